Context: an optimization exercise on an open-source flow, tuned for small area and a short achievable clock period. The choices shown serve that exercise and are no tape-out recipe.
The RTL was checked by simulation tests, not by an equivalence proof against the original design.
Order is by start time. A run may have started before the one above it ended, and the first run may already hold edits.
Some runs may be left out. An edit can pass the tests and still lose a function that they never use.
Power and IR drop assume default switching activity.

[flow/design.v]
`timescale 1ns/1ps
package cpu_pkg;
    localparam int reg_width = 32;
    localparam int reg_count = 16;
    localparam int imm_width = 16;
    localparam int pc_step   = 4;
    typedef logic [reg_width-1:0] t_reg;
    typedef logic [$clog2(reg_count)-1:0] t_reg_index;
    typedef t_reg t_regs [reg_count];
    typedef enum logic [1:0] {
        IT_BOTTOM   = 2'd0,
        IT_TOP      = 2'd1,
        IT_UNSIGNED = 2'd2,
        IT_SIGNED   = 2'd3
    } t_imm_type;
    typedef enum logic [3:0] {
        OP_NOP  = 4'h0,
        OP_ADD  = 4'h1,
        OP_SUB  = 4'h2,
        OP_AND  = 4'h3,
        OP_OR   = 4'h4,
        OP_XOR  = 4'h5,
        OP_LDI  = 4'h6,
        OP_JUMP = 4'h7,
        OP_BZ   = 4'h8
    } t_opcode;
    typedef struct packed {
        t_opcode                opcode;
        t_reg_index             rd;
        t_reg_index             rs1;
        t_reg_index             rs2;
        logic [imm_width-1:0]   imm;
    } t_instr;
    typedef struct packed {
        logic                   write;
        logic                   write_immediate;
        t_reg_index             index;
        t_reg                   data;
        logic [imm_width-1:0]   imm;
        t_imm_type              imm_type;
    } t_reg_update;
    typedef struct packed {
        logic                   jump;
        logic                   inc;
        logic                   branch;
        t_reg                   jump_target;
        logic [imm_width-1:0]   branch_offset;
    } t_pc_update;
endpackage
`timescale 1ns/1ps
module register_file (
    input  logic        clock,
    input  logic        reset,
    input  cpu_pkg::t_reg_update reg_update,
    input  cpu_pkg::t_reg_index  read1_index,
    input  cpu_pkg::t_reg_index  read2_index,
    input  cpu_pkg::t_reg_index  read3_index,
    output cpu_pkg::t_reg        read1_data,
    output cpu_pkg::t_reg        read2_data,
    output cpu_pkg::t_reg        read3_data
);
    cpu_pkg::t_reg regs [cpu_pkg::reg_count];
    assign read1_data = regs[read1_index];
    assign read2_data = regs[read2_index];
    assign read3_data = regs[read3_index];
    always_ff @(posedge clock or posedge reset) begin
        if (reset) begin
            for (int i = 0; i < cpu_pkg::reg_count; i++) begin
                regs[i] <= '0;
            end
        end else if (reg_update.write) begin
            regs[reg_update.index] <= reg_update.data;
        end else if (reg_update.write_immediate) begin
            case (reg_update.imm_type)
                cpu_pkg::IT_BOTTOM: begin
                    regs[reg_update.index][cpu_pkg::imm_width-1:0] <= reg_update.imm;
                end
                cpu_pkg::IT_TOP: begin
                    regs[reg_update.index][cpu_pkg::reg_width-1:cpu_pkg::imm_width] <= reg_update.imm;
                end
                cpu_pkg::IT_UNSIGNED: begin
                    regs[reg_update.index] <= {{(cpu_pkg::reg_width-cpu_pkg::imm_width){1'b0}}, reg_update.imm};
                end
                cpu_pkg::IT_SIGNED: begin
                    regs[reg_update.index] <=
                        {{(cpu_pkg::reg_width-cpu_pkg::imm_width){reg_update.imm[cpu_pkg::imm_width-1]}}, reg_update.imm};
                end
            endcase
        end
    end
endmodule
`timescale 1ns/1ps
module program_counter (
    input  logic       clock,
    input  logic       reset,
    input  cpu_pkg::t_pc_update pc_update,
    output cpu_pkg::t_reg       pc
);
    cpu_pkg::t_reg pc_q;
    cpu_pkg::t_reg branch_offset_ext;
    assign pc = pc_q;
    assign branch_offset_ext = {
        {(cpu_pkg::reg_width-cpu_pkg::imm_width){pc_update.branch_offset[cpu_pkg::imm_width-1]}},
        pc_update.branch_offset
    };
    always_ff @(posedge clock or posedge reset) begin
        if (reset) begin
            pc_q <= '0;
        end else if (pc_update.jump) begin
            pc_q <= pc_update.jump_target;
        end else if (pc_update.inc) begin
            pc_q <= pc_q + cpu_pkg::t_reg'(cpu_pkg::pc_step);
        end else if (pc_update.branch) begin
            pc_q <= pc_q + branch_offset_ext;
        end
    end
endmodule
`timescale 1ns/1ps
module execute_unit (
    input  cpu_pkg::t_instr      instr,
    input  logic        instr_valid,
    input  cpu_pkg::t_reg        rs1_data,
    input  cpu_pkg::t_reg        rs2_data,
    output cpu_pkg::t_reg_update reg_update,
    output cpu_pkg::t_pc_update  pc_update
);
    cpu_pkg::t_reg alu_result;
    logic rs1_zero;
    assign rs1_zero = (rs1_data == '0);
    always_comb begin
        case (instr.opcode)
            cpu_pkg::OP_ADD: begin
                alu_result = rs1_data + rs2_data;
            end
            cpu_pkg::OP_SUB: begin
                alu_result = rs1_data - rs2_data;
            end
            cpu_pkg::OP_AND: begin
                alu_result = rs1_data & rs2_data;
            end
            cpu_pkg::OP_OR: begin
                alu_result = rs1_data | rs2_data;
            end
            cpu_pkg::OP_XOR: begin
                alu_result = rs1_data ^ rs2_data;
            end
            default: begin
                alu_result = '0;
            end
        endcase
    end
    always_comb begin
        reg_update = '0;
        pc_update  = '0;
        if (instr_valid) begin
            case (instr.opcode)
                cpu_pkg::OP_ADD, cpu_pkg::OP_SUB, cpu_pkg::OP_AND, cpu_pkg::OP_OR, cpu_pkg::OP_XOR: begin
                    reg_update.write = 1'b1;
                    reg_update.index = instr.rd;
                    reg_update.data  = alu_result;
                    pc_update.inc    = 1'b1;
                end
                cpu_pkg::OP_LDI: begin
                    reg_update.write_immediate = 1'b1;
                    reg_update.index           = instr.rd;
                    reg_update.imm             = instr.imm;
                    reg_update.imm_type        = cpu_pkg::t_imm_type'(instr.rs2[1:0]);
                    pc_update.inc              = 1'b1;
                end
                cpu_pkg::OP_JUMP: begin
                    pc_update.jump        = 1'b1;
                    pc_update.jump_target = rs1_data;
                end
                cpu_pkg::OP_BZ: begin
                    if (rs1_zero) begin
                        pc_update.branch        = 1'b1;
                        pc_update.branch_offset = instr.imm;
                    end else begin
                        pc_update.inc = 1'b1;
                    end
                end
                default: begin
                    pc_update.inc = 1'b1;
                end
            endcase
        end
    end
endmodule
`timescale 1ns/1ps
module exec_core (
    input  logic       clock,
    input  logic       reset,
    input  cpu_pkg::t_instr     instr,
    input  logic       instr_valid,
    input  cpu_pkg::t_reg_index dbg_index,
    output cpu_pkg::t_reg       dbg_data,
    output cpu_pkg::t_reg       pc
);
    cpu_pkg::t_reg        rs1_data;
    cpu_pkg::t_reg        rs2_data;
    cpu_pkg::t_reg_update reg_update;
    cpu_pkg::t_pc_update  pc_update;
    register_file u_register_file (
        .clock       (clock),
        .reset       (reset),
        .reg_update  (reg_update),
        .read1_index (instr.rs1),
        .read2_index (instr.rs2),
        .read3_index (dbg_index),
        .read1_data  (rs1_data),
        .read2_data  (rs2_data),
        .read3_data  (dbg_data)
    );
    program_counter u_program_counter (
        .clock     (clock),
        .reset     (reset),
        .pc_update (pc_update),
        .pc        (pc)
    );
    execute_unit u_execute_unit (
        .instr       (instr),
        .instr_valid (instr_valid),
        .rs1_data    (rs1_data),
        .rs2_data    (rs2_data),
        .reg_update  (reg_update),
        .pc_update   (pc_update)
    );
endmodule
[flow/run.sh]
#!/bin/bash
# synth_recipe.tcl (not shown) runs the flow's synth.tcl, then flattens the netlist and writes it again
# the make line also repeats each setting of config.mk as NAME=value (left out here)
make -C /OpenROAD-flow-scripts/flow DESIGN_CONFIG=/design/flow/config.mk WORK_HOME=/design/flow/orfs CLKGATE_MAP_FILE= SYNTH_SCRIPT=/design/flow/synth_recipe.tcl finish
[flow/config.mk]
export PLATFORM = sky130hd
export DESIGN_NAME = exec_core
export DESIGN_NICKNAME = exec_core
export VERILOG_FILES = /design/flow/design.v
export SDC_FILE = /design/flow/constraint.sdc
export NUM_CORES = 4
export LEC_CHECK = 0
export CAP_MARGIN = 20
export CORE_MARGIN = 2
export CORE_UTILIZATION = 35
export SETUP_SLACK_MARGIN = 0.2
export SLEW_MARGIN = 20
[flow/constraint.sdc]
create_clock -name core_clock -period 8.0 [get_ports {clock}]
set_input_delay 1.6000 -clock core_clock [delete_from_list [all_inputs] [get_ports {clock}]]
set_output_delay 1.6000 -clock core_clock [all_outputs]
set_load 0.01 [all_outputs]
==> results of run 1 <==
==> critical path: cells and delay by family <==
family                   cells  cell delay, ns
AND/OR/NAND/NOR              6            1.95
adder cells (fa/ha/maj)      1            0.24
buffers and inverters        5            1.19
XOR/XNOR                     1            0.13
AO/OA/AOI/OAI               12            2.89
==> stage by stage <==
stage | setup WS, ns | total power, uW | hold WS (ns) | instances
after CTS | 0.814 | 8060 | 0.526 | 6329
after floorplan | -1.00 | 3980 | 0.472 | 4631
after detailed placement | 0.152 | 4870 | 0.512 | 6210
final | 0.544 | 8110 | 0.539 | 6341
after global routing | 0.207 | 8340 | 0.566 | 6329
after global placement | 0.0925 | 4860 | 0.499 | 6208
==> cells in the mapped netlist (all sizes together) (12+ instances only) <==
master and count:
nand2 572, dfrtp 544, o21ai 526, a21oi 324, nor2 315, clkbuf 303, a22oi 249, ha 127
mux2i 117, a221oi 112, inv 105, nand3 98, a22o 91, buf 89, xnor2 70, mux2 64
nand4 59, a31oi 52, nor3 48, and2 45, o31ai 45, nor2b 43, o22ai 43, o22a 42
nand2b 39, nand3b 38, and3 33, a21o 32, a32oi 25, o2bb2ai 22, xor2 22, o211ai 21
a32o 20, a211oi 19, or3 19, o21a 17, o32ai 17, nor3b 16, mux4 15, or2 14
or3b 14, a222oi 13, o221ai 13, and3b 12, nor4 12
==> registers in the layout, summed over array words and instances, names as in the netlist <==
| name | count |
|---|---|
| u_program_counter.pc_q | 32 |
| u_register_file.regs | 512 |
==> power breakdown <==
part | switching [uW] | total [uW] | internal (uW)
registers | 230 | 3110 | 2890
clock network | 1370 | 3210 | 1840
logic | 1120 | 1790 | 662
total | 2720 | 8110 | 5390
==> metal layers <==
layer	up-vias	global-route usage	wire length, um
met5	-	0.00651	192
met1	21160	0.532	92200
met2	3392	0.567	93200
met3	871	0.136	29700
met4	14	0.238	16700
li1	17773	-	-
==> final cells by class <==
cell class	count	area [um^2]
clock inverter	31	347
tap	1414	1770
sequential	544	13600
timing repair buffer	557	4890
clock buffer	88	1890
fill	10886	62900
multi-input combinational	3588	23100
inverter	107	405
antenna	12	30.0
==> repair_timing <==
action                     in CTS  in global routing
resized for setup               0                  1
hold buffers                    0                  0
setup endpoints to repair       0                  1
==> logic make-up after synthesis <==
group | count (synthesis)
muxes | 196
xor gates and xnor gates | 92
buffers and inverters | 499
adders and majority gates | 129
DFF | 544
AOI/OAI and AO/OA | 1765
and+or+nand+nor | 1406
==> path summary, 6_finish.rpt <==
path / to / cells after the start / slack, ns
max in group asynchronous: u_register_file.regs[8][27] / 4 / 4.63
max reg2reg: u_program_counter.pc_q[17] / 24 / 1.67
min in group asynchronous: u_program_counter.pc_q[6] / 2 / 1.42
max: u_program_counter.pc_q[17] / 25 / 0.54
min: u_register_file.regs[4][10] / 2 / 0.54
min reg2reg: u_register_file.regs[4][10] / 2 / 0.54
==> summary.md, run 1 <==
| Metric | Value |
|---|---|
| Outcome | finished clean |
| IO Count | just over 100 |
| First-pass iteration count of the detailed router | 11 |
| P_leak | 0.0193 uW |
| CP max-delay cell | or4_1 |
| Core Area | about 0.11 mm^2 |
| Sum Neg Setup Slack | 0 ns |
| Multiplexer area fraction after synthesis | 0.0579 |
| Hold path start | u_register_file.regs[4][10] |
| Post-DP HPWL | about 170 mm |
| Cell mode on critical path | buf_4 |
| Critical path startpoint | instr[20] |
| Main combinational cell family by area after synthesis | compound AO/OA/AOI/OAI gates |
| ANT nets after route | 0 |
| Syn Nets | between 4k and 5k |
| Post-CTS Setup Inserts | 0 |
| Post-synthesis async set-or-reset flop share | 1.00 |
| Hold crit path type | reg2reg |
| Clock Sinks | 544 |
| Cells after synthesis | 4631 |
| Worst reg2reg path startpoint | u_register_file.regs[6][1] |
| Worst-path clk slew | ~0.060 ns |
| Area of the die | 0.113 mm^2 |
| Iter 0 DRT Violations | about 7.0k |
| Maximum capacitance violations | 0 |
| CTS buffer count | 68 |
| Simple-gate share of the synthesized area | 0.172 |
| Slew @ Worst Pin | ~1.2 ns |
| Worst Setup Path Type | in2reg |
| Global-route wire length before repair | 321 mm |
| Via/cell ratio | around 6.8 |
| Compound-cell area share of the yosys netlist | 0.302 |
| Post-synthesis cell type count | 87 |
| Largest net degree at the start of global routing | ~150 |
| Clk_skew | between 0.04 and 0.05 ns |
| Post-Syn Area | 0.0385 mm^2 |
| Seq cells post-synth | 544 |
| Warnings, synthesis | 4 |
| TritonCTS clock tree | done |
| Commonest non-fill, non-tap cell in the layout | nand2_1 |
| Worst-path fanout max | 28 |
| Post-synth EDFFs | 0 |
| Post-layout util | 0.423 |
| Commonest cells after routing, fill and taps aside | nand2_1 (566), dfrtp_1 (544), o21ai_0 (525) |
| Worst IR Drop VDD | between 0.15 and 0.2 mV |
| Port Buffers | 102 |
| Die Span Y | approximately 340 um |
| Initial antenna violation count | 19 |
| Post-route cell area | 0.0461 mm^2 |
| Xor/xnor share of the synthesized area | 0.0209 |
| Initial Util | 0.353 |
| Layout cell share with drive strength beyond 1 | 0.151 |
| Fin. Hold Viols | 0 |
| Top cell type's share of synthesized area | 0.354 |
| Fin nets | roughly 5.0k |
| Total Wirelength | between 200 and 250 mm |
| Min Tclk post-route | approximately 7.5 ns |
| GPL Wtd Cong | roughly 1.1 |
| Synth area leaders | dfrtp_1 (35%), o21ai_0 (6.8%), nand2_1 (5.6%) |
| Clock Tree Buf Depth | 3 |
| Final setup violating endpoints | 0 |
| Slew HR | 0.165 |
| Aggregate global-route resource usage | 0.403 |
| Die X | 336 um |
| Grt ovf | 0 |
| Worst setup SP type | primary input |
| Final period util | 0.932 |
| Post-DP Area | ~0.044 mm^2 |
| H-tree Lvls | 3 |
| Adder-cell share of the synthesized area | 0.0423 |
| Routed via count | 43.2k |
| Synth area leader | dfrtp_1 |
| Syn_area_per_cell | slightly above 8 um^2 |
| FP Rows | about 120 |
| Worst Path Arrival | about 8 ns |
| Clock Root Buffer | clkbuf_16 |
| Vias in the first global route | ~40k |
| Crit. End Element | flop |
| Sequential share of the synthesized area | 0.354 |
| WP data required | roughly 8.6 ns |
| Cell Pwr Density | about 180 mW/mm^2 |
| Clk Latency, worst-skew pair | between 0.6 and 0.7 ns |
| Final Max Slew Viols | 0 |
| Routed WL per cell | approximately 37 um |
| Synthesis-to-layout area growth | 19.7% |
| RSZ-0062 raised after global routing | false |
| DRC violation count after routing | 0 |
| Max incr delay on CP | roughly 0.66 ns |
| Maximum clock frequency | approximately 0.13 GHz |
| Most used flip-flop cell after synthesis | dfrtp_1 |
==> run 2, diff against run 1 <==
==> flow/design.v (replaced) <==
`timescale 1ns/1ps
package cpu_pkg;
    localparam int reg_width = 32;
    localparam int reg_count = 16;
    localparam int imm_width = 16;
    localparam int pc_step   = 4;
    typedef logic [reg_width-1:0] t_reg;
    typedef logic [$clog2(reg_count)-1:0] t_reg_index;
    typedef t_reg t_regs [reg_count];
    typedef enum logic [1:0] {
        IT_BOTTOM   = 2'd0,
        IT_TOP      = 2'd1,
        IT_UNSIGNED = 2'd2,
        IT_SIGNED   = 2'd3
    } t_imm_type;
    typedef enum logic [3:0] {
        OP_NOP  = 4'h0,
        OP_ADD  = 4'h1,
        OP_SUB  = 4'h2,
        OP_AND  = 4'h3,
        OP_OR   = 4'h4,
        OP_XOR  = 4'h5,
        OP_LDI  = 4'h6,
        OP_JUMP = 4'h7,
        OP_BZ   = 4'h8
    } t_opcode;
    typedef struct packed {
        t_opcode                opcode;
        t_reg_index             rd;
        t_reg_index             rs1;
        t_reg_index             rs2;
        logic [imm_width-1:0]   imm;
    } t_instr;
    typedef struct packed {
        logic                   write;
        logic                   write_immediate;
        t_reg_index             index;
        t_reg                   data;
        logic [imm_width-1:0]   imm;
        t_imm_type              imm_type;
    } t_reg_update;
    typedef struct packed {
        logic                   jump;
        logic                   inc;
        logic                   branch;
        t_reg                   jump_target;
        logic [imm_width-1:0]   branch_offset;
    } t_pc_update;
endpackage
`timescale 1ns/1ps
module rf_decode (
    input  logic [3:0]  idx,
    input  logic [15:0] valid,
    output logic [15:0] sel
);
    always_comb begin
        for (int i = 0; i < 16; i++) sel[i] = (idx == 4'(i)) && valid[i];
    end
endmodule
module rf_mux (
    input  logic [15:0]  sel,
    input  logic [255:0] d,
    output logic [15:0]  q
);
    always_comb begin
        q = '0;
        for (int i = 0; i < 16; i++) q = q | (d[16*i +: 16] & {16{sel[i]}});
    end
endmodule
module rf_next (
    input  logic        we,
    input  logic        valid,
    input  logic [15:0] wd,
    input  logic [15:0] q,
    output logic [15:0] d
);
    assign d = we ? wd : (q & {16{valid}});
endmodule
module register_file (
    input  logic                 clock,
    input  logic                 reset,
    input  logic                 write_lo,
    input  logic                 write_hi,
    input  cpu_pkg::t_reg_index  write_index,
    input  cpu_pkg::t_reg        write_data,
    input  cpu_pkg::t_reg_index  read1_index,
    input  cpu_pkg::t_reg_index  read2_index,
    input  cpu_pkg::t_reg_index  read3_index,
    output cpu_pkg::t_reg        read1_data,
    output cpu_pkg::t_reg        read2_data,
    output cpu_pkg::t_reg        read3_data
);
    localparam int N = cpu_pkg::reg_count;
    localparam int H = cpu_pkg::reg_width / 2;
    logic [N*H-1:0] regs_lo;
    logic [N*H-1:0] regs_hi;
    logic [N*H-1:0] next_lo;
    logic [N*H-1:0] next_hi;
    logic [N-1:0]   valid_lo;
    logic [N-1:0]   valid_hi;
    logic [N-1:0]   we_lo;
    logic [N-1:0]   we_hi;
    always_comb begin
        for (int i = 0; i < N; i++) begin
            we_lo[i] = write_lo && (write_index == cpu_pkg::t_reg_index'(i));
            we_hi[i] = write_hi && (write_index == cpu_pkg::t_reg_index'(i));
        end
    end
    always_ff @(posedge clock or posedge reset) begin
        if (reset) begin
            valid_lo <= '0;
            valid_hi <= '0;
        end else begin
            valid_lo <= valid_lo | we_lo;
            valid_hi <= valid_hi | we_hi;
        end
    end
    for (genvar i = 0; i < N; i++) begin : g_next
        rf_next u_lo (.we(we_lo[i]), .valid(valid_lo[i]), .wd(write_data[H-1:0]),
                      .q(regs_lo[H*i +: H]), .d(next_lo[H*i +: H]));
        rf_next u_hi (.we(we_hi[i]), .valid(valid_hi[i]), .wd(write_data[2*H-1:H]),
                      .q(regs_hi[H*i +: H]), .d(next_hi[H*i +: H]));
    end
    always_ff @(posedge clock) begin
        regs_lo <= next_lo;
        regs_hi <= next_hi;
    end
    cpu_pkg::t_reg_index ridx [3];
    logic [N-1:0]        sel_lo [3];
    logic [N-1:0]        sel_hi [3];
    cpu_pkg::t_reg       rdata [3];
    assign ridx[0] = read1_index;
    assign ridx[1] = read2_index;
    assign ridx[2] = read3_index;
    for (genvar p = 0; p < 3; p++) begin : g_read
        rf_decode u_dec_lo (.idx(ridx[p]), .valid(valid_lo), .sel(sel_lo[p]));
        rf_decode u_dec_hi (.idx(ridx[p]), .valid(valid_hi), .sel(sel_hi[p]));
        rf_mux u_mux_lo (.sel(sel_lo[p]), .d(regs_lo), .q(rdata[p][H-1:0]));
        rf_mux u_mux_hi (.sel(sel_hi[p]), .d(regs_hi), .q(rdata[p][2*H-1:H]));
    end
    assign read1_data = rdata[0];
    assign read2_data = rdata[1];
    assign read3_data = rdata[2];
endmodule
`timescale 1ns/1ps
module program_counter (
    input  logic          clock,
    input  logic          reset,
    input  logic          pc_hold,
    input  logic          pc_jump,
    input  logic          pc_branch,
    input  cpu_pkg::t_reg jump_target,
    input  logic [cpu_pkg::imm_width-1:0] branch_offset,
    output cpu_pkg::t_reg pc
);
    cpu_pkg::t_reg pc_q;
    cpu_pkg::t_reg branch_offset_ext;
    assign pc = pc_q;
    assign branch_offset_ext = {
        {(cpu_pkg::reg_width-cpu_pkg::imm_width){branch_offset[cpu_pkg::imm_width-1]}},
        branch_offset
    };
    always_ff @(posedge clock or posedge reset) begin
        if (reset) begin
            pc_q <= '0;
        end else if (!pc_hold) begin
            if (pc_jump)        pc_q <= jump_target;
            else if (pc_branch) pc_q <= pc_q + branch_offset_ext;
            else                pc_q <= pc_q + cpu_pkg::t_reg'(cpu_pkg::pc_step);
        end
    end
endmodule
`timescale 1ns/1ps
module execute_unit (
    input  cpu_pkg::t_instr      instr,
    input  logic                 instr_valid,
    input  cpu_pkg::t_reg        rs1_data,
    input  cpu_pkg::t_reg        rs2_data,
    output logic                 write_lo,
    output logic                 write_hi,
    output cpu_pkg::t_reg        write_data,
    output logic                 pc_jump,
    output logic                 pc_branch,
    output logic                 pc_hold
);
    localparam int H = cpu_pkg::imm_width;
    logic is_alu, is_ldi, is_jump, is_bz, is_sub;
    logic use_sum, use_g, use_p;
    logic [1:0] kind;
    cpu_pkg::t_reg sum, g, p, imm_value;
    assign is_alu  = instr.opcode == cpu_pkg::OP_ADD || instr.opcode == cpu_pkg::OP_SUB ||
                     instr.opcode == cpu_pkg::OP_AND || instr.opcode == cpu_pkg::OP_OR ||
                     instr.opcode == cpu_pkg::OP_XOR;
    assign is_ldi  = instr.opcode == cpu_pkg::OP_LDI;
    assign is_jump = instr.opcode == cpu_pkg::OP_JUMP;
    assign is_bz   = instr.opcode == cpu_pkg::OP_BZ;
    assign is_sub  = instr.opcode == cpu_pkg::OP_SUB;
    assign kind    = instr.rs2[1:0];
    cpu_pkg::t_reg a1, x, pp;
    logic [31:0] gl [6];
    logic [31:0] pl [6];
    logic [31:0] carry;
    assign a1 = rs1_data ^ {cpu_pkg::reg_width{is_sub}};
    assign g  = a1 & rs2_data;
    assign pp = a1 ^ rs2_data;
    assign x  = rs1_data ^ rs2_data;
    assign p  = x;
    always_comb begin
        gl[0] = g;
        pl[0] = pp;
        for (int l = 0; l < 5; l++) begin
            for (int i = 0; i < 32; i++) begin
                if (i >= (1 << l)) begin
                    gl[l+1][i] = gl[l][i] | (pl[l][i] & gl[l][i - (1 << l)]);
                    pl[l+1][i] = pl[l][i] & pl[l][i - (1 << l)];
                end else begin
                    gl[l+1][i] = gl[l][i];
                    pl[l+1][i] = pl[l][i];
                end
            end
        end
        carry = {gl[5][30:0], 1'b0};
    end
    assign sum = x ^ carry;
    assign use_sum = instr.opcode == cpu_pkg::OP_ADD || instr.opcode == cpu_pkg::OP_SUB;
    assign use_g   = instr.opcode == cpu_pkg::OP_AND || instr.opcode == cpu_pkg::OP_OR;
    assign use_p   = instr.opcode == cpu_pkg::OP_OR  || instr.opcode == cpu_pkg::OP_XOR;
    assign imm_value[H-1:0] = instr.imm;
    always_comb begin
        case (kind)
            cpu_pkg::IT_TOP:    imm_value[2*H-1:H] = instr.imm;
            cpu_pkg::IT_SIGNED: imm_value[2*H-1:H] = {H{instr.imm[H-1]}};
            default:            imm_value[2*H-1:H] = '0;
        endcase
    end
    assign write_data = ({cpu_pkg::reg_width{use_sum}} & sum) |
                        ({cpu_pkg::reg_width{use_g}}   & g)   |
                        ({cpu_pkg::reg_width{use_p}}   & p)   |
                        ({cpu_pkg::reg_width{is_ldi}}  & imm_value);
    assign write_lo  = instr_valid && (is_alu || (is_ldi && kind != cpu_pkg::IT_TOP));
    assign write_hi  = instr_valid && (is_alu || (is_ldi && kind != cpu_pkg::IT_BOTTOM));
    assign pc_hold   = !instr_valid;
    assign pc_jump   = is_jump;
    assign pc_branch = is_bz && (rs1_data == '0);
endmodule
`timescale 1ns/1ps
module exec_core (
    input  logic       clock,
    input  logic       reset,
    input  cpu_pkg::t_instr     instr,
    input  logic       instr_valid,
    input  cpu_pkg::t_reg_index dbg_index,
    output cpu_pkg::t_reg       dbg_data,
    output cpu_pkg::t_reg       pc
);
    cpu_pkg::t_reg rs1_data;
    cpu_pkg::t_reg rs2_data;
    cpu_pkg::t_reg write_data;
    logic          write_lo, write_hi;
    logic          pc_jump, pc_branch, pc_hold;
    register_file u_register_file (
        .clock       (clock),
        .reset       (reset),
        .write_lo    (write_lo),
        .write_hi    (write_hi),
        .write_index (instr.rd),
        .write_data  (write_data),
        .read1_index (instr.rs1),
        .read2_index (instr.rs2),
        .read3_index (dbg_index),
        .read1_data  (rs1_data),
        .read2_data  (rs2_data),
        .read3_data  (dbg_data)
    );
    program_counter u_program_counter (
        .clock         (clock),
        .reset         (reset),
        .pc_hold       (pc_hold),
        .pc_jump       (pc_jump),
        .pc_branch     (pc_branch),
        .jump_target   (rs1_data),
        .branch_offset (instr.imm),
        .pc            (pc)
    );
    execute_unit u_execute_unit (
        .instr       (instr),
        .instr_valid (instr_valid),
        .rs1_data    (rs1_data),
        .rs2_data    (rs2_data),
        .write_lo    (write_lo),
        .write_hi    (write_hi),
        .write_data  (write_data),
        .pc_jump     (pc_jump),
        .pc_branch   (pc_branch),
        .pc_hold     (pc_hold)
    );
endmodule
--- a/flow/config.mk
+++ b/flow/config.mk
@@ -7,6 +7,7 @@
 export LEC_CHECK = 0
 export CAP_MARGIN = 20
 export CORE_MARGIN = 2
-export CORE_UTILIZATION = 35
-export SETUP_SLACK_MARGIN = 0.2
+export CORE_UTILIZATION = 50
+export SETUP_SLACK_MARGIN = 3.8
 export SLEW_MARGIN = 20
+export SYNTH_HIERARCHICAL = 1
==> run 2 against run 1 <==
- via count fell by 16%
- die area fell by 36%
- global-route usage rose by 1.7 points
- critical endpoint is now u_register_file.regs_hi[172]
- now fails the layout checks on slew limit
- synthesized cell count fell by 23%
- register-to-register slack improved by 1.4 ns
- clock skew rose by 0.0022 ns
- area after synthesis fell by 9.4%
- cell count fell by 25%
- clock power fell by 3%
- sequential share of layout area fell by 2.8 points
- sequential power rose by 2%
==> summary.md, run 2 <==
| Metric | Value |
|---|---|
| Critical R2R Capture | u_register_file.regs_hi[172] |
| Clock Sinks | 576 (+5.9%) |
| Top cell type's share of synthesized area | 0.294 (-0.0599) |
| Vias in the first global route | 32.9k (-18%) |
| Largest registers | u_register_file.regs_hi x256, u_register_file.regs_lo x256, u_program_counter.pc_q x32 |
| Cells after synthesis | 3558 (-23%) |
| Commonest non-fill, non-tap cell in the layout | dfxtp_1 |
| Hold slack | 0.506 ns (-0.0333 ns) |
| Warnings, synthesis | 18 (+14) |
| Global-route wire length before repair | 226 mm (-29%) |
| Commonest cells after routing, fill and taps aside | dfxtp_1 (512), a22o_1 (511), a22o_2 (300) |
| Post-DP HPWL | 106 mm (-36%) |
| Iter 0 DRT Violations | 5270 (-24%) |
| Synth top cells by count | a22o_1 (513), dfxtp_1 (512), a221oi_1 (388) |
| IO Count | 103 (unchanged) |
| Largest net degree at the start of global routing | 46 (-70%) |
| Post-synth EDFFs | 0 (unchanged) |
| Via/cell ratio | 7.64 (+12%) |
| Final Max Slew Viols | 2 (+2) |
| Worst IR Drop VDD | 0.190 mV (+26%) |
| Sum Neg Setup Slack | 0 ns (unchanged) |
| TritonCTS clock tree | done |
| GPL Wtd Cong | 1.02 (-3.4%) |
| ANT nets after route | 0 (unchanged) |
| Final setup violating endpoints | 0 (unchanged) |
| Slew HR | -0.0357 (-0.201) |
| DR WL met3 | 22.1 mm (-26%) |
| Worst Setup Path Type | in2reg |
| Outcome | failed layout checks |
| Sequential share of the synthesized area | 0.340 (-0.0140) |
| PnR worst setup slack | 2.40 ns (+1.86 ns) |
| Fin nets | 3886 (-23%) |
| Worst Path Arrival | 6.09 ns (-1.95 ns) |
| CP max-delay cell | a311o_2 |
| Maximum clock frequency | 0.179 GHz (+33%) |
| Area of the die | 0.0719 mm^2 (-36%) |
| CTS buffer count | 67 (-1.5%) |
| Fin. Hold Viols | 0 (unchanged) |
| Die Span Y | 268 um (-20%) |
| Syn Nets | 3660 (-24%) |
| Min Tclk post-route | 5.60 ns (-1.86 ns) |
| Synth area leader | dfxtp_1 |
| H-tree Lvls | 3 (unchanged) |
| Highest routed layer | met5 |
| Most used flip-flop cell after synthesis | dfxtp_1 |
| P_leak | 0.0173 uW (-11%) |
| Clk Latency, worst-skew pair | 0.63 ns (-0.05 ns) |
| First-pass iteration count of the detailed router | 10 (-1) |
| Aggregate global-route resource usage | 0.420 (+0.0173) |
| Critical path startpoint | instr[23] |
| Post-Syn Area | 0.0349 mm^2 (-9.4%) |
| Wire length on met2 | 66.2 mm (-29%) |
| Worst-path fanout max | 8 (-71%) |
| Core Area | 0.0688 mm^2 (-37%) |
| Post-synthesis async set-or-reset flop share | 0.111 (-0.889) |
| Seq cells post-synth | 576 (+5.9%) |
| Cell Pwr Density | 176 mW/mm^2 (-0.22%) |
| Initial antenna violation count | 3 (-16) |
| DRC violation count after routing | 0 (unchanged) |
| Synth area leaders | dfxtp_1 (29%), a22o_1 (13%), a221oi_1 (9.7%) |
| FP Rows | 96 (-21%) |
| FF-to-FF setup slack | 3.06 ns (+1.39 ns) |
| RSZ-0062 raised after global routing | true |
| Syn_area_per_cell | 9.81 um^2 (+18%) |
| CP Cell Sequence | buf_12, and2_4, and3_4, buf_4, a22o_1, a221oi_4, nand4_1, xor2_1, ha_1, nand4_1, nor3_2, o21bai_4, a31oi_4, o21ai_4, a311oi_4, a2111oi_4, buf_4, a311o_2, a22o_2 |
| Crit. End Element | flop |
| WP data required | 8.50 ns (-0.08 ns) |
| Maximum capacitance violations | 0 (unchanged) |
| Total Wirelength | 160 mm (-31%) |
| Wire length on met1 | 64.8 mm (-30%) |
| Die X | 268 um (-20%) |
| Max incr delay on CP | 0.49 ns (-0.17 ns) |
| Worst-path clk slew | 0.06 ns (about the same) |
| Routed via count | 36.4k (-16%) |
| Final period util | 0.699 (-0.233) |
| Clk_skew | 0.0461 ns (+0.00223 ns) |
| CTS Hold Bufs | 0 (unchanged) |
| SO Faults | slew limit |
| Port Buffers | 102 (unchanged) |
| Grt ovf | 0 (unchanged) |
| DP Worst Slack | 0.562 ns (+0.410 ns) |
| Clock Root Buffer | clkbuf_16 |
| Most frequent cell after synthesis | a22o_1 |
| Post-layout util | 0.644 (+0.221) |
| Slew @ Worst Pin | 1.55 ns (+0.304 ns) |
| Initial Util | 0.507 (+0.154) |
| Synthesis-to-layout area growth | 27.0% |
| Hold crit path type | reg2reg |
| Worst setup SP type | primary input |
| Post-synthesis cell type count | 86 (-1.1%) |
| FF-to-FF path depth | 17 (-29%) |
| Worst reg2reg path startpoint | u_register_file.valid_lo[5] |
| CP endpoint | u_register_file.regs_hi[172] |
| Clock Tree Buf Depth | 3 (unchanged) |
| Routed WL per cell | 33.6 um (-8.1%) |
| Layout cell share with drive strength beyond 1 | 0.378 (+0.227) |
-- run 2: cell count changes after synthesis, moves of 190 or more --
cell / change
a22oi_1: -236
a21oi_1: -249
clkbuf_1: -211
nor2_1: -190
a22o_1: +422
o21ai_0: -380
a22o_2: +320
dfxtp_1: +512
dfrtp_1: -480
a221oi_1: +276
nand2_1: -373
-- run 2: final cells by class --
class                   count  area, um^2
flip-flops and latches    576       11900
inverters                  29         109
diodes                      1        2.50
multi-input cells        2619       24200
clock buffers             102        2000
clock inverters            17         174
repair buffers            491        4790
fillers                  5487       24500
well taps                 931        1160
-- run 2: through the flow --
stage / power [uW] / instance area, um^2 / instances
after floorplan: 4080 / 36200 / 3558
after global placement: 4480 / 36400 / 4339
after detailed placement: 4500 / 36400 / 4340
after CTS: 7680 / 42600 / 4670
after global routing: 7990 / 44300 / 4765
final: 7790 / 44300 / 4766
-- run 2: modules after synthesis (local to each module, per instance), excerpt --
module	copies in the design	cells inside	cell area, um^2
rf_next	32	24	201
program_counter	1	548	4150
rf_decode	6	24	160
rf_mux	6	176	1480
register_file	1	633	11600
execute_unit	1	409	2910
-- run 2: routing by layer --
metal  vias to the layer above  global-route usage
met2                      2824               0.600
li1                      15019                   -
met3                       515               0.127
met1                     18032               0.593
met5                         -             0.00878
met4                         6               0.153
-- run 2: how the worst min path moves through the flow --
stage / startpoint / end / slack [ns] / depth (start not counted)
after floorplan: u_register_file.regs_hi[110] / u_register_file.regs_hi[110] / 0.46 / 2
after global placement: u_register_file.regs_hi[190] / u_register_file.regs_hi[190] / 0.49 / 2
after detailed placement: u_register_file.regs_hi[222] / u_register_file.regs_hi[222] / 0.50 / 2
after CTS: u_register_file.regs_lo[46] / u_register_file.regs_lo[46] / 0.50 / 2
after global routing: u_register_file.regs_lo[94] / u_register_file.regs_lo[94] / 0.53 / 2
final: u_register_file.regs_hi[222] / u_register_file.regs_hi[222] / 0.51 / 2
-- run 2: worst max-delay path: cells and delay by family --
| family | cells | cell delay, ns |
|---|---|---|
| buf+inv | 3 | 0.42 |
| simple gates | 5 | 1.23 |
| xor+xnor | 1 | 0.24 |
| compound gates | 9 | 2.23 |
| fa+ha+maj | 1 | 0.36 |
-- run 2: report_power, final --
| part | leakage (uW) | internal, uW | total, uW | switching, uW |
|---|---|---|---|---|
| clock network | 0.00107 | 1800 | 3110 | 1310 |
| registers | 0.00491 | 2950 | 3180 | 224 |
| logic | 0.0113 | 563 | 1500 | 934 |
-- run 2: cells by family (layout without fill, tap and decap cells) --
logic type / Yosys count / count (layout) / synth area share
AOI/OAI and AO/OA: 1650 / 1652 / 0.400
xor gates and xnor gates: 125 / 125 / 0.0314
adders and majority gates: 63 / 63 / 0.0228
buffers and inverters: 376 / 639 / 0.0791
DFF: 576 / 576 / 0.340
muxes: 12 / 12 / 0.00358
other: 0 / 1 / 0
and+or+nand+nor: 756 / 767 / 0.123
-- run 2: timing repair --
action / in CTS / in global routing
endpoints found under the setup margin: 580 / 576
gates resized for setup: 681 / 189
gates cloned: 15 / 10
pin swaps: 190 / 141
setup buffers: 196 / 85
==> run 3, diff against run 2 <==
--- a/flow/config.mk
+++ b/flow/config.mk
@@ -11,3 +11,4 @@
 export SETUP_SLACK_MARGIN = 3.8
 export SLEW_MARGIN = 20
 export SYNTH_HIERARCHICAL = 1
+export TNS_END_PERCENT = 10
==> run 3 against run 2 <==
- now clean on timing, DRC and antenna
- fmax grew 0.70%
- die area is the same
- core utilization shrank 5.0 points
- via count shrank 3.7%
- wire length shrank 5.4%
- flip-flop and latch count is the same
- setup slack gained 0.039 ns
- area after synthesis is the same
- critical path type unchanged
- critical endpoint is now u_register_file.regs_hi[252]
- largest cell class unchanged
- highest routed layer unchanged
==> summary.md, run 3 <==
| Metric | Value |
|---|---|
| Layout cell share with drive strength beyond 1 | 0.297 (-0.0804) |
| Synth area leader | dfxtp_1 |
| Slew @ Worst Pin | 1.21 ns (-0.341 ns) |
| ANT nets after route | 0 (unchanged) |
| Maximum clock frequency | 0.180 GHz (+0.70%) |
| Final setup violating endpoints | 0 (unchanged) |
| Synthesis-to-layout area growth | 17.3% |
| Min Tclk post-route | 5.56 ns (-0.0391 ns) |
| Clock Sinks | 576 (unchanged) |
| Worst Path Arrival | 6.08 ns (about the same) |
| First-pass iteration count of the detailed router | 7 (-3) |
| Worst Setup Path Type | in2reg |
| Post-Syn Area | 0.0349 mm^2 (unchanged) |
| Clock Tree Buf Depth | 3 (unchanged) |
| Largest net degree at the start of global routing | 62 (+35%) |
| Total Wirelength | 152 mm (-5.4%) |
| Syn Nets | 3660 (unchanged) |
| Worst-path clk slew | 0.06 ns (about the same) |
| Post-synthesis async set-or-reset flop share | 0.111 (unchanged) |
| FP Rows | 96 (unchanged) |
| Die X | 268 um (unchanged) |
| Seq cells post-synth | 576 (unchanged) |
| Most used flip-flop cell after synthesis | dfxtp_1 |
| Post-DP Area | 0.0357 mm^2 (-1.9%) |
| Maximum capacitance violations | 0 (unchanged) |
| Initial antenna violation count | 7 (+4) |
| Crit. End Element | flop |
| Worst IR Drop VDD | 0.183 mV (-3.9%) |
| P_leak | 0.0157 uW (-9.3%) |
| WP data required | 8.52 ns (+0.02 ns) |
| Die Span Y | 268 um (unchanged) |
| Via/cell ratio | 7.59 (-0.60%) |
| TritonCTS clock tree | done |
| DRC violation count after routing | 0 (unchanged) |
| Clk_skew | 0.0327 ns (-0.0134 ns) |
| Commonest cells after routing, fill and taps aside | a22o_1 (512), dfxtp_1 (512), a22o_2 (320) |
| Synth area leaders | dfxtp_1 (29%), a22o_1 (13%), a221oi_1 (9.7%) |
| Fin nets | 3737 (-3.8%) |
| Vias in the first global route | 32.2k (-2.2%) |
| Post-synth EDFFs | 0 (unchanged) |
| Global-route wire length before repair | 218 mm (-3.8%) |
| Slew HR | 0.183 (+0.219) |
| Cell Pwr Density | 190 mW/mm^2 (+8.5%) |
| Grt ovf | 0 (unchanged) |
| Sum Neg Setup Slack | 0 ns (unchanged) |
| RSZ-0062 raised after global routing | true |
| Cells after synthesis | 3558 (unchanged) |
| Routed WL per cell | 32.8 um (-2.4%) |
| Clock Root Buffer | clkbuf_16 |
| Buffer and inverter count on the worst path | 4 (+1) |
| Routed via count | 35.1k (-3.7%) |
| Syn_area_per_cell | 9.81 um^2 (unchanged) |
| CTS buffer count | 67 (unchanged) |
| Post-DP HPWL | 104 mm (-1.8%) |
| Clk Latency, worst-skew pair | 0.63 ns (about the same) |
| Post-layout util | 0.595 (-0.0497) |
| Iter 0 DRT Violations | 5514 (+4.6%) |
| Synth top cells by count | a22o_1 (513), dfxtp_1 (512), a221oi_1 (388) |
| Outcome | finished clean |
| Final Max Slew Viols | 0 (-2) |
| Worst setup SP type | primary input |
| Design Power | 7800 uW (+0.11%) |
| IO Count | 103 (unchanged) |
| Sequential share of the synthesized area | 0.340 (unchanged) |
| Post-route cell area | 0.0409 mm^2 (-7.7%) |
| Port Buffers | 102 (unchanged) |
| Aggregate global-route resource usage | 0.402 (-0.0184) |
| CP Cell Sequence | buf_12, nor2b_4, and3_4, buf_12, a22o_4, a221oi_4, nand4_1, xor2_1, ha_1, nand4_1, buf_4, a2bb2oi_4, a31oi_4, o21ai_2, a311oi_2, buf_4, a2111oi_4, nor4_4, a311o_2, a22o_2 |
| Final period util | 0.694 (-0.00489) |
| Largest registers | u_register_file.regs_hi x256, u_register_file.regs_lo x256, u_program_counter.pc_q x32 |
| GPL Wtd Cong | 0.985 (-3.2%) |
| Hold crit path type | reg2reg |
| H-tree Lvls | 3 (unchanged) |
| CP max-delay cell | a311o_2 |
| Most frequent cell after synthesis | a22o_1 |
| Post-synthesis cell type count | 86 (unchanged) |
| Initial Util | 0.507 (unchanged) |
| Max incr delay on CP | 0.50 ns (about the same) |
| Cell family with most CP delay | compound AO/OA/AOI/OAI gates |
| Worst-path fanout max | 8 (unchanged) |
| Fin. Hold Viols | 0 (unchanged) |
| Hold slack | 0.505 ns (-0.000946 ns) |
| Core Area | 0.0688 mm^2 (unchanged) |
| Area of the die | 0.0719 mm^2 (unchanged) |
| Warnings, synthesis | 18 (unchanged) |
| Top cell type's share of synthesized area | 0.294 (unchanged) |
[run 3: cell counts after synthesis]
Identical to the previous run, type by type.
[run 3: layout make-up]
class,count,area (um^2)
diodes,1,2.50
well taps,931,1160
clock buffers,93,1950
inverters,29,109
clock inverters,28,344
fillers,5782,27900
flip-flops and latches,576,11900
repair buffers,345,2990
multi-input cells,2616,22500
[run 3: per-module statistics from Yosys (local to each module, per instance), excerpt]
module           cells  flip-flops and latches  area [um^2]  times used
register_file      633                     544        11600           1
program_counter    548                      32         4150           1
execute_unit       409                       0         2910           1
rf_mux             176                       0         1480           6
rf_next             24                       0          201          32
rf_decode           24                       0          160           6
[run 3: logic make-up (layout without fill, tap and decap cells)]
| family | after synthesis | in the layout | share of synthesized area |
|---|---|---|---|
| compound gates | 1650 | 1651 | 0.400 |
| xor+xnor | 125 | 125 | 0.0314 |
| fa+ha+maj | 63 | 63 | 0.0228 |
| buf+inv | 376 | 495 | 0.0791 |
| flops | 576 | 576 | 0.340 |
| mux | 12 | 12 | 0.00358 |
| other cells | 0 | 1 | 0 |
| simple gates | 756 | 765 | 0.123 |
[run 3: through the flow]
stage / setup slack, ns / instances
after CTS: 2.53 / 4582
final: 2.44 / 4619
after global placement: 0.528 / 4366
after detailed placement: 0.493 / 4367
after floorplan: 2.53 / 3558
after global routing: 2.40 / 4618
[run 3: report_power, final]
part           leakage [uW]  internal, uW  switching, uW  total (uW)
Clock               0.00113          1910           1320        3230
Sequential          0.00491          2950            212        3170
Combinational       0.00964           507            887        1390
[run 3: worst paths after layout]
check | start | endpoint | slack, ns | cells after the start
worst max-delay path | instr[22] | u_register_file.regs_hi[252] | 2.44 | 20
worst min-delay path | u_register_file.regs_hi[221] | u_register_file.regs_hi[221] | 0.50 | 2
worst max register to register | u_register_file.valid_lo[14] | u_register_file.regs_hi[252] | 3.11 | 17
worst min register to register | u_register_file.regs_hi[221] | u_register_file.regs_hi[221] | 0.50 | 2
max in group asynchronous | reset | u_program_counter.pc_q[11] | 6.01 | 3
min in group asynchronous | reset | u_program_counter.pc_q[29] | 1.63 | 3
[run 3: layer usage]
layer | GRT usage | wire length, um | share of wire | vias to the layer above
met5 | 0 | 83 | 0.00055 | -
met4 | 0.156 | 6590 | 0.043 | 12
met3 | 0.116 | 20400 | 0.13 | 503
met2 | 0.573 | 62100 | 0.41 | 2697
met1 | 0.569 | 62400 | 0.41 | 17184
li1 | - | - | - | 14667
[run 3: timing repair]
item	4_1_cts	5_1_grt
setup endpoints to repair	576	576
hold buffers	0	0
gates cloned	8	4
resized for setup	385	113
pin swaps	76	46
setup buffers	86	32
[run 3: worst reg2reg max path, cell delays in order, from the launching register on]
cell	delay, ns
dfrtp_1	0.56
and3_2	0.42
a22o_1	0.24
a221oi_1	0.26
nand4_1	0.29
xor2_1	0.23
ha_1	0.32
nand4_1	0.22
buf_4	0.18
a2bb2oi_4	0.20
a31oi_4	0.12
o21ai_2	0.17
a311oi_2	0.11
buf_4	0.17
a2111oi_4	0.38
nor4_4	0.10
a311o_2	0.50
a22o_2	0.31
==> run 4, diff against run 3 <==
--- a/flow/design.v
+++ b/flow/design.v
@@ -154,23 +154,62 @@
     output cpu_pkg::t_reg pc
 );
     cpu_pkg::t_reg pc_q;
-    cpu_pkg::t_reg branch_offset_ext;
+    cpu_pkg::t_reg pc_next;
+    cpu_pkg::t_reg pc_step;
+    cpu_pkg::t_reg pc_branch_target;
+    logic [15:0] hi_inc, hi_dec, lo_branch;
+    logic [13:0] lo_step;
+    logic        lo_step_carry, lo_branch_carry;
     assign pc = pc_q;
-    assign branch_offset_ext = {
-        {(cpu_pkg::reg_width-cpu_pkg::imm_width){branch_offset[cpu_pkg::imm_width-1]}},
-        branch_offset
-    };
+    assign hi_inc = pc_q[31:16] + 16'd1;
+    assign hi_dec = pc_q[31:16] - 16'd1;
+    assign {lo_step_carry, lo_step} = {1'b0, pc_q[15:2]} + 15'd1;
+    assign pc_step = {lo_step_carry ? hi_inc : pc_q[31:16], lo_step, pc_q[1:0]};
+    assign {lo_branch_carry, lo_branch} = {1'b0, pc_q[15:0]} + {1'b0, branch_offset};
+    always_comb begin
+        case ({lo_branch_carry, branch_offset[15]})
+            2'b10:   pc_branch_target[31:16] = hi_inc;
+            2'b01:   pc_branch_target[31:16] = hi_dec;
+            default: pc_branch_target[31:16] = pc_q[31:16];
+        endcase
+        pc_branch_target[15:0] = lo_branch;
+    end
+    always_comb begin
+        if (pc_jump)        pc_next = jump_target;
+        else if (pc_branch) pc_next = pc_branch_target;
+        else                pc_next = pc_step;
+    end
     always_ff @(posedge clock or posedge reset) begin
         if (reset) begin
             pc_q <= '0;
         end else if (!pc_hold) begin
-            if (pc_jump)        pc_q <= jump_target;
-            else if (pc_branch) pc_q <= pc_q + branch_offset_ext;
-            else                pc_q <= pc_q + cpu_pkg::t_reg'(cpu_pkg::pc_step);
+            pc_q <= pc_next;
         end
     end
 endmodule
 `timescale 1ns/1ps
+module pfx_aoi (
+    input  logic g,
+    input  logic p,
+    input  logic g_prev,
+    input  logic p_prev,
+    output logic g_n,
+    output logic p_n
+);
+    assign g_n = ~(g | (p & g_prev));
+    assign p_n = ~(p & p_prev);
+endmodule
+module pfx_oai (
+    input  logic g_n,
+    input  logic p_n,
+    input  logic g_prev_n,
+    input  logic p_prev_n,
+    output logic g,
+    output logic p
+);
+    assign g = ~(g_n & (p_n | g_prev_n));
+    assign p = ~(p_n | p_prev_n);
+endmodule
 module execute_unit (
     input  cpu_pkg::t_instr      instr,
     input  logic                 instr_valid,
@@ -205,22 +244,25 @@
     assign pp = a1 ^ rs2_data;
     assign x  = rs1_data ^ rs2_data;
     assign p  = x;
-    always_comb begin
-        gl[0] = g;
-        pl[0] = pp;
-        for (int l = 0; l < 5; l++) begin
-            for (int i = 0; i < 32; i++) begin
-                if (i >= (1 << l)) begin
-                    gl[l+1][i] = gl[l][i] | (pl[l][i] & gl[l][i - (1 << l)]);
-                    pl[l+1][i] = pl[l][i] & pl[l][i - (1 << l)];
-                end else begin
-                    gl[l+1][i] = gl[l][i];
-                    pl[l+1][i] = pl[l][i];
+    for (genvar l = 0; l < 5; l++) begin : g_level
+        for (genvar i = 0; i < 32; i++) begin : g_bit
+            if (i >= (1 << l)) begin : g_cell
+                if (l % 2 == 0) begin : g_aoi
+                    pfx_aoi u_cell (.g(gl[l][i]), .p(pl[l][i]), .g_prev(gl[l][i - (1 << l)]),
+                                    .p_prev(pl[l][i - (1 << l)]), .g_n(gl[l+1][i]), .p_n(pl[l+1][i]));
+                end else begin : g_oai
+                    pfx_oai u_cell (.g_n(gl[l][i]), .p_n(pl[l][i]), .g_prev_n(gl[l][i - (1 << l)]),
+                                    .p_prev_n(pl[l][i - (1 << l)]), .g(gl[l+1][i]), .p(pl[l+1][i]));
                 end
+            end else begin : g_pass
+                assign gl[l+1][i] = ~gl[l][i];
+                assign pl[l+1][i] = ~pl[l][i];
             end
         end
-        carry = {gl[5][30:0], 1'b0};
     end
+    assign gl[0] = g;
+    assign pl[0] = pp;
+    assign carry = {~gl[5][30:0], 1'b0};
     assign sum = x ^ carry;
     assign use_sum = instr.opcode == cpu_pkg::OP_ADD || instr.opcode == cpu_pkg::OP_SUB;
     assign use_g   = instr.opcode == cpu_pkg::OP_AND || instr.opcode == cpu_pkg::OP_OR;
==> flow/flow/run.sh (new file) <==
#!/bin/bash
# The standard layout, with two changes to how it is made:
#  - the input and output ports get a plain buffer (buf_4) rather than the
#    delay cell buffer_ports would pick, and
#  - timing repair may swap a cell for one of another footprint, so that
#    port buffers and slow gates can be replaced by faster ones.
# The clock period, constraints, power grid and synthesis are the standard flow's own.
set -uo pipefail
bash standard.sh MATCH_CELL_FOOTPRINT=0 \
    "BUFFER_PORTS_ARGS=-buffer_cell sky130_fd_sc_hd__buf_4" \
    finish > standard_flow.log 2>&1
rc=$?
tail -n 20 standard_flow.log
exit $rc
==> flow/standard.sh (new file) <==
#!/bin/bash
# synth_recipe.tcl (not shown) runs the flow's synth.tcl, then flattens the netlist and writes it again
# the make line also repeats each setting of config.mk as NAME=value (left out here)
make -C /OpenROAD-flow-scripts/flow DESIGN_CONFIG=/design/flow/config.mk WORK_HOME=/design/flow/orfs CLKGATE_MAP_FILE= SYNTH_SCRIPT=/design/flow/synth_recipe.tcl "${@:-finish}"
--- a/flow/config.mk
+++ b/flow/config.mk
@@ -8,7 +8,7 @@
 export CAP_MARGIN = 20
 export CORE_MARGIN = 2
 export CORE_UTILIZATION = 50
-export SETUP_SLACK_MARGIN = 3.8
+export SETUP_SLACK_MARGIN = 4.0
 export SLEW_MARGIN = 20
 export SYNTH_HIERARCHICAL = 1
 export TNS_END_PERCENT = 10
removed: flow/run.sh
==> run 4 against run 3 <==
- still clean
- clock-buffer cell count unchanged
- first-iteration DRC count up 6.3%
- critical path depth down 14
- register-to-register slack improved by 0.45 ns
- core utilization is 2.0 points higher
==> summary.md, run 4 <==
| Metric | Value |
|---|---|
| Die X | 268 um (about the same) |
| Cells after synthesis | 3573 (+0.42%) |
| Synthesis-to-layout area growth | 21.2% |
| Maximum clock frequency | 0.193 GHz (+7.4%) |
| Commonest cells after routing, fill and taps aside | dfxtp_1 (512), a22o_1 (510), buf_4 (306) |
| Aggregate global-route resource usage | 0.425 (+0.0230) |
| Clock Tree Buf Depth | 3 (unchanged) |
| Post-Syn Area | 0.0349 mm^2 (about the same) |
| Inst Count DP | 4329 (-0.87%) |
| Hold worst-path end | u_register_file.regs_hi[221] |
| Final cell count without fillers | 4659 (+0.87%) |
| Total Wirelength | 162 mm (+6.6%) |
| First-pass iteration count of the detailed router | 7 (unchanged) |
| TritonCTS clock tree | done |
| Grt ovf | 0 (unchanged) |
| Slew @ Worst Pin | 1.25 ns (+0.0341 ns) |
| Fin. Hold Viols | 0 (unchanged) |
| Crit. End Element | output port |
| Worst Path Arrival | 3.57 ns (-2.51 ns) |
| Port Buffers | 102 (unchanged) |
| Clock Root Buffer | clkbuf_16 |
| Hold crit path type | reg2reg |
| Area of the die | 0.0719 mm^2 (about the same) |
| IO Count | 103 (unchanged) |
| Hold slack | 0.505 ns (+0.0000880 ns) |
| FF-to-FF path depth | 16 (-1) |
| Min Tclk post-route | 5.17 ns (-0.385 ns) |
| H-tree Lvls | 3 (unchanged) |
| Final setup violating endpoints | 0 (unchanged) |
| Critical R2R Capture | u_register_file.regs_hi[210] |
| Worst IR Drop VDD | 0.170 mV (-6.9%) |
| P_leak | 0.0161 uW (+2.8%) |
| Final period util | 0.646 (-0.0481) |
| Clk_skew | 0.0300 ns (-0.00272 ns) |
| Commonest non-fill, non-tap cell in the layout | dfxtp_1 |
| Worst-path clk slew | 0.05 ns (about the same) |
| ANT nets after route | 0 (unchanged) |
| Final Max Slew Viols | 0 (unchanged) |
| Fin nets | 3764 (+0.72%) |
| Warnings, synthesis | 20 (+2) |
| Critical path startpoint | dbg_index[0] |
| Sum Neg Setup Slack | 0 ns (unchanged) |
| Initial Util | 0.507 (about the same) |
| FP Rows | 96 (unchanged) |
| Worst-path fanout max | 16 (+8) |
| WP data required | 6.40 ns (-2.12 ns) |
| Cell Pwr Density | 183 mW/mm^2 (-3.7%) |
| Routed WL per cell | 34.7 um (+5.7%) |
| Via/cell ratio | 7.69 (+1.3%) |
| Initial antenna violation count | 3 (-4) |
| Iter 0 DRT Violations | 5861 (+6.3%) |
| Clock Sinks | 576 (unchanged) |
| GPL Wtd Cong | 1.06 (+7.1%) |
| DRC violation count after routing | 0 (unchanged) |
| Hold path start | u_register_file.regs_hi[221] |
| Syn_area_per_cell | 9.76 um^2 (-0.47%) |
| Clk Latency, worst-skew pair | 0.63 ns (about the same) |
| Worst Setup Path Type | in2out |
| Core Area | 0.0688 mm^2 (unchanged) |
| Global-route wire length before repair | 229 mm (+4.9%) |
| Maximum capacitance violations | 0 (unchanged) |
| Post-DP HPWL | 108 mm (+3.4%) |
| Largest net degree at the start of global routing | 51 (-18%) |
| Outcome | finished clean |
| Hold Path Stages | 2 (unchanged) |
| Vias in the first global route | 33.1k (+2.6%) |
| Post-layout util | 0.614 (+0.0198) |
| Largest registers | u_register_file.regs_hi x256, u_register_file.regs_lo x256, u_program_counter.pc_q x32 |
| Die Span Y | 268 um (about the same) |
| Syn Nets | 3665 (+0.14%) |
| RSZ-0062 raised after global routing | true |
| Layout cell share with drive strength beyond 1 | 0.385 (+0.0881) |
| Worst reg2reg path startpoint | u_register_file.valid_lo[5] |
| FF-to-FF setup slack | 3.56 ns (+0.45 ns) |
| CTS buffer count | 67 (unchanged) |
| CTS Hold Bufs | 0 (unchanged) |
| Worst setup SP type | primary input |
| Slew HR | 0.168 (-0.0151) |
| Routed via count | 35.8k (+2.2%) |
-- run 4: cell types whose count changed in the layout (fill, tap and decap cells not counted), sizes merged, moves of 37 or more --
cell and delta:
buf +106, nand2 +71, a21oi +47, o21ai +37, clkdlybuf4s50 -79
-- run 4: worst max path at each step --
stage,to,cells past startpoint
6_report,dbg_data[30],6
5_1_grt,u_register_file.regs_hi[82],20
4_1_cts,dbg_data[31],7
3_5_place_dp,u_register_file.regs_lo[252],15
3_3_place_gp,u_register_file.regs_lo[220],15
2_1_floorplan,u_register_file.regs_hi[10],18
-- run 4: cell type report --
cell class	count	area, um^2
well taps	931	1160
inverters	32	120
fillers	5721	26500
diodes	2	5.00
clock inverters	30	394
multi-input cells	2631	23700
repair buffers	364	3150
clock buffers	93	1940
flip-flops and latches	576	11900
-- run 4: worst max-delay path, stage by stage --
cell and delay [ns]:
buf_4 0.15, and2_1 0.22, and3_2 0.46, a221oi_2 0.48, nand4_1 0.38, buf_4 0.27
-- run 4: metrics by stage --
stage          total power, uW  instance area [um^2]  setup WS (ns)
4_1_cts                   7650                 40400           3.01
2_1_floorplan             3960                 35100           3.11
6_report                  7760                 42300           2.83
3_5_place_dp              4360                 35000           1.13
3_3_place_gp              4340                 35000           1.17
5_1_grt                   7930                 42300           2.82
-- run 4: metal layers --
layer | vias up | part of all wire | track usage
li1 | 14713 | - | -
met1 | 17721 | 0.40 | 0.589
met2 | 2812 | 0.41 | 0.613
met3 | 574 | 0.14 | 0.140
met4 | 4 | 0.047 | 0.154
met5 | - | 0.00033 | 0
-- run 4: repair_timing --
| action | 4_1_cts | 5_1_grt |
|---|---|---|
| cloned | 6 | 6 |
| endpoints found under the setup margin | 576 | 575 |
| pin swaps | 146 | 107 |
| setup buffers | 136 | 57 |
| gates resized for setup | 416 | 256 |
-- run 4: report_power, final --
| part | internal (uW) | switching [uW] |
|---|---|---|
| clock | 1920 | 1380 |
| sequential | 2960 | 228 |
| combinational | 435 | 835 |
==> run 5, diff against run 4 <==
--- a/flow/design.v
+++ b/flow/design.v
@@ -57,14 +57,45 @@
         for (int i = 0; i < 16; i++) sel[i] = (idx == 4'(i)) && valid[i];
     end
 endmodule
+module rf_or4 (
+    input  logic [3:0] sel,
+    input  logic [3:0] d,
+    output logic       y
+);
+    assign y = |(sel & d);
+endmodule
+module rf_nor2 (
+    input  logic a,
+    input  logic b,
+    output logic y
+);
+    assign y = ~(a | b);
+endmodule
+module rf_nand2 (
+    input  logic a,
+    input  logic b,
+    output logic y
+);
+    assign y = ~(a & b);
+endmodule
 module rf_mux (
     input  logic [15:0]  sel,
     input  logic [255:0] d,
     output logic [15:0]  q
 );
-    always_comb begin
-        q = '0;
-        for (int i = 0; i < 16; i++) q = q | (d[16*i +: 16] & {16{sel[i]}});
+    for (genvar b = 0; b < 16; b++) begin : g_bit
+        logic [3:0] quarter;
+        logic [1:0] half_n;
+        for (genvar k = 0; k < 4; k++) begin : g_quarter
+            logic [3:0] dq;
+            for (genvar j = 0; j < 4; j++) begin : g_pick
+                assign dq[j] = d[16*(4*k + j) + b];
+            end
+            rf_or4 u_or (.sel(sel[4*k +: 4]), .d(dq), .y(quarter[k]));
+        end
+        rf_nor2  u_lo (.a(quarter[0]), .b(quarter[1]), .y(half_n[0]));
+        rf_nor2  u_hi (.a(quarter[2]), .b(quarter[3]), .y(half_n[1]));
+        rf_nand2 u_or (.a(half_n[0]), .b(half_n[1]), .y(q[b]));
     end
 endmodule
 module rf_next (
@@ -143,6 +174,63 @@
     assign read3_data = rdata[2];
 endmodule
 `timescale 1ns/1ps
+module pc_select (
+    input  logic [31:0] taken,
+    input  logic [31:0] not_taken,
+    input  logic        branch,
+    output logic [31:0] pc_next
+);
+    assign pc_next = branch ? taken : not_taken;
+endmodule
+module and_prefix16 (
+    input  logic [15:0] x,
+    output logic [15:0] c
+);
+    always_comb begin
+        for (int i = 0; i < 16; i++) c[i] = &(x | ~((16'd1 << i) - 16'd1));
+    end
+endmodule
+module or_prefix16 (
+    input  logic [15:0] x,
+    output logic [15:0] c
+);
+    always_comb begin
+        for (int i = 0; i < 16; i++) c[i] = |(x & ((16'd1 << i) - 16'd1));
+    end
+endmodule
+module ks_add16 (
+    input  logic [15:0] a,
+    input  logic [15:0] b,
+    output logic [15:0] sum,
+    output logic        cout
+);
+    logic [15:0] gl [5];
+    logic [15:0] pl [5];
+    logic [15:0] x;
+    for (genvar i = 0; i < 16; i++) begin : g_gp
+        gen_bit_n  u_g (.a(a[i]), .b(b[i]), .g_n(gl[0][i]));
+        prop_bit_n u_p (.a(a[i]), .b(b[i]), .p_n(pl[0][i]));
+    end
+    for (genvar l = 0; l < 4; l++) begin : g_level
+        for (genvar i = 0; i < 16; i++) begin : g_bit
+            if (i >= (1 << l)) begin : g_cell
+                if (l % 2 == 0) begin : g_oai
+                    pfx_oai u_cell (.g_n(gl[l][i]), .p_n(pl[l][i]), .g_prev_n(gl[l][i - (1 << l)]),
+                                    .p_prev_n(pl[l][i - (1 << l)]), .g(gl[l+1][i]), .p(pl[l+1][i]));
+                end else begin : g_aoi
+                    pfx_aoi u_cell (.g(gl[l][i]), .p(pl[l][i]), .g_prev(gl[l][i - (1 << l)]),
+                                    .p_prev(pl[l][i - (1 << l)]), .g_n(gl[l+1][i]), .p_n(pl[l+1][i]));
+                end
+            end else begin : g_pass
+                assign gl[l+1][i] = ~gl[l][i];
+                assign pl[l+1][i] = ~pl[l][i];
+            end
+        end
+    end
+    assign x    = a ^ b;
+    assign sum  = x ^ {~gl[4][14:0], 1'b0};
+    assign cout = ~gl[4][15];
+endmodule
 module program_counter (
     input  logic          clock,
     input  logic          reset,
@@ -157,15 +245,20 @@
     cpu_pkg::t_reg pc_next;
     cpu_pkg::t_reg pc_step;
     cpu_pkg::t_reg pc_branch_target;
-    logic [15:0] hi_inc, hi_dec, lo_branch;
+    cpu_pkg::t_reg next_not_taken;
+    logic [15:0] hi_inc, hi_dec, hi_inc_c, hi_dec_c, lo_branch, lo_step_c;
     logic [13:0] lo_step;
     logic        lo_step_carry, lo_branch_carry;
     assign pc = pc_q;
-    assign hi_inc = pc_q[31:16] + 16'd1;
-    assign hi_dec = pc_q[31:16] - 16'd1;
-    assign {lo_step_carry, lo_step} = {1'b0, pc_q[15:2]} + 15'd1;
+    and_prefix16 u_hi_inc (.x(pc_q[31:16]), .c(hi_inc_c));
+    or_prefix16  u_hi_dec (.x(pc_q[31:16]), .c(hi_dec_c));
+    assign hi_inc = pc_q[31:16] ^ hi_inc_c;
+    assign hi_dec = pc_q[31:16] ^ ~hi_dec_c;
+    and_prefix16 u_lo_step (.x({2'b00, pc_q[15:2]}), .c(lo_step_c));
+    assign lo_step       = pc_q[15:2] ^ lo_step_c[13:0];
+    assign lo_step_carry = lo_step_c[14];
     assign pc_step = {lo_step_carry ? hi_inc : pc_q[31:16], lo_step, pc_q[1:0]};
-    assign {lo_branch_carry, lo_branch} = {1'b0, pc_q[15:0]} + {1'b0, branch_offset};
+    ks_add16 u_lo_branch (.a(pc_q[15:0]), .b(branch_offset), .sum(lo_branch), .cout(lo_branch_carry));
     always_comb begin
         case ({lo_branch_carry, branch_offset[15]})
             2'b10:   pc_branch_target[31:16] = hi_inc;
@@ -175,14 +268,20 @@
         pc_branch_target[15:0] = lo_branch;
     end
     always_comb begin
-        if (pc_jump)        pc_next = jump_target;
-        else if (pc_branch) pc_next = pc_branch_target;
-        else                pc_next = pc_step;
-    end
+        if (pc_hold)       next_not_taken = pc_q;
+        else if (pc_jump)  next_not_taken = jump_target;
+        else               next_not_taken = pc_step;
+    end
+    pc_select u_select (
+        .taken     (pc_branch_target),
+        .not_taken (next_not_taken),
+        .branch    (pc_branch),
+        .pc_next   (pc_next)
+    );
     always_ff @(posedge clock or posedge reset) begin
         if (reset) begin
             pc_q <= '0;
-        end else if (!pc_hold) begin
+        end else begin
             pc_q <= pc_next;
         end
     end
@@ -210,6 +309,20 @@
     assign g = ~(g_n & (p_n | g_prev_n));
     assign p = ~(p_n | p_prev_n);
 endmodule
+module gen_bit_n (
+    input  logic a,
+    input  logic b,
+    output logic g_n
+);
+    assign g_n = ~(a & b);
+endmodule
+module prop_bit_n (
+    input  logic a,
+    input  logic b,
+    output logic p_n
+);
+    assign p_n = ~(a | b);
+endmodule
 module execute_unit (
     input  cpu_pkg::t_instr      instr,
     input  logic                 instr_valid,
@@ -235,24 +348,28 @@
     assign is_bz   = instr.opcode == cpu_pkg::OP_BZ;
     assign is_sub  = instr.opcode == cpu_pkg::OP_SUB;
     assign kind    = instr.rs2[1:0];
-    cpu_pkg::t_reg a1, x, pp;
+    cpu_pkg::t_reg a1, x;
     logic [31:0] gl [6];
     logic [31:0] pl [6];
     logic [31:0] carry;
     assign a1 = rs1_data ^ {cpu_pkg::reg_width{is_sub}};
-    assign g  = a1 & rs2_data;
-    assign pp = a1 ^ rs2_data;
+    cpu_pkg::t_reg g_n, pp_n;
+    for (genvar i = 0; i < 32; i++) begin : g_gp
+        gen_bit_n  u_g (.a(a1[i]), .b(rs2_data[i]), .g_n(g_n[i]));
+        prop_bit_n u_p (.a(a1[i]), .b(rs2_data[i]), .p_n(pp_n[i]));
+    end
+    assign g  = ~g_n;
     assign x  = rs1_data ^ rs2_data;
     assign p  = x;
     for (genvar l = 0; l < 5; l++) begin : g_level
         for (genvar i = 0; i < 32; i++) begin : g_bit
             if (i >= (1 << l)) begin : g_cell
-                if (l % 2 == 0) begin : g_aoi
-                    pfx_aoi u_cell (.g(gl[l][i]), .p(pl[l][i]), .g_prev(gl[l][i - (1 << l)]),
-                                    .p_prev(pl[l][i - (1 << l)]), .g_n(gl[l+1][i]), .p_n(pl[l+1][i]));
-                end else begin : g_oai
+                if (l % 2 == 0) begin : g_oai
                     pfx_oai u_cell (.g_n(gl[l][i]), .p_n(pl[l][i]), .g_prev_n(gl[l][i - (1 << l)]),
                                     .p_prev_n(pl[l][i - (1 << l)]), .g(gl[l+1][i]), .p(pl[l+1][i]));
+                end else begin : g_aoi
+                    pfx_aoi u_cell (.g(gl[l][i]), .p(pl[l][i]), .g_prev(gl[l][i - (1 << l)]),
+                                    .p_prev(pl[l][i - (1 << l)]), .g_n(gl[l+1][i]), .p_n(pl[l+1][i]));
                 end
             end else begin : g_pass
                 assign gl[l+1][i] = ~gl[l][i];
@@ -260,9 +377,9 @@
             end
         end
     end
-    assign gl[0] = g;
-    assign pl[0] = pp;
-    assign carry = {~gl[5][30:0], 1'b0};
+    assign gl[0] = g_n;
+    assign pl[0] = pp_n;
+    assign carry = {gl[5][30:0], 1'b0};
     assign sum = x ^ carry;
     assign use_sum = instr.opcode == cpu_pkg::OP_ADD || instr.opcode == cpu_pkg::OP_SUB;
     assign use_g   = instr.opcode == cpu_pkg::OP_AND || instr.opcode == cpu_pkg::OP_OR;
@@ -283,7 +400,7 @@
     assign write_hi  = instr_valid && (is_alu || (is_ldi && kind != cpu_pkg::IT_BOTTOM));
     assign pc_hold   = !instr_valid;
     assign pc_jump   = is_jump;
-    assign pc_branch = is_bz && (rs1_data == '0);
+    assign pc_branch = instr_valid && is_bz && (rs1_data == '0);
 endmodule
 `timescale 1ns/1ps
 module exec_core (
==> flow/flow/run.sh (replaced) <==
#!/bin/bash
# The standard layout, with three changes to how it is made:
#  - the input and output ports get a plain buffer (buf_4) rather than the
#    delay cell buffer_ports would pick,
#  - timing repair may swap a cell for one of another footprint, so that
#    port buffers and slow gates can be replaced by faster ones, and
#  - synthesis maps assuming a light load on each output (ABC_LOAD_IN_FF),
#    leaving cell sizing to timing repair.
# The clock period, constraints and power grid are the standard flow's own, and
# synthesis is the standard flow's script with the same registers.
set -uo pipefail
bash standard.sh MATCH_CELL_FOOTPRINT=0 \
    "BUFFER_PORTS_ARGS=-buffer_cell sky130_fd_sc_hd__buf_4" \
    ABC_LOAD_IN_FF=1 \
    finish > standard_flow.log 2>&1
rc=$?
tail -n 20 standard_flow.log
exit $rc
--- a/flow/config.mk
+++ b/flow/config.mk
@@ -7,8 +7,9 @@
 export LEC_CHECK = 0
 export CAP_MARGIN = 20
 export CORE_MARGIN = 2
-export CORE_UTILIZATION = 50
-export SETUP_SLACK_MARGIN = 4.0
+export CORE_UTILIZATION = 55
+export CTS_BUF_LIST = sky130_fd_sc_hd__clkbuf_8
+export SETUP_SLACK_MARGIN = 3.3
 export SLEW_MARGIN = 20
 export SYNTH_HIERARCHICAL = 1
 export TNS_END_PERCENT = 10
==> run 5 against run 4 <==
- still clean on timing, DRC and antenna
- cell count grew 12%
- first-iteration DRC count is 0.36% lower
- register-to-register slack improved by 0.31 ns
- synthesized cell count is 15% higher
- sequential share of layout area increased by 1.8 points
- via count up 4.0%
- fmax grew 6.9%
- critical endpoint is now dbg_data[13]
- highest routed layer unchanged
==> summary.md, run 5 <==
| Metric | Value |
|---|---|
| Cells after synthesis | 4120 (+15%) |
| Crit. End Element | output port |
| Hold path start | u_register_file.regs_hi[157] |
| Maximum capacitance violations | 0 (unchanged) |
| Commonest cells after routing, fill and taps aside | a22oi_1 (784), nand2_1 (717), dfxtp_1 (512) |
| Clock Sinks | 576 (unchanged) |
| Multi-input gate area | 0.0227 mm^2 (-3.9%) |
| Worst Path Arrival | 3.24 ns (-0.33 ns) |
| Hold slack | 0.505 ns (+0.000252 ns) |
| Worst IR Drop VDD | 0.191 mV (+12%) |
| Post-DP HPWL | 97.7 mm (-9.4%) |
| Inst Count DP | 4971 (+15%) |
| Syn Nets | 4161 (+14%) |
| Initial Util | 0.558 (+0.0511) |
| Clock Root Buffer | clkbuf_8 |
| Worst Setup Path Type | in2out |
| Routed WL per cell | 28.4 um (-18%) |
| Worst setup SP type | primary input |
| CP max-delay cell | and3_4 |
| Post-Syn Area | 0.0345 mm^2 (-1.1%) |
| Slew @ Worst Pin | 1.20 ns (-0.0495 ns) |
| Synthesis-to-layout area growth | 15.4% |
| Clock Tree Buf Depth | 3 (unchanged) |
| Max incr delay on CP | 0.31 ns (-0.17 ns) |
| Layout cell share with drive strength beyond 1 | 0.214 (-0.171) |
| Slew HR | 0.195 (+0.0265) |
| Total Wirelength | 148 mm (-8.5%) |
| Routed via count | 37.3k (+4.0%) |
| Worst reg2reg path startpoint | u_register_file.valid_lo[14] |
| Worst-path fanout max | 8 (-8) |
| Port Buffers | 102 (unchanged) |
| TritonCTS clock tree | done |
| Worst-path clk slew | 0.06 ns (about the same) |
| Post-layout util | 0.644 (+0.0294) |
| Iter 0 DRT Violations | 5840 (-0.36%) |
| Final period util | 0.604 (-0.0419) |
| Vias in the first global route | 32.8k (-0.89%) |
| CTS Hold Bufs | 0 (unchanged) |
| Commonest non-fill, non-tap cell in the layout | a22oi_1 |
| Design Power | 7400 uW (-4.6%) |
| Sum Neg Setup Slack | 0 ns (unchanged) |
| Aggregate global-route resource usage | 0.424 (-0.00131) |
| RSZ-0062 raised after global routing | true |
| Core Area | 0.0618 mm^2 (-10%) |
| DRC violation count after routing | 0 (unchanged) |
| Cell family with most CP delay | simple AND/OR/NAND/NOR gates |
| Largest net degree at the start of global routing | 65 (+27%) |
| Final setup violating endpoints | 0 (unchanged) |
| GPL Wtd Cong | 1.03 (-2.4%) |
| ANT nets after route | 0 (unchanged) |
| Final cell count without fillers | 5210 (+12%) |
| Fin nets | 4335 (+15%) |
| CP Cell Sequence | buf_4, nor2b_4, and3_4, buf_4, a22oi_1, nand2_1, nor2_1, nand2_1, buf_4 |
| Area of the die | 0.0647 mm^2 (-10%) |
| First-pass iteration count of the detailed router | 8 (+1) |
| Critical path startpoint | dbg_index[2] |
| Grt ovf | 0 (unchanged) |
| Register area | 0.0119 mm^2 (unchanged) |
| WP data required | 6.40 ns (about the same) |
| Clk_skew | 0.0451 ns (+0.0152 ns) |
| Fin. Hold Viols | 0 (unchanged) |
| FP Rows | 91 (-5.2%) |
| Hold crit path type | reg2reg |
| Initial antenna violation count | 3 (unchanged) |
| H-tree Lvls | 3 (unchanged) |
| Final Max Slew Viols | 0 (unchanged) |
| IO Count | 103 (unchanged) |
| Via/cell ratio | 7.15 (-7.0%) |
| P_leak | 0.0165 uW (+2.5%) |
| Cell Pwr Density | 186 mW/mm^2 (+1.4%) |
| Buffer and inverter count on the worst path | 3 (+1) |
| Die X | 254 um (-5.1%) |
| Min Tclk post-route | 4.84 ns (-0.335 ns) |
| Warnings, synthesis | 26 (+30%) |
| Cell mode on critical path | buf_4 |
| Maximum clock frequency | 0.207 GHz (+6.9%) |
| Outcome | finished clean |
| Global-route wire length before repair | 209 mm (-8.7%) |
| Clk Latency, worst-skew pair | 0.75 ns (+0.12 ns) |
| Die Span Y | 254 um (-5.1%) |
| CTS buffer count | 100 (+49%) |
| Fill cells | 5503 (-3.8%) |
| Syn_area_per_cell | 8.37 um^2 (-14%) |
| Largest registers | u_register_file.regs_hi x256, u_register_file.regs_lo x256, u_program_counter.pc_q x32 |
run 5: worst reg2reg max path, stage by stage (launching register included):
cell and delay, ns:
dfrtp_1 0.55, and3_4 0.31, a22oi_1 0.20, nand2_1 0.15, nor2_2 0.26, nand2_2 0.23, xor2_2 0.24, nor2_2 0.09
nor2_2 0.17, nand2_1 0.14, nor2_1 0.29, a21oi_2 0.16, o21ai_2 0.28, nor3_1 0.10, o21bai_1 0.15, o2111ai_1 0.19
buf_6 0.23, a22o_1 0.25
run 5: final timing paths:
path | to | slack (ns) | cells past startpoint
min in group asynchronous | u_program_counter.pc_q[25] | 0.96 | 3
worst min-delay path | u_register_file.regs_hi[157] | 0.51 | 2
max in group asynchronous | u_register_file.valid_lo[0] | 6.65 | 3
worst min register to register | u_register_file.regs_hi[157] | 0.51 | 2
worst max register to register | u_register_file.regs_hi[89] | 3.87 | 17
worst max-delay path | dbg_data[13] | 3.16 | 9
run 5: cell type report:
type | instances | share of cell area
diodes | 3 | 0.000189
clock buffers | 124 | 0.0429
inverters | 63 | 0.00594
clock inverters | 54 | 0.00701
well taps | 837 | 0.0263
flip-flops and latches | 576 | 0.298
multi-input cells | 3329 | 0.571
repair buffers | 224 | 0.0489
run 5: metrics by stage:
step / cell area, um^2 / setup slack (ns)
after floorplan: 34500 / 3.31
after global placement: 35700 / 1.55
after detailed placement: 35700 / 1.57
after CTS: 38200 / 3.18
after global routing: 39800 / 3.19
final: 39800 / 3.16
run 5: layer usage:
metal	vias to the layer above	wire length, um	part of all wire	GRT usage
li1	16125	-	-	-
met1	17552	58000	0.39	0.580
met2	2999	59600	0.40	0.594
met3	572	22900	0.16	0.169
met5	-	217	0.0015	0.0150
met4	6	7190	0.049	0.160
run 5: where the power goes:
part,internal [uW],switching [uW]
Clock,1400,1350
Combinational,549,882
Sequential,2950,265
Total,4910,2500
run 5: repair_timing:
item	CTS	global route
gates resized for setup	173	298
pin swaps	4	36
setup buffers	6	36
hold endpoints to repair	0	0
endpoints found under the setup margin	512	478
cloned	0	15
==> run 6, diff against run 5 <==
--- a/flow/config.mk
+++ b/flow/config.mk
@@ -7,7 +7,7 @@
 export LEC_CHECK = 0
 export CAP_MARGIN = 20
 export CORE_MARGIN = 2
-export CORE_UTILIZATION = 55
+export CORE_UTILIZATION = 48
 export CTS_BUF_LIST = sky130_fd_sc_hd__clkbuf_8
 export SETUP_SLACK_MARGIN = 3.3
 export SLEW_MARGIN = 20
==> run 6 against run 5 <==
- cell count up 2.1%
- largest cell class unchanged
- critical path type unchanged
- combinational power is essentially flat
- clock-buffer cell count up 7
- highest routed layer unchanged
- via count down 1.6%
- critical endpoint unchanged
- worst hold slack better by 0.0049 ns
==> summary.md, run 6 <==
| Metric | Value |
|---|---|
| Slew HR | 0.181 (-0.0138) |
| Synthesis-to-layout area growth | 17.9% |
| FP Rows | 98 (+7.7%) |
| Clock Sinks | 576 (unchanged) |
| Worst-path clk slew | 0.05 ns (about the same) |
| Vias in the first global route | 32.2k (-1.7%) |
| Initial Util | 0.483 (-0.0746) |
| Worst Path Arrival | 3.22 ns (-0.02 ns) |
| ANT nets after route | 0 (unchanged) |
| Outcome | finished clean |
| Syn_area_per_cell | 8.37 um^2 (unchanged) |
| Maximum clock frequency | 0.208 GHz (+0.36%) |
| Final setup violating endpoints | 0 (unchanged) |
| Fill cells | 6639 (+21%) |
| Cells after synthesis | 4120 (unchanged) |
| TritonCTS clock tree | done |
| Fin. Hold Viols | 0 (unchanged) |
| CTS Hold Bufs | 0 (unchanged) |
| Via/cell ratio | 6.89 (-3.6%) |
| Largest net degree at the start of global routing | 65 (unchanged) |
| Fin nets | 4325 (-0.23%) |
| Sum Neg Setup Slack | 0 ns (unchanged) |
| RSZ-0062 raised after global routing | true |
| P_leak | 0.0166 uW (+0.66%) |
| Clk_skew | 0.0691 ns (+0.0240 ns) |
| Clk Latency, worst-skew pair | 0.78 ns (+0.03 ns) |
| Min Tclk post-route | 4.82 ns (-0.0172 ns) |
| Port Buffers | 102 (unchanged) |
| Post-DP HPWL | 101 mm (+2.9%) |
| Grt ovf | 0 (unchanged) |
| Die X | 272 um (+6.9%) |
| Worst setup SP type | primary input |
| Syn Nets | 4161 (unchanged) |
| IO Count | 103 (unchanged) |
| Maximum capacitance violations | 0 (unchanged) |
| Max incr delay on CP | 0.39 ns (+0.08 ns) |
| Worst-path fanout max | 8 (unchanged) |
| DRC violation count after routing | 0 (unchanged) |
| Iter 0 DRT Violations | 5353 (-8.3%) |
| Die Span Y | 272 um (+6.9%) |
| Largest registers | u_register_file.regs_hi x256, u_register_file.regs_lo x256, u_program_counter.pc_q x32 |
| WP data required | 6.40 ns (about the same) |
| Slew @ Worst Pin | 1.23 ns (+0.0318 ns) |
| Core Area | 0.0714 mm^2 (+15%) |
| Routed via count | 36.7k (-1.6%) |
| Post-layout util | 0.570 (-0.0740) |
| Commonest non-fill, non-tap cell in the layout | a22oi_1 |
| Clock Tree Buf Depth | 3 (unchanged) |
| Clock Root Buffer | clkbuf_8 |
| Layout cell share with drive strength beyond 1 | 0.228 (+0.0139) |
| Commonest cells after routing, fill and taps aside | a22oi_1 (775), nand2_1 (698), dfxtp_1 (512) |
| Total Wirelength | 151 mm (+1.9%) |
| Post-Syn Area | 0.0345 mm^2 (unchanged) |
| CTS buffer count | 103 (+3.0%) |
| Cell Pwr Density | 188 mW/mm^2 (+0.91%) |
| CP Cell Sequence | buf_6, nor2_4, and3_4, buf_4, a22oi_1, nand2_1, nor2_1, nand2_1, buf_4 |
| Worst Setup Path Type | in2out |
| Final Max Slew Viols | 0 (unchanged) |
| First-pass iteration count of the detailed router | 8 (unchanged) |
| Area of the die | 0.0740 mm^2 (+14%) |
| Final period util | 0.602 (-0.00215) |
| Crit. End Element | output port |
| GPL Wtd Cong | 0.980 (-4.8%) |
| Routed WL per cell | 28.3 um (-0.21%) |
| H-tree Lvls | 3 (unchanged) |
| Worst IR Drop VDD | 0.141 mV (-26%) |
| Aggregate global-route resource usage | 0.374 (-0.0498) |
| CP max-delay cell | nor2_4 |
| Global-route wire length before repair | 213 mm (+2.0%) |
| Hold crit path type | reg2reg |
| Initial antenna violation count | 6 (+3) |
| Warnings, synthesis | 26 (unchanged) |
-- run 6: timing repair --
item / 4_1_cts / 5_1_grt
pin swaps: 9 / 57
setup buffers: 10 / 35
endpoints found under the setup margin: 544 / 448
gates cloned: 0 / 18
resized for setup: 184 / 391
-- run 6: per-layer routing --
layer  vias up  track usage  part of all wire
met4         6        0.121             0.039
met1     17438        0.534              0.42
met5         -            0           0.00025
li1      16119            -                 -
met2      2634        0.527              0.41
met3       458        0.123              0.14
-- run 6: worst max-delay path: cells and delay by family --
family | cells | cell delay (ns)
and+or+nand+nor | 5 | 1.09
buffers and inverters | 3 | 0.44
AOI/OAI and AO/OA | 1 | 0.08
-- run 6: per-stage QoR --
step                      hold slack (ns)  instance area [um^2]  worst slack, ns  std cells  power, uW
after floorplan                     0.471                 34500             3.31       4120       4180
after global placement              0.487                 35700             1.41       5065       4580
after detailed placement            0.493                 35700             1.43       5066       4580
after CTS                           0.506                 38700             3.09       5264       7540
after global routing                0.533                 40700             3.21       5318       7890
final                               0.510                 40700             3.18       5319       7630
-- run 6: where the power goes --
part	switching (uW)	leakage [uW]	internal, uW
sequential	264	0.00489	2950
clock	1370	0.00126	1610
combinational	879	0.0105	551
-- run 6: final timing paths --
kind                                         startpoint                           to  slack, ns  depth (start not counted)
max                                        dbg_index[1]                 dbg_data[13]       3.18                          9
min                         u_register_file.regs_hi[14]  u_register_file.regs_hi[14]       0.51                          2
max reg2reg                u_register_file.valid_hi[14]    u_program_counter.pc_q[8]       3.96                         10
min reg2reg                 u_register_file.regs_hi[14]  u_register_file.regs_hi[14]       0.51                          2
max in group asynchronous                         reset    u_program_counter.pc_q[8]       6.62                          3
min in group asynchronous                         reset   u_program_counter.pc_q[27]       0.98                          3
-- run 6: area by class of cell --
type / instances / area, um^2 / share of cell area
clock buffer: 131 / 1800 / 0.0443
antenna: 2 / 5.00 / 0.000123
clock inverter: 57 / 393 / 0.00966
inverter: 63 / 236 / 0.00582
timing repair buffer: 208 / 1820 / 0.0448
sequential: 576 / 11900 / 0.292
multi-input combinational: 3332 / 23400 / 0.575
tap: 950 / 1190 / 0.0292
==> run 7, diff against run 6 <==
--- a/flow/config.mk
+++ b/flow/config.mk
@@ -7,8 +7,10 @@
 export LEC_CHECK = 0
 export CAP_MARGIN = 20
 export CORE_MARGIN = 2
-export CORE_UTILIZATION = 48
-export CTS_BUF_LIST = sky130_fd_sc_hd__clkbuf_8
+export CORE_UTILIZATION = 55
+export CTS_BUF_LIST = sky130_fd_sc_hd__clkbuf_16
+export CTS_CLUSTER_DIAMETER = 80
+export CTS_CLUSTER_SIZE = 20
 export SETUP_SLACK_MARGIN = 3.3
 export SLEW_MARGIN = 20
 export SYNTH_HIERARCHICAL = 1
==> run 7 against run 6 <==
- highest routed layer unchanged
- non-clock buffer count is 14 higher
- sequential share of layout area is 0.57 points higher
- cell count is 4.3% lower
- setup slack worse by 0.095 ns
- first-iteration DRC count is 7.8% higher
- still clean on timing, DRC and antenna
- combinational power hardly changed
- die area is 13% lower
==> summary.md, run 7 <==
| Metric | Value |
|---|---|
| Maximum capacitance violations | 0 (unchanged) |
| Routed WL per cell | 29.0 um (+2.5%) |
| Via/cell ratio | 7.28 (+5.6%) |
| CP Cell Sequence | buf_4, and2_2, and3_4, a22oi_1, nand2_1, nor2_4, nand2_4, xor2_4, nand2_2, o21ai_2, a21oi_2, o21ai_2, a21oi_2, o21ai_2, nor3_1, o21bai_1, o2111ai_1, buf_6, a22o_1 |
| Sum Neg Setup Slack | 0 ns (unchanged) |
| Final period util | 0.614 (+0.0118) |
| Worst Path Arrival | 5.39 ns (+2.17 ns) |
| Clk_skew | 0.0566 ns (-0.0125 ns) |
| Fin. Hold Viols | 0 (unchanged) |
| Worst setup SP type | primary input |
| Commonest cells after routing, fill and taps aside | a22oi_1 (783), nand2_1 (679), dfxtp_1 (512) |
| Fin nets | 4275 (-1.2%) |
| Worst reg2reg path startpoint | u_register_file.valid_lo[8] |
| FP Rows | 91 (-7.1%) |
| P_leak | 0.0161 uW (-3.1%) |
| Min Tclk post-route | 4.91 ns (+0.0947 ns) |
| Port Buffers | 102 (unchanged) |
| Routed via count | 37.0k (+1.0%) |
| Cells after synthesis | 4120 (unchanged) |
| Hold worst-path end | u_register_file.regs_hi[142] |
| CP max-delay cell | nor2_4 |
| CTS Hold Bufs | 0 (unchanged) |
| Largest registers | u_register_file.regs_hi x256, u_register_file.regs_lo x256, u_program_counter.pc_q x32 |
| Vias in the first global route | 32.1k (-0.29%) |
| Critical R2R Capture | u_register_file.regs_hi[42] |
| Hold crit path type | reg2reg |
| Crit. End Element | flop |
| Largest net degree at the start of global routing | 65 (unchanged) |
| Core Area | 0.0618 mm^2 (-13%) |
| Post-layout util | 0.645 (+0.0753) |
| ANT cells | 0 (-2) |
| Slew @ Worst Pin | 1.28 ns (+0.0556 ns) |
| Die X | 254 um (-6.5%) |
| Maximum clock frequency | 0.204 GHz (-1.9%) |
| DRC violation count after routing | 0 (unchanged) |
| First-pass iteration count of the detailed router | 10 (+2) |
| WP data required | 8.48 ns (+2.08 ns) |
| Warnings, synthesis | 26 (unchanged) |
| ANT nets after route | 0 (unchanged) |
| Hold path start | u_register_file.regs_hi[142] |
| Syn_area_per_cell | 8.37 um^2 (unchanged) |
| Final setup violating endpoints | 0 (unchanged) |
| Synthesis-to-layout area growth | 15.6% |
| Hold slack | 0.508 ns (-0.00166 ns) |
| Clock Sinks | 576 (unchanged) |
| Final Max Slew Viols | 0 (unchanged) |
| Total Wirelength | 148 mm (-2.0%) |
| FF-to-FF setup slack | 3.93 ns (-0.03 ns) |
| Max incr delay on CP | 0.28 ns (-0.11 ns) |
| Global-route wire length before repair | 207 mm (-2.7%) |
| Post-DP HPWL | 97.7 mm (-2.9%) |
| FF-to-FF path depth | 17 (+7) |
| Area of the die | 0.0647 mm^2 (-13%) |
| CTS buffer count | 38 (-63%) |
| Die Span Y | 254 um (-6.5%) |
| IO Count | 103 (unchanged) |
| RSZ-0062 raised after global routing | true |
| Layout cell share with drive strength beyond 1 | 0.227 (-0.00106) |
| Cell Pwr Density | 167 mW/mm^2 (-11%) |
| Worst-path clk slew | 0.08 ns (+0.03 ns) |
| GPL Wtd Cong | 1.03 (+5.1%) |
| Syn Nets | 4161 (unchanged) |
| TritonCTS clock tree | done |
| Clock Tree Buf Depth | 3 (unchanged) |
| Commonest non-fill, non-tap cell in the layout | a22oi_1 |
| Clk Latency, worst-skew pair | 0.62 ns (-0.16 ns) |
| Worst Setup Path Type | in2reg |
| Post-Syn Area | 0.0345 mm^2 (unchanged) |
| Iter 0 DRT Violations | 5770 (+7.8%) |
| H-tree Lvls | 2 (-1) |
| Clock Root Buffer | clkbuf_16 |
| Initial Util | 0.558 (+0.0746) |
| Aggregate global-route resource usage | 0.420 (+0.0463) |
| Hold Path Stages | 2 (unchanged) |
| Outcome | finished clean |
| Worst IR Drop VDD | 0.165 mV (+17%) |
| Slew HR | 0.144 (-0.0371) |
| Design Power | 6680 uW (-13%) |
| Worst-path fanout max | 16 (+8) |
| Initial antenna violation count | 3 (-3) |
| Cell mode on critical path | o21ai_2 |
| Grt ovf | 0 (unchanged) |
[run 7: how the worst max path moves through the flow]
| stage | from | to | slack, ns | cells after the start |
|---|---|---|---|---|
| 6_report | instr[22] | u_register_file.regs_hi[42] | 3.09 | 19 |
| 5_1_grt | instr[22] | u_register_file.regs_hi[42] | 3.10 | 19 |
| 4_1_cts | dbg_index[0] | dbg_data[30] | 3.27 | 8 |
| 3_5_place_dp | instr[22] | u_register_file.regs_lo[252] | 1.57 | 16 |
| 3_3_place_gp | instr[22] | u_register_file.regs_lo[220] | 1.55 | 16 |
| 2_1_floorplan | instr[21] | u_register_file.regs_hi[104] | 3.31 | 17 |
[run 7: per-stage QoR]
step / instances / setup slack [ns] / area [um^2]
CTS: 5040 / 3.27 / 37700
finish: 5088 / 3.09 / 39900
global placement: 4970 / 1.55 / 35700
floorplan: 4120 / 3.31 / 34500
detailed placement: 4971 / 1.57 / 35700
global route: 5088 / 3.10 / 39900
[run 7: where the power goes]
| group | switching [uW] | internal (uW) | total, uW | leakage (uW) |
|---|---|---|---|---|
| registers | 266 | 2950 | 3220 | 0.00489 |
| clock network | 1100 | 914 | 2020 | 0.000575 |
| logic | 892 | 552 | 1440 | 0.0106 |
[run 7: critical path, delay by kind of cell]
kind	cells	cell delay, ns
simple gates	7	1.36
buf+inv	2	0.41
xor+xnor	1	0.22
compound gates	9	1.77
[run 7: cell type report]
class,count,area (um^2)
multi-input combinational,3333,23700
fill,5377,21900
sequential,576,11900
timing repair buffer,222,1880
tap,837,1050
clock buffer,38,951
inverter,63,236
clock inverter,19,170
[run 7: what timing repair did]
| item | in CTS | in global routing |
|---|---|---|
| cloned | 0 | 20 |
| pin swaps | 10 | 80 |
| setup buffers | 12 | 28 |
| endpoints found under the setup margin | 544 | 458 |
| gates resized for setup | 269 | 427 |
[run 7: layer usage]
layer  track usage  up-vias  routed length (um)
met2         0.599     2943               60200
met1         0.587    17622               58700
li1              -    15957                   -
met5       0.00827        -                  98
met3         0.146      507               22100
met4         0.141        6                6650
==> run 8, diff against run 7 <==
--- a/flow/config.mk
+++ b/flow/config.mk
@@ -8,9 +8,9 @@
 export CAP_MARGIN = 20
 export CORE_MARGIN = 2
 export CORE_UTILIZATION = 55
-export CTS_BUF_LIST = sky130_fd_sc_hd__clkbuf_16
-export CTS_CLUSTER_DIAMETER = 80
-export CTS_CLUSTER_SIZE = 20
+export CTS_BUF_LIST = sky130_fd_sc_hd__clkbuf_8
+export CTS_CLUSTER_DIAMETER = 60
+export CTS_CLUSTER_SIZE = 14
 export SETUP_SLACK_MARGIN = 3.3
 export SLEW_MARGIN = 20
 export SYNTH_HIERARCHICAL = 1
==> run 8 against run 7 <==
- largest cell class unchanged
- setup slack gained 0.094 ns
- sequential share of layout area up 0.82 points
- first-iteration DRC count grew 3.8%
- clock-buffer cell count grew 18
- wire length is 1.8% lower
- cell area is 2.7% lower
- register-to-register slack improved by 0.04 ns
- clock power shrank 4%
- sequential power barely moved
- flip-flop and latch count is the same
- still clean
- non-clock buffer count fell by 7
- cell count grew 0.14%
==> summary.md, run 8 <==
| Metric | Value |
|---|---|
| IO Count | 103 (unchanged) |
| Clk Latency, worst-skew pair | 0.75 ns (+0.13 ns) |
| Cells after synthesis | 4120 (unchanged) |
| TritonCTS clock tree | done |
| Area of the die | 0.0647 mm^2 (unchanged) |
| Post-DP HPWL | 97.7 mm (unchanged) |
| Critical R2R Capture | u_register_file.regs_hi[9] |
| Sum Neg Setup Slack | 0 ns (unchanged) |
| Initial antenna violation count | 3 (unchanged) |
| CTS buffer count | 53 (+39%) |
| WP data required | 8.63 ns (+0.15 ns) |
| Aggregate global-route resource usage | 0.419 (-0.000857) |
| H-tree Lvls | 2 (unchanged) |
| Final period util | 0.602 (-0.0117) |
| Final Max Slew Viols | 0 (unchanged) |
| Largest registers | u_register_file.regs_hi x256, u_register_file.regs_lo x256, u_program_counter.pc_q x32 |
| Min Tclk post-route | 4.82 ns (-0.0938 ns) |
| Maximum clock frequency | 0.207 GHz (+1.9%) |
| Initial Util | 0.558 (unchanged) |
| Worst Path Arrival | 5.45 ns (+0.06 ns) |
| Clock Root Buffer | clkbuf_8 |
| P_leak | 0.0159 uW (-1.6%) |
| Grt ovf | 0 (unchanged) |
| Clock Sinks | 576 (unchanged) |
| Port Buffers | 102 (unchanged) |
| Worst reg2reg path startpoint | u_register_file.valid_hi[14] |
| RSZ-0062 raised after global routing | true |
| Global-route wire length before repair | 206 mm (-0.33%) |
| Worst-path clk slew | 0.09 ns (about the same) |
| CTS Hold Bufs | 0 (unchanged) |
| DRC violation count after routing | 0 (unchanged) |
| Final setup violating endpoints | 0 (unchanged) |
| Die X | 254 um (unchanged) |
| Routed via count | 36.6k (-1.2%) |
| Fin nets | 4274 (-0.023%) |
| Hold path start | u_register_file.regs_hi[157] |
| Vias in the first global route | 32.2k (+0.16%) |
| Largest net degree at the start of global routing | 65 (unchanged) |
| Routed WL per cell | 28.5 um (-2.0%) |
| Syn Nets | 4161 (unchanged) |
| Warnings, synthesis | 26 (unchanged) |
| Worst IR Drop VDD | 0.187 mV (+14%) |
| Cell Pwr Density | 169 mW/mm^2 (+1.1%) |
| Crit. End Element | flop |
| Hold crit path type | reg2reg |
| Commonest non-fill, non-tap cell in the layout | a22oi_1 |
| CP Cell Sequence | buf_4, and2_1, and3_2, a22oi_1, nand2_1, nor2_1, nand2_1, nor2_2, nor2_2, a21oi_2, o21ai_2, a21oi_2, inv_1, a32oi_1, o221ai_4, buf_6, a22o_1 |
| Layout cell share with drive strength beyond 1 | 0.204 (-0.0235) |
| Slew HR | 0.187 (+0.0427) |
| Slew @ Worst Pin | 1.22 ns (-0.0641 ns) |
| First-pass iteration count of the detailed router | 8 (-2) |
| Hold slack | 0.511 ns (+0.00323 ns) |
| Clock Tree Buf Depth | 3 (unchanged) |
| Commonest cells after routing, fill and taps aside | a22oi_1 (785), nand2_1 (719), dfxtp_1 (512) |
| Synthesis-to-layout area growth | 12.5% |
| Worst-path fanout max | 16 (unchanged) |
| FP Rows | 91 (unchanged) |
| Fin. Hold Viols | 0 (unchanged) |
| FF-to-FF path depth | 18 (+1) |
| Worst setup SP type | primary input |
| GPL Wtd Cong | 1.03 (unchanged) |
| Syn_area_per_cell | 8.37 um^2 (unchanged) |
| ANT nets after route | 0 (unchanged) |
| Via/cell ratio | 7.18 (-1.3%) |
| Die Span Y | 254 um (unchanged) |
| Worst Setup Path Type | in2reg |
| Post-Syn Area | 0.0345 mm^2 (unchanged) |
| Outcome | finished clean |
| Maximum capacitance violations | 0 (unchanged) |
| FF-to-FF setup slack | 3.97 ns (+0.04 ns) |
| Hold worst-path end | u_register_file.regs_hi[157] |
| Hold Path Stages | 2 (unchanged) |
| Max incr delay on CP | 0.37 ns (+0.09 ns) |
| Total Wirelength | 145 mm (-1.8%) |
| Clk_skew | 0.0609 ns (+0.00427 ns) |
| Core Area | 0.0618 mm^2 (unchanged) |
| CP max-delay cell | and3_2 |
| Iter 0 DRT Violations | 5988 (+3.8%) |
run 8: stage by stage:
| step | utilization | setup slack (ns) | power (uW) | instance area [um^2] | cells |
|---|---|---|---|---|---|
| after floorplan | - | 3.31 | 4180 | 34500 | 4120 |
| final | 0.628 | 3.18 | 6570 | 38800 | 5095 |
| after CTS | 0.603 | 3.15 | 6480 | 37300 | 5055 |
| after detailed placement | 0.577 | 1.57 | 4590 | 35700 | 4971 |
| after global routing | 0.628 | 3.18 | 6790 | 38800 | 5095 |
| after global placement | 0.577 | 1.55 | 4580 | 35700 | 4970 |
run 8: area by class of cell:
cell class	count	area, um^2
fillers	5536	23000
flip-flops and latches	576	11900
multi-input cells	3324	22700
inverters	63	236
diodes	2	5.00
clock inverters	22	287
well taps	837	1050
clock buffers	56	771
repair buffers	215	1860
run 8: repair_timing:
| action | CTS | global route |
|---|---|---|
| setup buffers | 6 | 28 |
| cloned | 0 | 10 |
| pin swaps | 4 | 35 |
| resized for setup | 168 | 323 |
| endpoints found under the setup margin | 512 | 488 |
run 8: where the power goes:
group / internal [uW] / switching (uW) / total, uW
logic: 548 / 878 / 1430
clock network: 820 / 1120 / 1940
registers: 2950 / 258 / 3210
run 8: how the worst max path moves through the flow:
stage | cells past startpoint | end | slack (ns) | start
after CTS | 20 | u_register_file.regs_hi[106] | 3.15 | instr[22]
final | 17 | u_register_file.regs_lo[250] | 3.18 | instr[16]
after global placement | 16 | u_register_file.regs_lo[220] | 1.55 | instr[22]
after global routing | 17 | u_register_file.regs_lo[170] | 3.18 | instr[16]
after detailed placement | 16 | u_register_file.regs_lo[252] | 1.57 | instr[22]
after floorplan | 17 | u_register_file.regs_hi[104] | 3.31 | instr[21]
run 8: routing by layer:
metal  routed length, um  global-route usage  up-vias  share of wire
li1                    -                   -    15922              -
met1               58100               0.581    17391           0.40
met2               59300               0.593     2800           0.41
met3               21600               0.158      480           0.15
met4                6000               0.145        4          0.041
met5                  18             0.00827        -        0.00012
run 8: worst max-delay path: cells and delay by family:
family | cells | cell delay, ns
buffers and inverters | 3 | 0.48
AO/OA/AOI/OAI | 7 | 1.57
AND/OR/NAND/NOR | 7 | 1.76
==> run 9, diff against run 8 <==
--- a/flow/config.mk
+++ b/flow/config.mk
@@ -14,4 +14,4 @@
 export SETUP_SLACK_MARGIN = 3.3
 export SLEW_MARGIN = 20
 export SYNTH_HIERARCHICAL = 1
-export TNS_END_PERCENT = 10
+export TNS_END_PERCENT = 5
==> run 9 against run 8 <==
- power is 0.12% lower
- cell area is 0.19% lower
- first-iteration DRC count is 8.0% lower
- via count is 0.36% higher
- clock power hardly changed
- clock-buffer cell count stayed put
- worst hold slack better by 0.0012 ns
- core utilization is 0.12 points lower
- largest power group unchanged
==> summary.md, run 9 <==
| Metric | Value |
|---|---|
| Final setup violating endpoints | 0 (unchanged) |
| Clock Root Buffer | clkbuf_8 |
| Fin nets | 4268 (-0.14%) |
| Iter 0 DRT Violations | 5507 (-8.0%) |
| Switch share | 0.342 (-0.000377) |
| Clk_skew | 0.0627 ns (+0.00177 ns) |
| P_leak | 0.0158 uW (-0.28%) |
| Initial antenna violation count | 3 (unchanged) |
| Buffer and inverter count on the worst path | 3 (unchanged) |
| Sum Neg Setup Slack | 0 ns (unchanged) |
| Max incr delay on CP | 0.30 ns (-0.07 ns) |
| Aggregate global-route resource usage | 0.420 (about the same) |
| Routed WL per cell | 28.5 um (about the same) |
| Grt ovf | 0 (unchanged) |
| Worst-path fanout max | 16 (unchanged) |
| Initial Util | 0.558 (unchanged) |
| GPL Wtd Cong | 1.03 (unchanged) |
| RSZ-0062 raised after global routing | true |
| Vias in the first global route | 32.2k (-0.0093%) |
| Fin. Hold Viols | 0 (unchanged) |
| Commonest cells after routing, fill and taps aside | a22oi_1 (786), nand2_1 (717), dfxtp_1 (512) |
| Slew HR | 0.165 (-0.0213) |
| Slew @ Worst Pin | 1.25 ns (+0.0319 ns) |
| Crit. End Element | flop |
| ANT nets after route | 0 (unchanged) |
| Core Area | 0.0618 mm^2 (unchanged) |
| Final period util | 0.605 (+0.00254) |
| Maximum capacitance violations | 0 (unchanged) |
| CP max-delay cell | and3_4 |
| Warnings, synthesis | 26 (unchanged) |
| Layout cell share with drive strength beyond 1 | 0.201 (-0.00230) |
| Port Buffers | 102 (unchanged) |
| FP Rows | 91 (unchanged) |
| Via/cell ratio | 7.21 (+0.44%) |
| Hold crit path type | reg2reg |
| Maximum clock frequency | 0.207 GHz (-0.42%) |
| DP Worst Slack | 1.57 ns (unchanged) |
| Global-route wire length before repair | 206 mm (about the same) |
| DRC violation count after routing | 0 (unchanged) |
| H-tree Lvls | 2 (unchanged) |
| Clock Sinks | 576 (unchanged) |
| Worst IR Drop VDD | 0.187 mV (-0.10%) |
| Final Max Slew Viols | 0 (unchanged) |
| Routed via count | 36.7k (+0.36%) |
| Total Wirelength | 145 mm (about the same) |
| Syn_area_per_cell | 8.37 um^2 (unchanged) |
| FF-to-FF setup slack | 3.90 ns (-0.07 ns) |
| Clk Latency, worst-skew pair | 0.75 ns (about the same) |
| Largest net degree at the start of global routing | 65 (unchanged) |
| Area of the die | 0.0647 mm^2 (unchanged) |
| Synthesis-to-layout area growth | 12.3% |
| Worst-path clk slew | 0.09 ns (about the same) |
| Cell family with most CP delay | compound AO/OA/AOI/OAI gates |
| CTS Hold Bufs | 0 (unchanged) |
| WP data required | 8.64 ns (about the same) |
| Worst setup SP type | primary input |
| Die Span Y | 254 um (unchanged) |
| Clock Tree Buf Depth | 3 (unchanged) |
| IO Count | 103 (unchanged) |
| Min Tclk post-route | 4.84 ns (+0.0203 ns) |
| CTS buffer count | 53 (unchanged) |
| Cell Pwr Density | 169 mW/mm^2 (about the same) |
| Worst Setup Path Type | in2reg |
| Worst Path Arrival | 5.48 ns (+0.03 ns) |
| TritonCTS clock tree | done |
| PnR worst setup slack | 3.16 ns (-0.0203 ns) |
| Internal | 4320 uW (about the same) |
| Die X | 254 um (unchanged) |
| Sequential share of power | 0.489 (about the same) |
| Post-DP HPWL | 97.7 mm (unchanged) |
| Post-Syn Area | 0.0345 mm^2 (unchanged) |
| Syn Nets | 4161 (unchanged) |
| Outcome | finished clean |
| Largest registers | u_register_file.regs_hi x256, u_register_file.regs_lo x256, u_program_counter.pc_q x32 |
| P_sw | 2250 uW (-0.23%) |
| Combinational fraction of design power | 0.216 (about the same) |
| Clock group share of total power | 0.295 (about the same) |
| First-pass iteration count of the detailed router | 8 (unchanged) |
| CP Cell Sequence | buf_4, and2_1, and3_4, a22oi_1, nand2_1, nor2_4, nand2_2, xor2_2, nor2_2, o21ai_2, a21oi_2, o21ai_2, a21oi_2, inv_1, a32oi_1, o221ai_4, buf_6, a22o_1 |
| Commonest non-fill, non-tap cell in the layout | a22oi_1 |
| Cells after synthesis | 4120 (unchanged) |
run 9: worst paths after layout:
path | cells past startpoint | end | startpoint
setup / recovery | 18 | u_register_file.regs_lo[250] | instr[20]
hold / removal | 2 | u_register_file.regs_hi[61] | u_register_file.regs_hi[61]
setup reg to reg | 16 | u_register_file.regs_lo[250] | u_register_file.valid_lo[12]
hold reg to reg | 2 | u_register_file.regs_hi[61] | u_register_file.regs_hi[61]
max in group asynchronous | 3 | u_program_counter.pc_q[6] | reset
min in group asynchronous | 3 | u_register_file.valid_hi[2] | reset
run 9: cell type report:
class	count	area (um^2)
diodes	4	10.0
fillers	5548	23100
inverters	63	236
clock buffers	56	771
clock inverters	22	287
flip-flops and latches	576	11900
well taps	837	1050
repair buffers	211	1800
multi-input cells	3322	22700
run 9: layer usage:
layer | part of all wire | vias to the layer above | wire length (um) | GRT usage
met1 | 0.40 | 17575 | 58200 | 0.579
li1 | - | 15916 | - | -
met2 | 0.41 | 2749 | 59400 | 0.594
met5 | 0.00012 | - | 18 | 0.00827
met4 | 0.040 | 4 | 5850 | 0.143
met3 | 0.15 | 484 | 21500 | 0.161
run 9: worst register-to-register path, stage by stage (launching register included):
cell and delay (ns):
dfrtp_1 0.54, and3_4 0.31, a22oi_1 0.20, nand2_1 0.17
nor2_4 0.26, nand2_2 0.18, xor2_2 0.22, nor2_2 0.26
o21ai_2 0.14, a21oi_2 0.24, o21ai_2 0.12, a21oi_2 0.24
inv_1 0.08, a32oi_1 0.29, o221ai_4 0.25, buf_6 0.24
a22o_1 0.24
run 9: what timing repair did:
item | 4_1_cts | 5_1_grt
pin swaps | 4 | 29
resized for setup | 160 | 325
setup buffers | 6 | 24
cloned | 0 | 8
setup endpoints to repair | 512 | 488
run 9: per-stage QoR:
stage | cell area (um^2) | hold WS (ns) | instances | util | total power (uW)
6_report | 38700 | 0.513 | 5091 | 0.626 | 6560
5_1_grt | 38700 | 0.533 | 5089 | 0.626 | 6780
4_1_cts | 37300 | 0.509 | 5055 | 0.603 | 6480
3_5_place_dp | 35700 | 0.495 | 4971 | 0.577 | 4590
3_3_place_gp | 35700 | 0.489 | 4970 | 0.577 | 4580
2_1_floorplan | 34500 | 0.471 | 4120 | - | 4180
run 9: power by group through the flow:
stage / sequential (uW) / combinational (uW) / clock [uW]
final: 3210 / 1420 / 1940
after global routing: 3220 / 1520 / 2040
after CTS: 3180 / 1350 / 1940
after detailed placement: 3250 / 1340 / 0
after global placement: 3250 / 1330 / 0
after floorplan: 3180 / 998 / 0

==> re-timing with driven ports <==
In the flow no input, the clock included, has a driving cell. The finished layouts below were timed again as built, in two steps. Step 1, drivers: a clkbuf_16 drives clock and a buf_2 each remaining input, both assumed. Step 2 adds t to the input delays and takes it off the output delays; t is the mean of the earliest and latest rising clock arrival at the registers after step 1. Input paths then give back, and output paths get back, about the clock's delay inside the block. Three values: ideal ports, drivers, drivers and shift; two values: the first two.
| run | t, ns | setup slack, ns | worst hold slack (ns) |
|---|---|---|---|
| run 1 | 0.733 | 0.544 / 0.534 / -0.199 | 0.539 / 0.539 / 0.539 |
| run 2 | 0.679 | 2.405 / 2.413 / 1.734 | 0.506 / 0.506 / 0.506 |
| run 3 | 0.680 | 2.444 / 2.450 / 1.769 | 0.505 / 0.505 / 0.505 |
| run 4 | 0.686 | 2.829 / 2.809 / 2.247 | 0.505 / 0.505 / 0.505 |
| run 5 | 0.796 | 3.164 / 3.139 / 2.390 | 0.505 / 0.505 / 0.505 |
| run 6 | 0.804 | 3.181 / 3.148 / 2.482 | 0.510 / 0.510 / 0.510 |
| run 7 | 0.663 | 3.087 / 3.131 / 2.468 | 0.508 / 0.508 / 0.508 |
| run 8 | 0.784 | 3.181 / 3.185 / 2.421 | 0.511 / 0.511 / 0.511 |
| run 9 | 0.781 | 3.160 / 3.136 / 2.387 | 0.513 / 0.513 / 0.513 |
Met with ideal ports but missed after step 2: setup timing in run 1. For run 5, which loses most, drivers alone change the setup slack by -0.025 ns; drivers and shift together by -0.774 ns.
